Background: an optimization exercise with open tools, aiming at small area. Do not read the settings as production practice.
Function was checked by simulation only, so behaviour that the tests miss may differ from the original.
Runs are listed by start time; runs that overlapped did not see each other's results, and the first one shown may already differ from the original design.
Not every run is shown, and edits may drop behaviour that the tests do not exercise.

$ cat run.sh
#!/bin/bash
# synth_recipe.tcl (not shown) runs the flow's synth.tcl, then flattens the netlist and writes it again
# the make line also repeats each setting of config.mk as NAME=value (left out here)
make -C /OpenROAD-flow-scripts/flow DESIGN_CONFIG=/design/flow/config.mk WORK_HOME=/design/flow/orfs CLKGATE_MAP_FILE= SYNTH_SCRIPT=/design/flow/synth_recipe.tcl finish
$ cat config.mk
export PLATFORM = sky130hd
export DESIGN_NAME = busDatapath
export DESIGN_NICKNAME = busDatapath
export VERILOG_FILES = /design/flow/design.v
export SDC_FILE = /design/flow/constraint.sdc
export NUM_CORES = 4
export LEC_CHECK = 0
export CAP_MARGIN = 30
export CORE_MARGIN = 2
export CORE_UTILIZATION = 35
export SLEW_MARGIN = 40
$ cat constraint.sdc
create_clock -name core_clock -period 135.0 [get_ports {Clock}]
set_input_delay 27.0000 -clock core_clock [delete_from_list [all_inputs] [get_ports {Clock}]]
set_output_delay 27.0000 -clock core_clock [all_outputs]
set_load 0.01 [all_outputs]
$ cat design.v
`default_nettype none
package busDatapathPkg;
    localparam int wordWidth = 32;
    localparam int gprCount = 16;
    localparam int gprIndexWidth = 4;  
    localparam int aluOpCount = 14;
    localparam int opAdd = 0;
    localparam int opSub = 1;
    localparam int opMul = 2;  
    localparam int opDiv = 3;  
    localparam int opShr = 4;  
    localparam int opShl = 5;
    localparam int opRor = 6;
    localparam int opRol = 7;
    localparam int opAnd = 8;
    localparam int opOr = 9;
    localparam int opNeg = 10;
    localparam int opNot = 11;
    localparam int opIncPc = 12;
    localparam int shiftBits = 5;
endpackage
`default_nettype wire
`timescale 1ns/1ps
`default_nettype none
module busSelect (
    input logic Clock,
    input logic [busDatapathPkg::gprCount-1:0] gprOut,
    input logic pcOut,
    input logic mdrOut,
    input logic hiOut,
    input logic loOut,
    input logic zHighOut,
    input logic zLowOut,
    input logic [busDatapathPkg::gprCount-1:0][busDatapathPkg::wordWidth-1:0] gprValues,
    input logic [busDatapathPkg::wordWidth-1:0] pcValue,
    input logic [busDatapathPkg::wordWidth-1:0] mdrValue,
    input logic [busDatapathPkg::wordWidth-1:0] hiValue,
    input logic [busDatapathPkg::wordWidth-1:0] loValue,
    input logic [2*busDatapathPkg::wordWidth-1:0] zValue,
    output logic [busDatapathPkg::wordWidth-1:0] bus
);
    logic [busDatapathPkg::wordWidth-1:0] gprBus;
    logic [busDatapathPkg::wordWidth-1:0] specialBus;
    always_comb begin
        gprBus = '0;
        for (int i = 0; i < busDatapathPkg::gprCount; i++) begin
            if (gprOut[i]) begin
                gprBus = gprBus | gprValues[i];
            end
        end
    end
    always_comb begin
        specialBus = '0;
        if (pcOut) begin
            specialBus = specialBus | pcValue;
        end
        if (mdrOut) begin
            specialBus = specialBus | mdrValue;
        end
        if (hiOut) begin
            specialBus = specialBus | hiValue;
        end
        if (loOut) begin
            specialBus = specialBus | loValue;
        end
        if (zHighOut) begin
            specialBus = specialBus | zValue[2*busDatapathPkg::wordWidth-1:busDatapathPkg::wordWidth];
        end
        if (zLowOut) begin
            specialBus = specialBus | zValue[busDatapathPkg::wordWidth-1:0];
        end
    end
    assign bus = gprBus | specialBus;
endmodule
`default_nettype wire
`timescale 1ns/1ps
`default_nettype none
module registerFile (
    input logic Clock,
    input logic rstN,
    input logic [busDatapathPkg::gprCount-1:0] gprIn,
    input logic [busDatapathPkg::wordWidth-1:0] bus,
    output logic [busDatapathPkg::gprCount-1:0][busDatapathPkg::wordWidth-1:0] gprValues
);
    genvar i;
    generate
        for (i = 0; i < busDatapathPkg::gprCount; i++) begin : gprBank
            logic [busDatapathPkg::wordWidth-1:0] regQ;
            always_ff @(posedge Clock or negedge rstN) begin
                if (!rstN) begin
                    regQ <= '0;
                end else if (gprIn[i]) begin
                    regQ <= bus;
                end
            end
            assign gprValues[i] = regQ;
        end
    endgenerate
endmodule
`default_nettype wire
`timescale 1ns/1ps
`default_nettype none
module specialRegisters (
    input logic Clock,
    input logic rstN,
    input logic [busDatapathPkg::wordWidth-1:0] bus,
    input logic [busDatapathPkg::wordWidth-1:0] mData,
    input logic read,
    input logic pcIn,
    input logic irIn,
    input logic marIn,
    input logic ryIn,
    input logic mdrIn,
    output logic [busDatapathPkg::wordWidth-1:0] pcValue,
    output logic [busDatapathPkg::wordWidth-1:0] irValue,
    output logic [busDatapathPkg::wordWidth-1:0] marValue,
    output logic [busDatapathPkg::wordWidth-1:0] ryValue,
    output logic [busDatapathPkg::wordWidth-1:0] mdrValue
);
    logic [busDatapathPkg::wordWidth-1:0] mdrNext;
    assign mdrNext = read ? mData : bus;  
    always_ff @(posedge Clock or negedge rstN) begin
        if (!rstN) begin
            pcValue <= '0;
            irValue <= '0;
            marValue <= '0;
        end else begin
            if (pcIn) begin
                pcValue <= bus;
            end
            if (irIn) begin
                irValue <= bus;  
            end
            if (marIn) begin
                marValue <= bus;
            end
        end
    end
    always_ff @(posedge Clock or negedge rstN) begin
        if (!rstN) begin
            ryValue <= '0;
        end else if (ryIn) begin
            ryValue <= bus;
        end
    end
    always_ff @(posedge Clock or negedge rstN) begin
        if (!rstN) begin
            mdrValue <= '0;
        end else if (mdrIn) begin
            mdrValue <= mdrNext;
        end
    end
endmodule
`default_nettype wire
`timescale 1ns/1ps
`default_nettype none
module aluUnit (
    input logic [busDatapathPkg::aluOpCount-1:0] aluOp,
    input logic [busDatapathPkg::wordWidth-1:0] ryValue,
    input logic [busDatapathPkg::wordWidth-1:0] bus,
    output logic [2*busDatapathPkg::wordWidth-1:0] aluResult
);
    localparam int w = busDatapathPkg::wordWidth;
    logic [w-1:0] opA;
    logic [w-1:0] opB;
    logic [busDatapathPkg::shiftBits-1:0] shamt;
    logic [2*w-1:0] product;
    logic [w-1:0] quotient;
    logic [w-1:0] remainder;
    logic [2*w-1:0] rorWide;
    logic [2*w-1:0] rolWide;
    logic [w-1:0] lowWord;
    assign opA = ryValue;
    assign opB = bus;
    assign shamt = opB[busDatapathPkg::shiftBits-1:0];
    assign product = $signed({{w{opA[w-1]}}, opA}) * $signed({{w{opB[w-1]}}, opB});
    always_comb begin
        if (opB == '0) begin
            quotient = '1;
            remainder = opA;
        end else if (opA == {1'b1, {(w-1){1'b0}}} && opB == '1) begin
            quotient = opA;
            remainder = '0;
        end else begin
            quotient = $signed(opA) / $signed(opB);
            remainder = $signed(opA) % $signed(opB);
        end
    end
    assign rorWide = {opA, opA} >> shamt;
    assign rolWide = {opA, opA} << shamt;
    always_comb begin
        lowWord = '0;
        case (1'b1)
            aluOp[busDatapathPkg::opAdd]: lowWord = opA + opB;
            aluOp[busDatapathPkg::opSub]: lowWord = opA - opB;
            aluOp[busDatapathPkg::opShr]: lowWord = opA >> shamt;
            aluOp[busDatapathPkg::opShl]: lowWord = opA << shamt;
            aluOp[busDatapathPkg::opRor]: lowWord = rorWide[w-1:0];
            aluOp[busDatapathPkg::opRol]: lowWord = rolWide[2*w-1:w];
            aluOp[busDatapathPkg::opAnd]: lowWord = opA & opB;
            aluOp[busDatapathPkg::opOr]: lowWord = opA | opB;
            aluOp[busDatapathPkg::opNeg]: lowWord = -opB;
            aluOp[busDatapathPkg::opNot]: lowWord = ~opB;
            aluOp[busDatapathPkg::opIncPc]: lowWord = opB + 1'b1;  
            default: lowWord = '0;
        endcase
    end
    always_comb begin
        if (aluOp[busDatapathPkg::opMul]) begin
            aluResult = product;
        end else if (aluOp[busDatapathPkg::opDiv]) begin
            aluResult = {remainder, quotient};
        end else begin
            aluResult = {{w{1'b0}}, lowWord};
        end
    end
endmodule
`default_nettype wire
`timescale 1ns/1ps
`default_nettype none
module resultStore (
    input logic Clock,
    input logic rstN,
    input logic zIn,
    input logic hiIn,
    input logic loIn,
    input logic [2*busDatapathPkg::wordWidth-1:0] aluResult,
    input logic [busDatapathPkg::wordWidth-1:0] bus,
    input logic [busDatapathPkg::aluOpCount-1:0] aluOp,
    output logic [2*busDatapathPkg::wordWidth-1:0] zValue,
    output logic [busDatapathPkg::wordWidth-1:0] hiValue,
    output logic [busDatapathPkg::wordWidth-1:0] loValue
);
    always_ff @(posedge Clock or negedge rstN) begin
        if (!rstN) begin
            zValue <= '0;
            hiValue <= '0;
            loValue <= '0;
        end else begin
            if (zIn) begin
                zValue <= aluResult;
            end
            if (hiIn) begin
                hiValue <= bus;
            end
            if (loIn) begin
                loValue <= bus;
            end
        end
    end
endmodule
`default_nettype wire
`timescale 1ns/1ps
`default_nettype none
module busDatapath (
    input logic Clock,
    input logic rstN,
    input logic [busDatapathPkg::gprCount-1:0] gprIn,
    input logic [busDatapathPkg::gprCount-1:0] gprOut,
    input logic pcIn,
    input logic irIn,
    input logic marIn,
    input logic ryIn,
    input logic mdrIn,
    input logic hiIn,
    input logic loIn,
    input logic zIn,
    input logic pcOut,
    input logic mdrOut,
    input logic hiOut,
    input logic loOut,
    input logic zHighOut,
    input logic zLowOut,
    input logic read,
    input logic [busDatapathPkg::aluOpCount-1:0] aluOp,
    input logic [busDatapathPkg::wordWidth-1:0] mData,
    output logic [busDatapathPkg::wordWidth-1:0] bus,
    output logic [busDatapathPkg::wordWidth-1:0] marValue,
    output logic [busDatapathPkg::wordWidth-1:0] irValue,
    output logic [2*busDatapathPkg::wordWidth-1:0] zValue
);
    logic [busDatapathPkg::gprCount-1:0][busDatapathPkg::wordWidth-1:0] gprValues;
    logic [busDatapathPkg::wordWidth-1:0] pcValue;
    logic [busDatapathPkg::wordWidth-1:0] mdrValue;
    logic [busDatapathPkg::wordWidth-1:0] ryValue;
    logic [busDatapathPkg::wordWidth-1:0] hiValue;
    logic [busDatapathPkg::wordWidth-1:0] loValue;
    logic [2*busDatapathPkg::wordWidth-1:0] aluResult;
    busSelect busSel (
        .Clock(Clock), .gprOut(gprOut), .pcOut(pcOut), .mdrOut(mdrOut),
        .hiOut(hiOut), .loOut(loOut), .zHighOut(zHighOut), .zLowOut(zLowOut),
        .gprValues(gprValues), .pcValue(pcValue), .mdrValue(mdrValue),
        .hiValue(hiValue), .loValue(loValue), .zValue(zValue), .bus(bus)
    );
    registerFile gprs (
        .Clock(Clock), .rstN(rstN), .gprIn(gprIn), .bus(bus), .gprValues(gprValues)
    );
    specialRegisters specials (
        .Clock(Clock), .rstN(rstN), .bus(bus), .mData(mData), .read(read),
        .pcIn(pcIn), .irIn(irIn), .marIn(marIn), .ryIn(ryIn), .mdrIn(mdrIn),
        .pcValue(pcValue), .irValue(irValue), .marValue(marValue),
        .ryValue(ryValue), .mdrValue(mdrValue)
    );
    aluUnit alu (
        .aluOp(aluOp), .ryValue(ryValue), .bus(bus), .aluResult(aluResult)
    );
    resultStore results (
        .Clock(Clock), .rstN(rstN), .zIn(zIn), .hiIn(hiIn), .loIn(loIn),
        .aluResult(aluResult), .bus(bus), .aluOp(aluOp),
        .zValue(zValue), .hiValue(hiValue), .loValue(loValue)
    );
endmodule
`default_nettype wire
==> flow_metrics.py, run 1 <==
metrics = {
    "floorplanning": {
        "core-area_um2": 321000,
        "die_area_um2": 328000,
        "fp.dieH_um": 573,
        "ios": 255,
        "floorplan.die.width_um": 573,
        "initial_core_util": 0.352,
        "num_rows": 208,
    },
    "route": {
        "antenna_left": 0,
        "wl_per_cell_um": 28.1,
        "first_pass_iters": 13,
        "drt_wl_total_mm": 558,
        "first_iter_violations": 14700,
        "drc_errors": 0,
        "viasPerCell": 5.90,
        "num_vias": 117000,
    },
    "yosys": {
        "synth_area_leaders": "fa_1 19%, dfrtp_1 18%, ha_1 9.0%, a21oi_1 6.8%, nor2_1 6.5%",
        "synth_area_um2": 113000,
        "synth_edf_count": 0,
        "synth_compound_area_frac": 0.207,
        "post-synth-top-count-cell": "nor2_1",
        "post_synth_fa_ha_maj_area_fraction": 0.282,
        "synth_flop_cell": "dfrtp_1",
        "synthCells": 14400,
        "muxShareOfSynthArea": 0.0224,
        "yosys.area_share.simple": 0.190,
        "ys_seq_elements": 800,
        "yosysTopAreaCell": "fa_1",
        "ys_types": 120,
        "yosys.area_share.xor_xnor": 0.0437,
        "avgSynthCellArea_um2": 7.88,
        "async_flop_share": 1.00,
        "synth_comb_area_leader": "adder cells",
        "seq_area_frac_synth": 0.177,
        "yosys.area.top_type_share": 0.192,
        "ys_warn_count": 5,
        "synth_commonest_cells": "1946 x nor2_1, 1627 x nand2_1, 1527 x a21oi_1",
    },
    "global_routing": {
        "grt_pass1_wl_mm": 796,
        "grt_max_degree": 107,
        "overflow": 0,
        "antenna_found_initial": 46,
        "grt_pass1_vias": 111000,
        "track_usage": 0.334,
    },
    "layout": {
        "drive_gt1_frac": 0.146,
        "nNetsFinal": 17400,
        "stdcell_count": 19900,
        "area_growth_pct": 17.9,
        "fin_util": 0.415,
    },
    "setup_path": {
        "r2r_end": "results.zValue[59]",
        "regToRegStartpoint": "results.zValue[1]",
        "cp_common_cell": "buf_4",
        "regToRegSetupSlack_ps": 31540,
        "cp-end-kind": "flip-flop",
        "crit_buf_inv": 63,
        "cp_data_required_time_ps": 135560,
        "cp-start-kind": "primary input",
        "cp_top_family": "compound AO/OA/AOI/OAI gates",
        "crit_slowest_cell": "or4_1",
        "max_stage_delay_ps": 670,
        "arrival_ps": 130490,
        "critPathKind": "in -> reg",
        "r2r_cells": 423,
        "critical_path.max_fanout": 45,
    },
    "clocking": {
        "cts_hold_buf": 0,
        "clk_pin_slew_ps": 60,
        "tritoncts": "done",
        "cts_sinks": 800,
        "h-tree-depth": 3,
        "numCtsBuffers": 87,
        "cts_buffer_depth": 3,
        "cts_root_buffer": "clkbuf_16",
        "clk_latency_ps": 700,
    },
    "timing": {
        "setup_tns_ps": 0,
        "post-route-period-util": 0.962,
        "drv_slew": 0,
        "skew_ps": 51.5,
        "holdWs_ps": 512,
        "rsz0062_at_grt": "no",
        "worstMarginPinSlew_ps": 1070,
        "relSlewSlack": 0.286,
        "hold_viol_final": 0,
        "finalCriticalPeriod_ps": 129920,
        "fmaxAchievable_mhz": 7.70,
        "setup_viol": 0,
    },
    "hold_path": {
        "hp-class": "reg -> reg",
        "hold_path_end": "specials.mdrValue[27]",
        "holdPathStages": 1,
        "min_from": "specials.mdrValue[27]",
    },
    "place": {
        "place_congestion": 1.10,
        "numPortBuffers": 253,
        "place_hpwl_mm": 419,
        "dpl.cell_count": 19700,
    },
    "flow_run": {
        "maxCapViolCount": 0,
    },
    "run_status": {
        "status": "finished clean",
    },
}
==> cells in the final DEF (no fill, tap or decap), types with 87 or more instances in the layout <==
cell type	count
clkbuf_16	89
nand2_1	1612
xnor2_1	382
clkdlybuf4s50_1	199
buf_4	1599
nor3_1	298
nand4_1	180
a21o_1	194
fa_1	1083
a221oi_1	105
a211oi_1	87
nand3_1	238
a21oi_1	1520
dfrtp_1	786
inv_1	1337
ha_1	814
a22oi_1	226
a31oi_1	130
mux2i_1	156
xor2_1	160
o21a_1	136
o21ai_0	469
nor2_1	1941
==> worst max path at each step <==
stage / startpoint / endpoint / depth (start not counted)
after detailed placement: mdrOut / results.zValue[59] / 421
after floorplan: gprOut[10] / results.zValue[63] / 427
after global placement: mdrOut / results.zValue[59] / 421
final: gprOut[7] / results.zValue[59] / 423
after CTS: mdrOut / results.zValue[59] / 421
after global routing: gprOut[7] / results.zValue[59] / 412
==> sequential cells by signal (all words and copies together) (netlist names) <==
name and count:
specials.pcValue 32, results.hiValue 32, specials.ryValue 32, gprs.gprBank.regQ 512, results.zValue 64, specials.mdrValue 32, specials.irValue 32, specials.marValue 32
results.loValue 32
==> kinds of logic after synthesis <==
logic type,count (synthesis)
mux,242
fa+ha+maj,1902
xor+xnor,564
compound gates,3681
buf+inv,2291
simple gates,4888
flops,800
==> area by class of cell <==
| cell class | instances | area, um^2 |
|---|---|---|
| clock inverters | 38 | 420 |
| repair buffers | 1896 | 14900 |
| well taps | 4305 | 5390 |
| flip-flops and latches | 800 | 20000 |
| multi-input cells | 11300 | 84800 |
| diodes | 28 | 70.1 |
| fillers | 33000 | 188000 |
| inverters | 1389 | 5240 |
| clock buffers | 124 | 2540 |
==> through the flow <==
stage               cell area, um^2  setup WS (ps)
finish                       133000           5080
global route                 133000            155
CTS                          133000           4100
detailed placement           130000           4080
global placement             130000           3600
floorplan                    113000          15250
==> repair_timing <==
item | in CTS | in global routing
endpoints found under the setup margin | 0 | 63
setup buffers | 0 | 5
resized for setup | 0 | 24
==> metal layers <==
layer | vias to the layer above | share of wire | GRT usage
met2 | 6906 | 0.42 | 0.490
met5 | - | 0.00046 | 0.00441
met4 | 30 | 0.074 | 0.201
li1 | 51300 | - | -
met1 | 57400 | 0.39 | 0.433
met3 | 1522 | 0.12 | 0.0950
Power of run 1 is not shown: default switching activity piles up to over one toggle a cycle in this logic, so the estimate is an artifact.
## Run 2: large edit since run 1, in outline
design.v: 313 -> 16733 lines; modules unchanged: 0
  busSelect: edited, 50 -> 753 lines, not shown
  registerFile: edited, 22 -> 1736 lines, not shown
  specialRegisters: edited, 51 -> 618 lines, not shown
  aluUnit: edited, 61 -> 13218 lines, shown in part
  g_inv: new, 3 lines
  g_nand2: new, 3 lines
  g_nand3: new, 3 lines
  g_nand4: new, 3 lines
  g_nor2: new, 3 lines
  g_and2: new, 3 lines
  g_or2: new, 3 lines
  g_xor2: new, 3 lines
  g_xnor2: new, 3 lines
  g_o21ai: new, 3 lines
  g_o21a: new, 3 lines
  g_a21oi: new, 3 lines
  g_a21o: new, 3 lines
  g_a22o: new, 3 lines
  g_a22oi: new, 3 lines
  g_a222oi: new, 4 lines
  g_maj3: new, 3 lines
  g_fa: new, 4 lines
  g_ha: new, 4 lines
  shiftDecode: new, 6 lines
  boothEnc: new, 13 lines
  resultStore: edited, 31 -> 231 lines
  busDatapath: edited, 58 -> 58 lines
==> module aluUnit as of run 2, first 101 of 13218 lines <==
module aluUnit (
    input logic [busDatapathPkg::aluOpCount-1:0] aluOp,
    input logic zIn,
    input logic [busDatapathPkg::wordWidth-1:0] ryValue,
    input logic [busDatapathPkg::wordWidth-1:0] bus,
    input logic [2*busDatapathPkg::wordWidth-1:0] zValue,
    output logic [2*busDatapathPkg::wordWidth-1:0] zNext
);
    logic addUseA;
    logic addInv;
    logic addCin;
    logic isShift;
    logic shRight;
    logic shZero;
    logic mulSig;
    logic eAdd;
    logic ePlo;
    logic ePhi;
    logic eDiv;
    logic eHold;
    logic eLog;
    logic eMulHi;
    logic logOr;
    logic [31:0] addY;
    logic [31:0] addSum;
    logic n1;
    logic n3;
    logic n5;
    logic n6;
    logic n8;
    logic n10;
    logic n12;
    logic n13;
    logic n15;
    logic n17;
    logic n19;
    logic n20;
    logic n22;
    logic n24;
    logic n26;
    logic n27;
    logic n29;
    logic n31;
    logic n33;
    logic n34;
    logic n36;
    logic n38;
    logic n40;
    logic n41;
    logic n43;
    logic n45;
    logic n47;
    logic n48;
    logic n50;
    logic n52;
    logic n54;
    logic n55;
    logic n57;
    logic n59;
    logic n61;
    logic n62;
    logic n64;
    logic n66;
    logic n68;
    logic n69;
    logic n71;
    logic n73;
    logic n75;
    logic n76;
    logic n78;
    logic n80;
    logic n82;
    logic n83;
    logic n85;
    logic n87;
    logic n89;
    logic n90;
    logic n92;
    logic n94;
    logic n96;
    logic n97;
    logic n99;
    logic n101;
    logic n103;
    logic n104;
    logic n106;
    logic n108;
    logic n110;
    logic n111;
    logic n113;
    logic n115;
    logic n117;
    logic n118;
    logic n120;
    logic n122;
    logic n124;
    logic n125;
    logic n127;
    logic n129;
    logic n131;
    logic n132;
==> module g_inv as of run 2 <==
module g_inv (input logic a, output logic y);
    assign y = ~a;
endmodule
==> module g_nand2 as of run 2 <==
module g_nand2 (input logic a, input logic b, output logic y);
    assign y = ~(a & b);
endmodule
==> module g_nand3 as of run 2 <==
module g_nand3 (input logic a, input logic b, input logic c, output logic y);
    assign y = ~(a & b & c);
endmodule
==> module g_nand4 as of run 2 <==
module g_nand4 (input logic a, input logic b, input logic c, input logic d, output logic y);
    assign y = ~(a & b & c & d);
endmodule
==> module g_nor2 as of run 2 <==
module g_nor2 (input logic a, input logic b, output logic y);
    assign y = ~(a | b);
endmodule
==> module g_and2 as of run 2 <==
module g_and2 (input logic a, input logic b, output logic y);
    assign y = a & b;
endmodule
==> module g_or2 as of run 2 <==
module g_or2 (input logic a, input logic b, output logic y);
    assign y = a | b;
endmodule
==> module g_xor2 as of run 2 <==
module g_xor2 (input logic a, input logic b, output logic y);
    assign y = a ^ b;
endmodule
==> module g_xnor2 as of run 2 <==
module g_xnor2 (input logic a, input logic b, output logic y);
    assign y = ~(a ^ b);
endmodule
==> module g_o21ai as of run 2 <==
module g_o21ai (input logic a1, input logic a2, input logic b1, output logic y);
    assign y = ~((a1 | a2) & b1);
endmodule
==> module g_o21a as of run 2 <==
module g_o21a (input logic a1, input logic a2, input logic b1, output logic y);
    assign y = (a1 | a2) & b1;
endmodule
==> module g_a21oi as of run 2 <==
module g_a21oi (input logic a1, input logic a2, input logic b1, output logic y);
    assign y = ~((a1 & a2) | b1);
endmodule
==> module g_a21o as of run 2 <==
module g_a21o (input logic a1, input logic a2, input logic b1, output logic y);
    assign y = (a1 & a2) | b1;
endmodule
==> module g_a22o as of run 2 <==
module g_a22o (input logic a1, input logic a2, input logic b1, input logic b2, output logic y);
    assign y = (a1 & a2) | (b1 & b2);
endmodule
==> module g_a22oi as of run 2 <==
module g_a22oi (input logic a1, input logic a2, input logic b1, input logic b2, output logic y);
    assign y = ~((a1 & a2) | (b1 & b2));
endmodule
==> module g_a222oi as of run 2 <==
module g_a222oi (input logic a1, input logic a2, input logic b1, input logic b2,
                 input logic c1, input logic c2, output logic y);
    assign y = ~((a1 & a2) | (b1 & b2) | (c1 & c2));
endmodule
==> module g_maj3 as of run 2 <==
module g_maj3 (input logic a, input logic b, input logic c, output logic y);
    assign y = (a & b) | (c & (a | b));
endmodule
==> module g_fa as of run 2 <==
module g_fa (input logic a, input logic b, input logic c, output logic s, output logic co);
    assign s = a ^ b ^ c;
    assign co = (a & b) | (c & (a | b));
endmodule
==> module g_ha as of run 2 <==
module g_ha (input logic a, input logic b, output logic s, output logic co);
    assign s = a ^ b;
    assign co = a & b;
endmodule
==> module shiftDecode as of run 2 <==
module shiftDecode (input logic shift, input logic right, input logic [4:0] amt,
                    output logic [31:0] hot);
    logic [4:0] k;
    assign k = right ? (5'd0 - amt) : amt;
    assign hot = {31'd0, shift} << k;
endmodule
==> module boothEnc as of run 2 <==
module boothEnc (input logic n2, input logic n1, input logic n0, input logic nm,
                 output logic s1, output logic s2, output logic s3, output logic s4,
                 output logic neg);
    logic x1, x0, xm;
    assign x1 = n1 ^ n2;
    assign x0 = n0 ^ n2;
    assign xm = nm ^ n2;
    assign s1 = ~x1 & (x0 ^ xm);
    assign s2 = (~x1 & x0 & xm) | (x1 & ~x0 & ~xm);
    assign s3 = x1 & (x0 ^ xm);
    assign s4 = x1 & x0 & xm;
    assign neg = n2;
endmodule
==> module resultStore as of run 2 <==
module resultStore (
    input logic Clock,
    input logic rstN,
    input logic hiIn,
    input logic loIn,
    input logic [2*busDatapathPkg::wordWidth-1:0] zNext,
    input logic [busDatapathPkg::wordWidth-1:0] bus,
    output logic [2*busDatapathPkg::wordWidth-1:0] zValue,
    output logic [busDatapathPkg::wordWidth-1:0] hiValue,
    output logic [busDatapathPkg::wordWidth-1:0] loValue
);
    logic [31:0] hiValueNext;
    logic n1;
    logic n3;
    logic n5;
    logic n7;
    logic n9;
    logic n11;
    logic n13;
    logic n15;
    logic n17;
    logic n19;
    logic n21;
    logic n23;
    logic n25;
    logic n27;
    logic n29;
    logic n31;
    logic n33;
    logic n35;
    logic n37;
    logic n39;
    logic n41;
    logic n43;
    logic n45;
    logic n47;
    logic n49;
    logic n51;
    logic n53;
    logic n55;
    logic n57;
    logic n59;
    logic n61;
    logic n63;
    logic n65;
    logic [31:0] loValueNext;
    logic n67;
    logic n69;
    logic n71;
    logic n73;
    logic n75;
    logic n77;
    logic n79;
    logic n81;
    logic n83;
    logic n85;
    logic n87;
    logic n89;
    logic n91;
    logic n93;
    logic n95;
    logic n97;
    logic n99;
    logic n101;
    logic n103;
    logic n105;
    logic n107;
    logic n109;
    logic n111;
    logic n113;
    logic n115;
    logic n117;
    logic n119;
    logic n121;
    logic n123;
    logic n125;
    logic n127;
    logic n129;
    logic n131;
    g_inv u2 (.y(n1), .a(hiIn));
    g_a22o u4 (.y(n3), .a1(hiIn), .a2(bus[0]), .b1(n1), .b2(hiValue[0]));
    assign hiValueNext[0] = n3;
    g_a22o u6 (.y(n5), .a1(hiIn), .a2(bus[1]), .b1(n1), .b2(hiValue[1]));
    assign hiValueNext[1] = n5;
    g_a22o u8 (.y(n7), .a1(hiIn), .a2(bus[2]), .b1(n1), .b2(hiValue[2]));
    assign hiValueNext[2] = n7;
    g_a22o u10 (.y(n9), .a1(hiIn), .a2(bus[3]), .b1(n1), .b2(hiValue[3]));
    assign hiValueNext[3] = n9;
    g_a22o u12 (.y(n11), .a1(hiIn), .a2(bus[4]), .b1(n1), .b2(hiValue[4]));
    assign hiValueNext[4] = n11;
    g_a22o u14 (.y(n13), .a1(hiIn), .a2(bus[5]), .b1(n1), .b2(hiValue[5]));
    assign hiValueNext[5] = n13;
    g_a22o u16 (.y(n15), .a1(hiIn), .a2(bus[6]), .b1(n1), .b2(hiValue[6]));
    assign hiValueNext[6] = n15;
    g_a22o u18 (.y(n17), .a1(hiIn), .a2(bus[7]), .b1(n1), .b2(hiValue[7]));
    assign hiValueNext[7] = n17;
    g_a22o u20 (.y(n19), .a1(hiIn), .a2(bus[8]), .b1(n1), .b2(hiValue[8]));
    assign hiValueNext[8] = n19;
    g_a22o u22 (.y(n21), .a1(hiIn), .a2(bus[9]), .b1(n1), .b2(hiValue[9]));
    assign hiValueNext[9] = n21;
    g_a22o u24 (.y(n23), .a1(hiIn), .a2(bus[10]), .b1(n1), .b2(hiValue[10]));
    assign hiValueNext[10] = n23;
    g_a22o u26 (.y(n25), .a1(hiIn), .a2(bus[11]), .b1(n1), .b2(hiValue[11]));
    assign hiValueNext[11] = n25;
    g_a22o u28 (.y(n27), .a1(hiIn), .a2(bus[12]), .b1(n1), .b2(hiValue[12]));
    assign hiValueNext[12] = n27;
    g_a22o u30 (.y(n29), .a1(hiIn), .a2(bus[13]), .b1(n1), .b2(hiValue[13]));
    assign hiValueNext[13] = n29;
    g_a22o u32 (.y(n31), .a1(hiIn), .a2(bus[14]), .b1(n1), .b2(hiValue[14]));
    assign hiValueNext[14] = n31;
    g_a22o u34 (.y(n33), .a1(hiIn), .a2(bus[15]), .b1(n1), .b2(hiValue[15]));
    assign hiValueNext[15] = n33;
    g_a22o u36 (.y(n35), .a1(hiIn), .a2(bus[16]), .b1(n1), .b2(hiValue[16]));
    assign hiValueNext[16] = n35;
    g_a22o u38 (.y(n37), .a1(hiIn), .a2(bus[17]), .b1(n1), .b2(hiValue[17]));
    assign hiValueNext[17] = n37;
    g_a22o u40 (.y(n39), .a1(hiIn), .a2(bus[18]), .b1(n1), .b2(hiValue[18]));
    assign hiValueNext[18] = n39;
    g_a22o u42 (.y(n41), .a1(hiIn), .a2(bus[19]), .b1(n1), .b2(hiValue[19]));
    assign hiValueNext[19] = n41;
    g_a22o u44 (.y(n43), .a1(hiIn), .a2(bus[20]), .b1(n1), .b2(hiValue[20]));
    assign hiValueNext[20] = n43;
    g_a22o u46 (.y(n45), .a1(hiIn), .a2(bus[21]), .b1(n1), .b2(hiValue[21]));
    assign hiValueNext[21] = n45;
    g_a22o u48 (.y(n47), .a1(hiIn), .a2(bus[22]), .b1(n1), .b2(hiValue[22]));
    assign hiValueNext[22] = n47;
    g_a22o u50 (.y(n49), .a1(hiIn), .a2(bus[23]), .b1(n1), .b2(hiValue[23]));
    assign hiValueNext[23] = n49;
    g_a22o u52 (.y(n51), .a1(hiIn), .a2(bus[24]), .b1(n1), .b2(hiValue[24]));
    assign hiValueNext[24] = n51;
    g_a22o u54 (.y(n53), .a1(hiIn), .a2(bus[25]), .b1(n1), .b2(hiValue[25]));
    assign hiValueNext[25] = n53;
    g_a22o u56 (.y(n55), .a1(hiIn), .a2(bus[26]), .b1(n1), .b2(hiValue[26]));
    assign hiValueNext[26] = n55;
    g_a22o u58 (.y(n57), .a1(hiIn), .a2(bus[27]), .b1(n1), .b2(hiValue[27]));
    assign hiValueNext[27] = n57;
    g_a22o u60 (.y(n59), .a1(hiIn), .a2(bus[28]), .b1(n1), .b2(hiValue[28]));
    assign hiValueNext[28] = n59;
    g_a22o u62 (.y(n61), .a1(hiIn), .a2(bus[29]), .b1(n1), .b2(hiValue[29]));
    assign hiValueNext[29] = n61;
    g_a22o u64 (.y(n63), .a1(hiIn), .a2(bus[30]), .b1(n1), .b2(hiValue[30]));
    assign hiValueNext[30] = n63;
    g_a22o u66 (.y(n65), .a1(hiIn), .a2(bus[31]), .b1(n1), .b2(hiValue[31]));
    assign hiValueNext[31] = n65;
    always_ff @(posedge Clock or negedge rstN) begin
        if (!rstN) begin
            hiValue <= '0;
        end else begin
            hiValue <= hiValueNext;
        end
    end
    g_inv u68 (.y(n67), .a(loIn));
    g_a22o u70 (.y(n69), .a1(loIn), .a2(bus[0]), .b1(n67), .b2(loValue[0]));
    assign loValueNext[0] = n69;
    g_a22o u72 (.y(n71), .a1(loIn), .a2(bus[1]), .b1(n67), .b2(loValue[1]));
    assign loValueNext[1] = n71;
    g_a22o u74 (.y(n73), .a1(loIn), .a2(bus[2]), .b1(n67), .b2(loValue[2]));
    assign loValueNext[2] = n73;
    g_a22o u76 (.y(n75), .a1(loIn), .a2(bus[3]), .b1(n67), .b2(loValue[3]));
    assign loValueNext[3] = n75;
    g_a22o u78 (.y(n77), .a1(loIn), .a2(bus[4]), .b1(n67), .b2(loValue[4]));
    assign loValueNext[4] = n77;
    g_a22o u80 (.y(n79), .a1(loIn), .a2(bus[5]), .b1(n67), .b2(loValue[5]));
    assign loValueNext[5] = n79;
    g_a22o u82 (.y(n81), .a1(loIn), .a2(bus[6]), .b1(n67), .b2(loValue[6]));
    assign loValueNext[6] = n81;
    g_a22o u84 (.y(n83), .a1(loIn), .a2(bus[7]), .b1(n67), .b2(loValue[7]));
    assign loValueNext[7] = n83;
    g_a22o u86 (.y(n85), .a1(loIn), .a2(bus[8]), .b1(n67), .b2(loValue[8]));
    assign loValueNext[8] = n85;
    g_a22o u88 (.y(n87), .a1(loIn), .a2(bus[9]), .b1(n67), .b2(loValue[9]));
    assign loValueNext[9] = n87;
    g_a22o u90 (.y(n89), .a1(loIn), .a2(bus[10]), .b1(n67), .b2(loValue[10]));
    assign loValueNext[10] = n89;
    g_a22o u92 (.y(n91), .a1(loIn), .a2(bus[11]), .b1(n67), .b2(loValue[11]));
    assign loValueNext[11] = n91;
    g_a22o u94 (.y(n93), .a1(loIn), .a2(bus[12]), .b1(n67), .b2(loValue[12]));
    assign loValueNext[12] = n93;
    g_a22o u96 (.y(n95), .a1(loIn), .a2(bus[13]), .b1(n67), .b2(loValue[13]));
    assign loValueNext[13] = n95;
    g_a22o u98 (.y(n97), .a1(loIn), .a2(bus[14]), .b1(n67), .b2(loValue[14]));
    assign loValueNext[14] = n97;
    g_a22o u100 (.y(n99), .a1(loIn), .a2(bus[15]), .b1(n67), .b2(loValue[15]));
    assign loValueNext[15] = n99;
    g_a22o u102 (.y(n101), .a1(loIn), .a2(bus[16]), .b1(n67), .b2(loValue[16]));
    assign loValueNext[16] = n101;
    g_a22o u104 (.y(n103), .a1(loIn), .a2(bus[17]), .b1(n67), .b2(loValue[17]));
    assign loValueNext[17] = n103;
    g_a22o u106 (.y(n105), .a1(loIn), .a2(bus[18]), .b1(n67), .b2(loValue[18]));
    assign loValueNext[18] = n105;
    g_a22o u108 (.y(n107), .a1(loIn), .a2(bus[19]), .b1(n67), .b2(loValue[19]));
    assign loValueNext[19] = n107;
    g_a22o u110 (.y(n109), .a1(loIn), .a2(bus[20]), .b1(n67), .b2(loValue[20]));
    assign loValueNext[20] = n109;
    g_a22o u112 (.y(n111), .a1(loIn), .a2(bus[21]), .b1(n67), .b2(loValue[21]));
    assign loValueNext[21] = n111;
    g_a22o u114 (.y(n113), .a1(loIn), .a2(bus[22]), .b1(n67), .b2(loValue[22]));
    assign loValueNext[22] = n113;
    g_a22o u116 (.y(n115), .a1(loIn), .a2(bus[23]), .b1(n67), .b2(loValue[23]));
    assign loValueNext[23] = n115;
    g_a22o u118 (.y(n117), .a1(loIn), .a2(bus[24]), .b1(n67), .b2(loValue[24]));
    assign loValueNext[24] = n117;
    g_a22o u120 (.y(n119), .a1(loIn), .a2(bus[25]), .b1(n67), .b2(loValue[25]));
    assign loValueNext[25] = n119;
    g_a22o u122 (.y(n121), .a1(loIn), .a2(bus[26]), .b1(n67), .b2(loValue[26]));
    assign loValueNext[26] = n121;
    g_a22o u124 (.y(n123), .a1(loIn), .a2(bus[27]), .b1(n67), .b2(loValue[27]));
    assign loValueNext[27] = n123;
    g_a22o u126 (.y(n125), .a1(loIn), .a2(bus[28]), .b1(n67), .b2(loValue[28]));
    assign loValueNext[28] = n125;
    g_a22o u128 (.y(n127), .a1(loIn), .a2(bus[29]), .b1(n67), .b2(loValue[29]));
    assign loValueNext[29] = n127;
    g_a22o u130 (.y(n129), .a1(loIn), .a2(bus[30]), .b1(n67), .b2(loValue[30]));
    assign loValueNext[30] = n129;
    g_a22o u132 (.y(n131), .a1(loIn), .a2(bus[31]), .b1(n67), .b2(loValue[31]));
    assign loValueNext[31] = n131;
    always_ff @(posedge Clock or negedge rstN) begin
        if (!rstN) begin
            loValue <= '0;
        end else begin
            loValue <= loValueNext;
        end
    end
    always_ff @(posedge Clock or negedge rstN) begin
        if (!rstN) begin
            zValue <= '0;
        end else begin
            zValue <= zNext;
        end
    end
endmodule
==> module busDatapath, changes in run 2 <==
@@ -31,9 +31,9 @@
     logic [busDatapathPkg::wordWidth-1:0] ryValue;
     logic [busDatapathPkg::wordWidth-1:0] hiValue;
     logic [busDatapathPkg::wordWidth-1:0] loValue;
-    logic [2*busDatapathPkg::wordWidth-1:0] aluResult;
+    logic [2*busDatapathPkg::wordWidth-1:0] zNext;
     busSelect busSel (
-        .Clock(Clock), .gprOut(gprOut), .pcOut(pcOut), .mdrOut(mdrOut),
+        .gprOut(gprOut), .pcOut(pcOut), .mdrOut(mdrOut),
         .hiOut(hiOut), .loOut(loOut), .zHighOut(zHighOut), .zLowOut(zLowOut),
         .gprValues(gprValues), .pcValue(pcValue), .mdrValue(mdrValue),
         .hiValue(hiValue), .loValue(loValue), .zValue(zValue), .bus(bus)
@@ -48,11 +48,11 @@
         .ryValue(ryValue), .mdrValue(mdrValue)
     );
     aluUnit alu (
-        .aluOp(aluOp), .ryValue(ryValue), .bus(bus), .aluResult(aluResult)
+        .aluOp(aluOp), .zIn(zIn), .ryValue(ryValue), .bus(bus), .zValue(zValue), .zNext(zNext)
     );
     resultStore results (
-        .Clock(Clock), .rstN(rstN), .zIn(zIn), .hiIn(hiIn), .loIn(loIn),
-        .aluResult(aluResult), .bus(bus), .aluOp(aluOp),
+        .Clock(Clock), .rstN(rstN), .hiIn(hiIn), .loIn(loIn),
+        .zNext(zNext), .bus(bus),
         .zValue(zValue), .hiValue(hiValue), .loValue(loValue)
     );
 endmodule
--- a/config.mk
+++ b/config.mk
@@ -5,7 +5,9 @@
 export SDC_FILE = /design/flow/constraint.sdc
 export NUM_CORES = 4
 export LEC_CHECK = 0
-export CAP_MARGIN = 30
+export CAP_MARGIN = 20
 export CORE_MARGIN = 2
-export CORE_UTILIZATION = 35
-export SLEW_MARGIN = 40
+export CORE_UTILIZATION = 50
+export CTS_BUF_LIST = sky130_fd_sc_hd__clkbuf_4 sky130_fd_sc_hd__clkbuf_8
+export SLEW_MARGIN = 20
+export SYNTH_HIERARCHICAL = 1
==> run 2 against run 1 <==
Die area fell by 52%. First-iteration DRC count down 14%. Hold slack worse by 18 ps. Flip-flop and latch count unchanged. Sequential share of layout area up 7.9 points. Register-to-register slack improved by 2400 ps. Via count down 36%. Area after synthesis decreased by 32%. Cell area is 34% lower. Synthesized cell count down 41%.
==> flow_metrics.py, run 2 <==
metrics = {
    "timing": {
        "worstMarginPinSlew_ps": 1060,
        "finalCriticalPeriod_ps": 126780,
        "skew_ps": 108,
        "fmaxAchievable_mhz": 7.89,
        "post-route-period-util": 0.939,
        "setup_tns_ps": 0,
        "drv_slew": 0,
        "setup_viol": 0,
        "relSlewSlack": 0.286,
        "hold_viol_final": 0,
    },
    "setup_path": {
        "r2r_cells": 516,
        "cp_common_cell": "o21ai_1",
        "cp_data_required_time_ps": 135650,
        "arrival_ps": 127440,
        "cp-start-kind": "primary input",
        "critPathKind": "in -> reg",
        "critical_path.max_fanout": 38,
        "regToRegSetupSlack_ps": 33930,
        "cp_top_family": "compound AO/OA/AOI/OAI gates",
        "r2r_end": "results.zValue[63]",
        "crit_slowest_cell": "a222oi_1",
        "crit_buf_inv": 17,
        "endpoint": "results.zValue[63]",
        "regToRegStartpoint": "specials.ryValue[31]",
        "max_stage_delay_ps": 850,
        "cp-end-kind": "flip-flop",
        "path_depth": 500,
        "cp-startpoint": "gprOut[3]",
    },
    "floorplanning": {
        "ios": 255,
        "fp.dieH_um": 396,
        "floorplan.die.width_um": 396,
        "core-area_um2": 152000,
        "initial_core_util": 0.504,
        "num_rows": 143,
        "die_area_um2": 157000,
    },
    "run_status": {
        "status": "finished clean",
    },
    "yosys": {
        "yosys.area.top_type_share": 0.261,
        "ys_types": 51,
        "synth_edf_count": 0,
        "seq_area_frac_synth": 0.261,
        "ys_seq_elements": 800,
        "synthCells": 8503,
        "ys_warn_count": 9,
        "yosysTopAreaCell": "dfrtp_1",
        "synth_commonest_cells": "1856 x nand2_1, 1061 x xor2_1, 800 x dfrtp_1",
        "synth_area_um2": 76800,
        "async_flop_share": 1.00,
        "synth_area_leaders": "dfrtp_1 26%, xor2_1 12%, fa_1 10%, a222oi_1 9.5%, nand2_1 9.1%",
        "synth_flop_cell": "dfrtp_1",
        "avgSynthCellArea_um2": 9.03,
        "post-synth-top-count-cell": "nand2_1",
    },
    "route": {
        "drt_wl_total_mm": 326,
        "wl_per_cell_um": 29.0,
        "first_iter_violations": 12700,
        "antenna_left": 0,
        "first_pass_iters": 15,
        "viasPerCell": 6.68,
        "num_vias": 75200,
        "drc_errors": 0,
    },
    "clocking": {
        "numCtsBuffers": 120,
        "clk_latency_ps": 870,
        "clk_pin_slew_ps": 70,
        "tritoncts": "done",
        "h-tree-depth": 3,
        "cts_sinks": 800,
        "cts_root_buffer": "clkbuf_8",
        "cts_buffer_depth": 3,
    },
    "place": {
        "place_congestion": 0.961,
        "place_hpwl_mm": 227,
        "numPortBuffers": 253,
    },
    "layout": {
        "multi_input_area_um2": 56100,
        "top_register": "results.zValue",
        "largest_reg_flops": 64,
        "final_cell_mix": "1856 x nand2_1, 1035 x xor2_1, 780 x dfrtp_1, 725 x a222oi_1, 704 x a22o_1",
        "final-seq-area_um2": 20000,
        "fillers": 13600,
        "area_growth_pct": 13.8,
        "drive_gt1_frac": 0.0969,
        "nNetsFinal": 9653,
        "fin_util": 0.574,
        "final_common_cell": "nand2_1",
    },
    "flow_run": {
        "maxCapViolCount": 0,
    },
    "hold_path": {
        "hp-class": "reg -> reg",
        "min_from": "specials.pcValue[11]",
        "hold_path_end": "specials.pcValue[11]",
        "holdPathStages": 1,
    },
    "global_routing": {
        "antenna_found_initial": 20,
        "grt_pass1_vias": 71300,
        "grt_pass1_wl_mm": 478,
        "track_usage": 0.404,
        "grt_max_degree": 127,
        "overflow": 0,
    },
}
## run 2: changes by cell type in the layout (fill, tap and decap cells not counted), sizes merged, moves of 285 or more
| cell | delta |
|---|---|
| nor3 | -285 |
| a21oi | -1439 |
| xor2 | +900 |
| inv | -1213 |
| nor2 | -1393 |
| buf | -1358 |
| a222oi | +724 |
| ha | -767 |
| a22o | +647 |
| fa | -685 |
## run 2: timing repair
| item | CTS | global route |
|---|---|---|
| endpoints found under the setup margin | 0 | 64 |
| gates resized for setup | 0 | 39 |
| hold buffers | 0 | 0 |
| setup buffers | 0 | 1 |
## run 2: per-layer routing
layer | global-route usage | vias to the layer above | share of wire
li1 | - | 32400 | -
met3 | 0.130 | 857 | 0.13
met1 | 0.521 | 37200 | 0.38
met5 | 0.000308 | - | 0.00018
met4 | 0.235 | 8 | 0.066
met2 | 0.594 | 4701 | 0.42
## run 2: metrics by stage
stage	hold slack [ps]	instance area, um^2	worst slack, ps	cells
2_1_floorplan	462	76800	15370	8506
3_3_place_gp	477	84200	5570	11000
3_5_place_dp	479	84300	3410	11000
4_1_cts	499	87200	4070	11200
5_1_grt	507	87400	-35.6	11200
6_report	495	87400	8220	11300
## run 2: kinds of logic after synthesis
family / synth area share
other cells: 0.0000488
simple gates: 0.158
flops: 0.261
xor+xnor: 0.183
fa+ha+maj: 0.117
buf+inv: 0.0188
compound gates: 0.262
mux: 0.000391
## run 2: worst max-delay path by stage
stage | start | end | slack [ps]
3_3_place_gp | gprOut[3] | results.zValue[63] | 5570
2_1_floorplan | hiOut | results.zValue[63] | 15370
## run 2: modules after synthesis (local to each module, per instance), a selection
module,flip-flops and latches,cells inside
g_fa,0,1
g_o21ai,0,1
g_maj3,0,1
specialRegisters,160,160
g_o21a,0,1
boothEnc,0,11
g_a22o,0,1
g_a21o,0,1
registerFile,512,512
g_a22oi,0,1
g_a21oi,0,1
g_nand2,0,1
g_xor2,0,1
g_and2,0,1
busSelect,0,32
g_a222oi,0,1
## run 2: cell type report
class | instances | area share
Multi-Input combinational cell | 7437 | 0.642
Sequential cell | 800 | 0.229
Timing Repair Buffer | 590 | 0.0587
Tap cell | 2030 | 0.0291
Clock buffer | 188 | 0.0274
Inverter | 159 | 0.00684
Clock inverter | 33 | 0.00618
Antenna cell | 15 | 0.000429
Power of run 2 is not shown: the default activity estimate is doubtful for this run.
--- run 3: outline of the changes from run 2 ---
design.v: 16733 -> 16985 lines; modules unchanged: 26
  aluUnit: edited, 13218 -> 13470 lines, shown in part
==> module aluUnit as of run 3, first 101 of 13470 lines <==
module aluUnit (
    input logic [busDatapathPkg::aluOpCount-1:0] aluOp,
    input logic zIn,
    input logic [busDatapathPkg::wordWidth-1:0] ryValue,
    input logic [busDatapathPkg::wordWidth-1:0] bus,
    input logic [2*busDatapathPkg::wordWidth-1:0] zValue,
    output logic [2*busDatapathPkg::wordWidth-1:0] zNext
);
    logic addUseA;
    logic addInv;
    logic addCin;
    logic isShift;
    logic shRight;
    logic shZero;
    logic mulSig;
    logic eAdd;
    logic ePlo;
    logic ePhi;
    logic eDiv;
    logic eHold;
    logic eLog;
    logic eMulHi;
    logic logOr;
    logic [31:0] addY;
    logic [31:0] addSum;
    logic n1;
    logic n3;
    logic n5;
    logic n6;
    logic n8;
    logic n10;
    logic n12;
    logic n13;
    logic n15;
    logic n17;
    logic n19;
    logic n20;
    logic n22;
    logic n24;
    logic n26;
    logic n27;
    logic n29;
    logic n31;
    logic n33;
    logic n34;
    logic n36;
    logic n38;
    logic n40;
    logic n41;
    logic n43;
    logic n45;
    logic n47;
    logic n48;
    logic n50;
    logic n52;
    logic n54;
    logic n55;
    logic n57;
    logic n59;
    logic n61;
    logic n62;
    logic n64;
    logic n66;
    logic n68;
    logic n69;
    logic n71;
    logic n73;
    logic n75;
    logic n76;
    logic n78;
    logic n80;
    logic n82;
    logic n83;
    logic n85;
    logic n87;
    logic n89;
    logic n90;
    logic n92;
    logic n94;
    logic n96;
    logic n97;
    logic n99;
    logic n101;
    logic n103;
    logic n104;
    logic n106;
    logic n108;
    logic n110;
    logic n111;
    logic n113;
    logic n115;
    logic n117;
    logic n118;
    logic n120;
    logic n122;
    logic n124;
    logic n125;
    logic n127;
    logic n129;
    logic n131;
    logic n132;
removed: run.sh
==> flow/run.sh (new file) <==
#!/bin/bash
# Own layout flow: the standard ORFS flow (standard.sh) unchanged, with two
# extra ORFS settings that only change which cells the layout uses:
#   - port buffers are sky130_fd_sc_hd__buf_1 instead of the tool's pick
#     (every input and output port is still buffered, as in the standard flow)
#   - RECOVER_POWER=100: after global routing, downsize gates on paths with
#     positive slack
# make's full output goes to flow_make.log here; ORFS writes each step's log
# under orfs/logs/.
set -euo pipefail
cd "$(dirname "$0")/.."
bash standard.sh "BUFFER_PORTS_ARGS=-buffer_cell sky130_fd_sc_hd__buf_1" "RECOVER_POWER=100" finish \
  > flow_make.log 2>&1
==> standard.sh (new file) <==
#!/bin/bash
# synth_recipe.tcl (not shown) runs the flow's synth.tcl, then flattens the netlist and writes it again
# the make line also repeats each setting of config.mk as NAME=value (left out here)
make -C /OpenROAD-flow-scripts/flow DESIGN_CONFIG=/design/flow/config.mk WORK_HOME=/design/flow/orfs CLKGATE_MAP_FILE= SYNTH_SCRIPT=/design/flow/synth_recipe.tcl "${@:-finish}"
--- a/config.mk
+++ b/config.mk
@@ -7,7 +7,8 @@
 export LEC_CHECK = 0
 export CAP_MARGIN = 20
 export CORE_MARGIN = 2
-export CORE_UTILIZATION = 50
-export CTS_BUF_LIST = sky130_fd_sc_hd__clkbuf_4 sky130_fd_sc_hd__clkbuf_8
+export CORE_UTILIZATION = 45
+export CTS_BUF_LIST = sky130_fd_sc_hd__clkbuf_8 sky130_fd_sc_hd__clkbuf_16
+export CTS_CLUSTER_SIZE = 30
 export SLEW_MARGIN = 20
 export SYNTH_HIERARCHICAL = 1
==> run 3 against run 2 <==
The layout now fails its checks (capacitance limit, slew limit). Cell area down 1.1%. Setup slack improved by 770 ps. Non-clock buffer count shrank 8. Critical path type unchanged. Critical endpoint unchanged. Highest routed layer unchanged.
==> flow_metrics.py, run 3 <==
metrics = {
    "run_status": {
        "status": "failed layout checks",
        "so_faults": "capacitance limit, slew limit",
    },
    "clocking": {
        "cts_sinks": 800,
        "cts_resized": 0,
        "tritoncts": "done",
        "numCtsBuffers": 75,
        "clk_pin_slew_ps": 70,
        "post_cts_buffers": 0,
        "cts_buffer_depth": 3,
        "h-tree-depth": 3,
        "cts_hold_buf": 0,
        "clk_latency_ps": 670,
        "cts_root_buffer": "clkbuf_16",
    },
    "yosys": {
        "yosys.area_share.simple": 0.159,
        "async_flop_share": 1.00,
        "avgSynthCellArea_um2": 9.01,
        "yosys.area_share.xor_xnor": 0.181,
        "post_synth_fa_ha_maj_area_fraction": 0.116,
        "synth_flop_cell": "dfrtp_1",
        "synthCells": 8629,
        "ys_seq_elements": 800,
        "synth_edf_count": 0,
        "seq_area_frac_synth": 0.257,
        "synth_compound_area_frac": 0.267,
        "yosysTopAreaCell": "dfrtp_1",
        "synth_area_um2": 77700,
        "synth_area_leaders": "dfrtp_1 26%, xor2_1 11%, fa_1 10%, a222oi_1 9.3%, a22o_1 7.9%",
        "synth_commonest_cells": "1616 x nand2_1, 1013 x xor2_1, 800 x dfrtp_1",
        "synth_comb_area_leader": "compound AO/OA/AOI/OAI gates",
        "ys_warn_count": 9,
        "muxShareOfSynthArea": 0.000386,
        "yosys.area.top_type_share": 0.257,
        "ys_types": 51,
        "post-synth-top-count-cell": "nand2_1",
    },
    "timing": {
        "relSlewSlack": -4.34,
        "post-route-period-util": 0.933,
        "finalCriticalPeriod_ps": 126010,
        "setup_tns_ps": 0,
        "fmaxAchievable_mhz": 7.94,
        "drv_slew": 1626,
        "worstMarginPinSlew_ps": 8010,
        "holdWs_ps": 495,
        "rsz0062_at_grt": "no",
        "hold_viol_final": 0,
        "setup_viol": 0,
        "skew_ps": 30.9,
    },
    "setup_path": {
        "arrival_ps": 126620,
        "critPathKind": "in -> reg",
        "r2r_end": "results.zValue[63]",
        "regToRegSetupSlack_ps": 34590,
        "endpoint": "results.zValue[63]",
        "max_stage_delay_ps": 1450,
        "cp-startpoint": "gprOut[6]",
        "regToRegStartpoint": "specials.ryValue[1]",
        "cp_top_family": "compound AO/OA/AOI/OAI gates",
        "cp_data_required_time_ps": 135610,
        "critical_path.max_fanout": 36,
        "cp-start-kind": "primary input",
        "cp_common_cell": "o21ai_1",
        "path_depth": 446,
        "cp-end-kind": "flip-flop",
        "r2r_cells": 465,
        "crit_buf_inv": 19,
        "crit_slowest_cell": "clkbuf_1",
    },
    "route": {
        "drt_wl_total_mm": 333,
        "first_iter_violations": 11800,
        "num_vias": 76300,
        "viasPerCell": 6.60,
        "antenna_left": 0,
        "drc_errors": 0,
        "wl_per_cell_um": 28.8,
        "first_pass_iters": 17,
    },
    "layout": {
        "top_register": "results.zValue",
        "area_growth_pct": 11.2,
        "fillers": 16100,
        "largest_reg_flops": 64,
        "drive_gt1_frac": 0.0818,
        "final_cell_mix": "1616 x nand2_1, 987 x xor2_1, 779 x dfrtp_1, 770 x nor2_1, 725 x a222oi_1",
        "nNetsFinal": 9724,
        "final_common_cell": "nand2_1",
    },
    "place": {
        "numPortBuffers": 253,
        "place_hpwl_mm": 231,
        "place_congestion": 0.998,
    },
    "floorplanning": {
        "num_rows": 152,
        "core-area_um2": 172000,
        "die_area_um2": 176000,
        "initial_core_util": 0.453,
        "fp.dieH_um": 420,
        "floorplan.die.width_um": 420,
        "ios": 255,
    },
    "global_routing": {
        "overflow": 0,
        "grt_pass1_wl_mm": 490,
        "grt_pass1_vias": 73900,
        "antenna_found_initial": 23,
        "track_usage": 0.369,
        "grt_max_degree": 157,
    },
    "hold_path": {
        "holdPathStages": 1,
        "hp-class": "reg -> reg",
        "hold_path_end": "gprs.gpr13[4]",
        "min_from": "gprs.gpr13[4]",
    },
    "flow_run": {
        "maxCapViolCount": 47,
    },
}
[run 3: routing by layer]
layer / up-vias / wire length, um / part of all wire / track usage
met5: - / 80 / 0.00024 / 0
met4: 12 / 30100 / 0.091 / 0.291
met3: 1229 / 38000 / 0.11 / 0.102
met2: 4742 / 146000 / 0.44 / 0.570
met1: 37600 / 118000 / 0.35 / 0.433
li1: 32700 / - / - / -
[run 3: cell type report]
class                   count  area [um^2]  share of cell area
clock inverters            40          427             0.00493
repair buffers            582         3270              0.0379
inverters                 173          651             0.00752
multi-input cells        7547        57000               0.659
well taps                2310         2890              0.0334
clock buffers              96         2190              0.0253
flip-flops and latches    800        20000               0.232
diodes                     16         40.0            0.000463
[run 3: cells by family after synthesis]
family,Yosys count
AO/OA/AOI/OAI,2526
multiplexers,3
flip-flops,800
AND/OR/NAND/NOR,2927
buffers and inverters,285
other,1
adder cells (fa/ha/maj),482
XOR/XNOR,1605
[run 3: worst min path at each step]
stage | startpoint | endpoint | slack, ps | cells after the start
after floorplan | gprs.gpr0[0] | gprs.gpr0[0] | 460 | 1
after global placement | gprs.gpr0[9] | gprs.gpr0[9] | 480 | 1
after detailed placement | specials.irValue[16] | specials.irValue[16] | 480 | 1
after CTS | results.loValue[15] | results.loValue[15] | 500 | 1
[run 3: through the flow]
| step | cells | utilization | instance area (um^2) | worst slack (ps) |
|---|---|---|---|---|
| floorplan | 8632 | - | 77800 | 15660 |
| global placement | 11400 | 0.490 | 84000 | 12080 |
| detailed placement | 11400 | 0.490 | 84000 | 9100 |
| CTS | 11500 | 0.505 | 86700 | 9690 |
| global route | 11500 | 0.504 | 86400 | 612 |
| finish | 11600 | 0.504 | 86500 | 8990 |
[run 3: per-module statistics from Yosys, one instance, submodules excluded, a selection]
module / cells inside / cell area (um^2) / flops+latches / times used
shiftDecode: 65 / 430 / 0 / 1
g_or2: 1 / 6.26 / 0 / 254
g_a222oi: 1 / 10.0 / 0 / 725
g_a21o: 1 / 7.51 / 0 / 304
g_o21a: 1 / 7.51 / 0 / 220
boothEnc: 11 / 75.1 / 0 / 11
g_xnor2: 1 / 8.76 / 0 / 580
g_nand2: 1 / 3.75 / 0 / 1604
Power of run 3 is not shown: the default activity estimate is doubtful for this run.
==> run 4, diff against run 3 <==
==> flow/run.sh (replaced) <==
#!/bin/bash
# Own layout flow: the standard ORFS flow (standard.sh) unchanged, with a few
# extra ORFS settings that only change which cells the layout uses:
#   - port buffers are sky130_fd_sc_hd__buf_1 instead of the tool's pick
#     (every input and output port is still buffered, as in the standard flow)
#   - clock tree from clkbuf_4/clkbuf_8 without dummy balancing loads
# make's full output goes to flow_make.log here; ORFS writes each step's log
# under orfs/logs/.
set -euo pipefail
cd "$(dirname "$0")/.."
bash standard.sh \
  "BUFFER_PORTS_ARGS=-buffer_cell sky130_fd_sc_hd__buf_1" \
  "CTS_ARGS=-sink_clustering_enable -repair_clock_nets -dont_use_dummy_load -buf_list {sky130_fd_sc_hd__clkbuf_4 sky130_fd_sc_hd__clkbuf_8}" \
  finish > flow_make.log 2>&1
--- a/config.mk
+++ b/config.mk
@@ -7,8 +7,6 @@
 export LEC_CHECK = 0
 export CAP_MARGIN = 20
 export CORE_MARGIN = 2
-export CORE_UTILIZATION = 45
-export CTS_BUF_LIST = sky130_fd_sc_hd__clkbuf_8 sky130_fd_sc_hd__clkbuf_16
-export CTS_CLUSTER_SIZE = 30
+export CORE_UTILIZATION = 40
 export SLEW_MARGIN = 20
 export SYNTH_HIERARCHICAL = 1
==> run 4 against run 3 <==
The run now finishes clean. Hold slack worse by 3.7 ps. Sequential share of layout area up 0.094 points. Clock skew up 100 ps. Area after synthesis unchanged. Register-to-register slack better by 130 ps. Wire length up 2.4%. Critical path type unchanged. Largest cell class unchanged. Highest routed layer unchanged.
==> flow_metrics.py, run 4 <==
metrics = {
    "clocking": {
        "post_cts_buffers": 0,
        "cts_hold_buf": 0,
        "cts_sinks": 800,
        "cts_root_buffer": "clkbuf_8",
        "clk_pin_slew_ps": 60,
        "tritoncts": "done",
        "cts_buffer_depth": 3,
        "numCtsBuffers": 116,
        "cts_resized": 0,
        "h-tree-depth": 3,
        "clk_latency_ps": 840,
    },
    "place": {
        "place_congestion": 0.982,
        "numPortBuffers": 253,
        "place_ws_ps": 9690,
        "place_hpwl_mm": 235,
    },
    "floorplanning": {
        "core-area_um2": 193000,
        "ios": 255,
        "floorplan.die.width_um": 445,
        "initial_core_util": 0.403,
        "num_rows": 161,
        "die_area_um2": 198000,
        "fp.dieH_um": 445,
    },
    "route": {
        "num_vias": 76600,
        "drc_errors": 0,
        "viasPerCell": 6.50,
        "drt_wl_total_mm": 341,
        "first_iter_violations": 12200,
        "antenna_left": 0,
        "first_pass_iters": 17,
        "wl_per_cell_um": 28.9,
    },
    "setup_path": {
        "critical_path.max_fanout": 35,
        "critPathKind": "in -> reg",
        "cp_data_required_time_ps": 135750,
        "cp_common_cell": "o21ai_1",
        "arrival_ps": 125730,
        "cp-end-kind": "flip-flop",
        "cp-start-kind": "primary input",
        "max_stage_delay_ps": 890,
        "crit_slowest_cell": "a21oi_4",
    },
    "hold_path": {
        "hp-class": "reg -> reg",
    },
    "layout": {
        "fillers": 18600,
        "area_growth_pct": 10.8,
        "largest_reg_flops": 64,
        "final_cell_mix": "1616 x nand2_1, 987 x xor2_1, 781 x dfrtp_1, 770 x nor2_1, 725 x a222oi_1",
        "drive_gt1_frac": 0.0897,
        "final_common_cell": "nand2_1",
        "top_register": "results.zValue",
        "nNetsFinal": 9789,
    },
    "timing": {
        "timing.final.ws_setup_ps": 10020,
        "skew_ps": 131,
        "setup_viol": 0,
        "drv_slew": 0,
        "post-route-period-util": 0.926,
        "fmaxAchievable_mhz": 8.00,
        "hold_viol_final": 0,
        "worstMarginPinSlew_ps": 1290,
        "setup_tns_ps": 0,
        "holdWs_ps": 492,
        "finalCriticalPeriod_ps": 124980,
        "relSlewSlack": 0.143,
        "rsz0062_at_grt": "no",
    },
    "yosys": {
        "synth_area_leaders": "dfrtp_1 26%, xor2_1 11%, fa_1 10%, a222oi_1 9.3%, a22o_1 7.9%",
        "synth_edf_count": 0,
        "yosys.area.top_type_share": 0.257,
        "synth_commonest_cells": "1616 x nand2_1, 1013 x xor2_1, 800 x dfrtp_1",
        "synth_flop_cell": "dfrtp_1",
        "synth_area_um2": 77700,
        "post-synth-top-count-cell": "nand2_1",
        "async_flop_share": 1.00,
        "avgSynthCellArea_um2": 9.01,
        "ys_types": 51,
        "yosysTopAreaCell": "dfrtp_1",
        "ys_warn_count": 9,
        "ys_seq_elements": 800,
        "synthCells": 8629,
        "seq_area_frac_synth": 0.257,
    },
    "global_routing": {
        "grt_pass1_vias": 73600,
        "grt_max_degree": 196,
        "grt_pass1_wl_mm": 496,
        "overflow": 0,
        "track_usage": 0.332,
        "antenna_found_initial": 14,
    },
    "flow_run": {
        "maxCapViolCount": 0,
    },
    "run_status": {
        "status": "finished clean",
    },
}
[run 4: cell types whose count changed in the layout (fill, tap and decap cells not counted), moves of 10 or more]
cell / change
clkbuf_1: -96
buf_4: +75
clkbuf_8: +97
or2_2: +15
inv_1: -10
buf_1: +46
clkinv_2: -11
or2_0: -19
clkbuf_16: -77
[run 4: final timing paths]
| path | from | endpoint | slack [ps] | depth (start not counted) |
|---|---|---|---|---|
| setup / recovery | gprOut[9] | results.zValue[63] | 10020 | 446 |
| hold / removal | specials.irValue[27] | specials.irValue[27] | 490 | 1 |
| setup reg to reg | specials.ryValue[0] | results.zValue[63] | 34720 | 464 |
| hold reg to reg | specials.irValue[27] | specials.irValue[27] | 490 | 1 |
| max in group asynchronous | rstN | specials.ryValue[23] | 104700 | 6 |
| min in group asynchronous | rstN | gprs.gpr7[19] | 26320 | 1 |
[run 4: kinds of logic (layout without fill, tap and decap cells)]
logic type	count (synthesis)	after routing	synth area share
and+or+nand+nor	2927	2927	0.159
AOI/OAI and AO/OA	2526	2526	0.267
xor gates and xnor gates	1605	1605	0.181
DFF	800	800	0.257
adders and majority gates	482	482	0.116
buffers and inverters	285	895	0.0193
muxes	3	3	0.000386
other	1	11	0.0000482
[run 4: worst max-delay path: cells and delay by family]
kind | cells | cell delay [ps]
AO/OA/AOI/OAI | 311 | 70600
XOR/XNOR | 34 | 9190
buffers and inverters | 20 | 5600
AND/OR/NAND/NOR | 81 | 12390
[run 4: stage by stage]
stage / instance area (um^2) / std cells / util
after CTS: 86100 / 11800 / 0.446
after global routing: 86100 / 11800 / 0.447
after global placement: 84500 / 11700 / 0.438
final: 86100 / 11800 / 0.447
after floorplan: 77800 / 8632 / -
after detailed placement: 84500 / 11700 / 0.438
[run 4: per-module statistics from Yosys (local to each module, per instance), excerpt]
module / times used / flip-flops and latches / cells
g_a222oi: 725 / 0 / 1
g_maj3: 32 / 0 / 1
g_xor2: 1000 / 0 / 1
shiftDecode: 1 / 0 / 65
specialRegisters: 1 / 160 / 160
registerFile: 1 / 512 / 512
g_o21a: 220 / 0 / 1
g_ha: 49 / 0 / 1
[run 4: area by class of cell]
class                           count  area [um^2]  area share
Antenna cell                        7         17.5    0.000203
Clock buffer                      116         1600      0.0185
Inverter                          173          652     0.00757
Multi-Input combinational cell   7547        57000       0.661
Sequential cell                   800        20000       0.233
Tap cell                         2526         3160      0.0367
Timing Repair Buffer              606         3690      0.0429
[run 4: layer usage]
layer / share of wire / GRT usage / wire, um / up-vias
li1: - / - / - / 32800
met3: 0.12 / 0.0917 / 39800 / 1164
met1: 0.36 / 0.399 / 122000 / 37800
met2: 0.43 / 0.501 / 146000 / 4849
met4: 0.095 / 0.264 / 32500 / 8
met5: 0.00018 / 0.000488 / 61 / -
Power of run 4 is not shown: default switching activity piles up to over one toggle a cycle in this logic, so the estimate is an artifact.
==> run 5, diff against run 4 <==
==> design.v: back to that of run 2 <==
--- a/config.mk
+++ b/config.mk
@@ -7,6 +7,6 @@
 export LEC_CHECK = 0
 export CAP_MARGIN = 20
 export CORE_MARGIN = 2
-export CORE_UTILIZATION = 40
+export CORE_UTILIZATION = 35
 export SLEW_MARGIN = 20
 export SYNTH_HIERARCHICAL = 1
==> run 5 against run 4 <==
Still clean. Clock-buffer cell count stayed put. Area after synthesis is 1.2% lower. Via count fell by 1.3%. First-iteration DRC count rose by 10%. Register-to-register slack lost 1300 ps. Hold slack gained 1.2 ps. Synthesized cell count is 1.5% lower. Non-clock buffer count down 34. Cell area is 0.88% lower. Core utilization fell by 5.4 points. Die area rose by 13%. Wire length decreased by 0.65%. Critical path type unchanged. Critical endpoint is now results.zValue[31]. Largest cell class unchanged.
==> flow_metrics.py, run 5 <==
metrics = {
    "run_status": {
        "status": "finished clean",
    },
    "layout": {
        "final_common_cell": "nand2_1",
        "largest_reg_flops": 64,
        "area_growth_pct": 11.2,
        "multi_input_area_um2": 56000,
        "final_cell_mix": "1856 x nand2_1, 1035 x xor2_1, 775 x dfrtp_1, 725 x a222oi_1, 704 x a22o_1",
        "drive_gt1_frac": 0.0870,
        "nNetsFinal": 9630,
        "top_register": "results.zValue",
        "final-seq-area_um2": 20100,
        "stdcell_area_um2": 85400,
        "fillers": 21500,
    },
    "yosys": {
        "avgSynthCellArea_um2": 9.03,
        "synthCells": 8503,
        "synth_flop_cell": "dfrtp_1",
        "synth_edf_count": 0,
        "seq_area_frac_synth": 0.261,
        "ys_warn_count": 9,
        "async_flop_share": 1.00,
        "ys_types": 51,
        "synth_area_leaders": "dfrtp_1 26%, xor2_1 12%, fa_1 10%, a222oi_1 9.5%, nand2_1 9.1%",
        "post-synth-top-count-cell": "nand2_1",
        "synth_area_um2": 76800,
        "yosys.area.top_type_share": 0.261,
        "synth_commonest_cells": "1856 x nand2_1, 1061 x xor2_1, 800 x dfrtp_1",
        "ys_seq_elements": 800,
        "yosysTopAreaCell": "dfrtp_1",
    },
    "floorplanning": {
        "ios": 255,
        "floorplan.die.width_um": 472,
        "num_rows": 171,
        "initial_core_util": 0.353,
        "fp.dieH_um": 472,
        "core-area_um2": 218000,
        "die_area_um2": 223000,
    },
    "place": {
        "numPortBuffers": 253,
        "place_area_um2": 83500,
        "place_hpwl_mm": 230,
        "place_ws_ps": 5320,
        "place_congestion": 0.976,
    },
    "setup_path": {
        "cp-start-kind": "primary input",
        "arrival_ps": 127090,
        "crit_buf_inv": 12,
        "critical_path.max_fanout": 35,
        "critPathKind": "in -> reg",
        "crit_slowest_cell": "a2111o_2",
        "r2r_end": "results.zValue[31]",
        "cp-startpoint": "gprOut[0]",
        "cp_data_required_time_ps": 135710,
        "cp_common_cell": "o21ai_1",
        "r2r_cells": 511,
        "path_depth": 494,
        "endpoint": "results.zValue[31]",
        "max_stage_delay_ps": 620,
        "cp_top_family": "compound AO/OA/AOI/OAI gates",
        "cp-end-kind": "flip-flop",
        "regToRegSetupSlack_ps": 33460,
        "regToRegStartpoint": "specials.ryValue[31]",
    },
    "timing": {
        "timing.final.ws_setup_ps": 8620,
        "drv_slew": 0,
        "setup_viol": 0,
        "post-route-period-util": 0.936,
        "relSlewSlack": 0.217,
        "rsz0062_at_grt": "no",
        "skew_ps": 150,
        "setup_tns_ps": 0,
        "hold_viol_final": 0,
        "fmaxAchievable_mhz": 7.91,
        "worstMarginPinSlew_ps": 1170,
        "holdWs_ps": 493,
        "finalCriticalPeriod_ps": 126380,
    },
    "clocking": {
        "h-tree-depth": 3,
        "cts_sinks": 800,
        "numCtsBuffers": 116,
        "cts_root_buffer": "clkbuf_8",
        "clk_pin_slew_ps": 70,
        "cts_hold_buf": 0,
        "cts_buffer_depth": 3,
        "tritoncts": "done",
        "clk_latency_ps": 840,
    },
    "route": {
        "wl_per_cell_um": 28.3,
        "drt_wl_total_mm": 339,
        "first_pass_iters": 22,
        "num_vias": 75600,
        "viasPerCell": 6.32,
        "first_iter_violations": 13400,
        "antenna_left": 0,
        "drc_errors": 0,
    },
    "global_routing": {
        "grt_max_degree": 193,
        "grt_pass1_vias": 72100,
        "grt_pass1_wl_mm": 490,
        "track_usage": 0.291,
        "overflow": 0,
        "antenna_found_initial": 21,
    },
    "flow_run": {
        "maxCapViolCount": 0,
    },
    "hold_path": {
        "holdPathStages": 1,
        "min_from": "specials.marValue[11]",
        "hold_path_end": "specials.marValue[11]",
        "hp-class": "reg -> reg",
    },
}
==> run 5: cell count changes after synthesis <==
cell	change
nand2_1	+240
nor2_1	-224
or2_1	-50
xnor2_1	-48
xor2_1	+48
a21o_1	-42
o21a_1	-36
a21oi_2	-18
o21ai_1	+18
inv_1	-14
==> run 5: final cells by class <==
| cell class | count | area share |
|---|---|---|
| diodes | 17 | 0.000498 |
| clock buffers | 116 | 0.0187 |
| inverters | 159 | 0.00701 |
| multi-input cells | 7436 | 0.656 |
| flip-flops and latches | 800 | 0.235 |
| well taps | 2854 | 0.0418 |
| repair buffers | 572 | 0.0411 |
==> run 5: kinds of logic after synthesis <==
logic type,count (synthesis),share of synthesized area
other,1,0.0000488
flip-flops,800,0.261
multiplexers,3,0.000391
XOR/XNOR,1605,0.183
buffers and inverters,271,0.0188
AO/OA/AOI/OAI,2448,0.262
AND/OR/NAND/NOR,2893,0.158
adder cells (fa/ha/maj),482,0.117
==> run 5: Yosys stat by module, one instance, submodules excluded, a selection <==
module,flops+latches,area [um^2]
g_o21ai,0,5.00
g_a21oi,0,8.76
specialRegisters,160,4000
g_xnor2,0,8.76
registerFile,512,12800
g_a22oi,0,12.5
busSelect,0,240
g_nand2,0,3.75
g_a21o,0,7.51
g_or2,0,6.26
aluUnit,0,622
g_o21a,0,7.51
g_inv,0,3.75
boothEnc,0,75.1
resultStore,128,3200
g_nand4,0,6.26
==> run 5: how the worst max path moves through the flow <==
stage,slack [ps],endpoint,cells past startpoint
2_1_floorplan,15370,results.zValue[63],483
3_3_place_gp,7430,results.zValue[31],492
3_5_place_dp,5320,results.zValue[31],493
==> run 5: repair_timing <==
action	in CTS	in global routing
hold endpoints to repair	0	0
setup endpoints to repair	0	64
gates resized for setup	0	12
setup buffers	0	9
==> run 5: per-layer routing <==
layer	global-route usage	vias to the layer above	wire [um]
li1	-	32300	-
met3	0.0909	1056	42600
met4	0.200	10	26300
met5	0.00606	-	223
met2	0.428	4992	143000
met1	0.362	37300	127000
==> run 5: per-stage QoR <==
step | cells | util
2_1_floorplan | 8506 | -
3_3_place_gp | 11800 | 0.384
3_5_place_dp | 11800 | 0.384
4_1_cts | 11900 | 0.391
5_1_grt | 11900 | 0.392
6_report | 12000 | 0.392
Power of run 5 is not shown: the default activity estimate is doubtful for this run.

==> static timing again, ports no longer ideal <==
The flow's constraints put no driver on any port. The routed layouts listed below were extracted and timed again, unchanged, in two steps. Step 1, drivers: a clkbuf_16 drives Clock and a buf_2 each remaining input, both assumed. Step 2 adds t to the input delays and takes it off the output delays; t is the mean of the earliest and latest rising clock arrival at the registers after step 1. Input paths then give back, and output paths get back, about the clock's delay inside the block. a / b / c = ideal ports / drivers / drivers and shift; a / b = the first two.
run	t, ns	slack for setup (ns)	hold slack, ns	slew at the worst register clock pin (ns)	worst data-port slew with drivers (ns)
run 1	0.735	5.076 / 5.099 / 4.364	0.512 / 0.512 / 0.512	0.08 / 0.08	0.23
run 2	0.891	8.216 / 8.258 / 7.367	0.495 / 0.495 / 0.495	0.07 / 0.07	0.17
run 3	0.728	8.990 / 9.027 / 8.298	0.495 / 0.495 / 0.495	0.08 / 0.08	0.09
run 4	0.830	10.022 / 10.058 / 9.228	0.492 / 0.492 / 0.492	0.09 / 0.09	0.12
run 5	0.835	8.621 / 8.666 / 7.831	0.493 / 0.493 / 0.493	0.09 / 0.09	0.15
The setup slack of run 2, which loses most, moves by +0.042 ns with the drivers and by -0.849 ns with both steps.
